Background: an optimization exercise with open tools, aiming at small area. Do not read the settings as production practice. The RTL was checked by simulation tests, not by an equivalence proof against the original design. Runs are listed by start time; runs that overlapped did not see each other's results, and the first one shown may already differ from the original design. The series may have gaps, and a smaller design here may also do less where the tests do not look. Power figures rest on the tool's default switching activity, not on a simulated workload.

==> design.v <==
`default_nettype none
package screen_pkg;
	typedef logic [10:0] coord_t;
	typedef struct packed {
		coord_t x;
		coord_t y;
	} pixel_pos_t;
	typedef logic [24:0] key_mask_t;
	localparam int NUM_KEYS  = 25;
	localparam int NUM_WHITE = 15;
	localparam int NUM_BLACK = NUM_KEYS - NUM_WHITE;
	localparam int HIST_ROWS = 25;
	localparam int HIST_COLS = 50;
	localparam int PANEL_X_MAX  = 150;
	localparam int BLACK_X_MIN  = 30;
	localparam int SCREEN_Y_MAX = 450;
	localparam int WHITE_BAND   = 30;
	localparam int SEP_HALF     = 2;
	localparam int ROW_PIXELS   = 26;
	localparam int COL_PIXELS   = 10;
	function automatic int WHITE_KEY_IDX(input int i);
		case (i)
			0: WHITE_KEY_IDX = 0;
			1: WHITE_KEY_IDX = 2;
			2: WHITE_KEY_IDX = 3;
			3: WHITE_KEY_IDX = 5;
			4: WHITE_KEY_IDX = 7;
			5: WHITE_KEY_IDX = 8;
			6: WHITE_KEY_IDX = 10;
			7: WHITE_KEY_IDX = 12;
			8: WHITE_KEY_IDX = 14;
			9: WHITE_KEY_IDX = 15;
			10: WHITE_KEY_IDX = 17;
			11: WHITE_KEY_IDX = 19;
			12: WHITE_KEY_IDX = 20;
			13: WHITE_KEY_IDX = 22;
			14: WHITE_KEY_IDX = 24;
			default: WHITE_KEY_IDX = 0;
		endcase
	endfunction
	function automatic int BLACK_BAR_LO(input int i);
		case (i)
			0: BLACK_BAR_LO = 20;
			1: BLACK_BAR_LO = 80;
			2: BLACK_BAR_LO = 110;
			3: BLACK_BAR_LO = 170;
			4: BLACK_BAR_LO = 200;
			5: BLACK_BAR_LO = 230;
			6: BLACK_BAR_LO = 290;
			7: BLACK_BAR_LO = 320;
			8: BLACK_BAR_LO = 380;
			9: BLACK_BAR_LO = 410;
			default: BLACK_BAR_LO = 0;
		endcase
	endfunction
	function automatic int BLACK_BAR_HI(input int i);
		case (i)
			0: BLACK_BAR_HI = 40;
			1: BLACK_BAR_HI = 100;
			2: BLACK_BAR_HI = 130;
			3: BLACK_BAR_HI = 190;
			4: BLACK_BAR_HI = 220;
			5: BLACK_BAR_HI = 250;
			6: BLACK_BAR_HI = 310;
			7: BLACK_BAR_HI = 340;
			8: BLACK_BAR_HI = 400;
			9: BLACK_BAR_HI = 430;
			default: BLACK_BAR_HI = 0;
		endcase
	endfunction
	function automatic int BLACK_KEY_IDX(input int i);
		case (i)
			0: BLACK_KEY_IDX = 1;
			1: BLACK_KEY_IDX = 4;
			2: BLACK_KEY_IDX = 6;
			3: BLACK_KEY_IDX = 9;
			4: BLACK_KEY_IDX = 11;
			5: BLACK_KEY_IDX = 13;
			6: BLACK_KEY_IDX = 16;
			7: BLACK_KEY_IDX = 18;
			8: BLACK_KEY_IDX = 21;
			9: BLACK_KEY_IDX = 23;
			default: BLACK_KEY_IDX = 0;
		endcase
	endfunction
	function automatic int GAP_SEP(input int i);
		case (i)
			0: GAP_SEP = 60;
			1: GAP_SEP = 150;
			2: GAP_SEP = 270;
			3: GAP_SEP = 360;
			default: GAP_SEP = 0;
		endcase
	endfunction
	function automatic int NOTE_FIRST_COL(input int i);
		case (i)
			0: NOTE_FIRST_COL = 0;
			1: NOTE_FIRST_COL = 2;
			2: NOTE_FIRST_COL = 3;
			3: NOTE_FIRST_COL = 6;
			4: NOTE_FIRST_COL = 8;
			5: NOTE_FIRST_COL = 9;
			6: NOTE_FIRST_COL = 11;
			7: NOTE_FIRST_COL = 12;
			8: NOTE_FIRST_COL = 15;
			9: NOTE_FIRST_COL = 17;
			10: NOTE_FIRST_COL = 18;
			11: NOTE_FIRST_COL = 20;
			12: NOTE_FIRST_COL = 21;
			13: NOTE_FIRST_COL = 23;
			14: NOTE_FIRST_COL = 24;
			15: NOTE_FIRST_COL = 27;
			16: NOTE_FIRST_COL = 29;
			17: NOTE_FIRST_COL = 30;
			18: NOTE_FIRST_COL = 32;
			19: NOTE_FIRST_COL = 33;
			20: NOTE_FIRST_COL = 36;
			21: NOTE_FIRST_COL = 38;
			22: NOTE_FIRST_COL = 39;
			23: NOTE_FIRST_COL = 41;
			24: NOTE_FIRST_COL = 42;
			default: NOTE_FIRST_COL = 0;
		endcase
	endfunction
	function automatic int NOTE_WIDTH(input int i);
		case (i)
			0: NOTE_WIDTH = 3;
			1: NOTE_WIDTH = 2;
			2: NOTE_WIDTH = 3;
			3: NOTE_WIDTH = 3;
			4: NOTE_WIDTH = 2;
			5: NOTE_WIDTH = 3;
			6: NOTE_WIDTH = 2;
			7: NOTE_WIDTH = 3;
			8: NOTE_WIDTH = 3;
			9: NOTE_WIDTH = 2;
			10: NOTE_WIDTH = 3;
			11: NOTE_WIDTH = 2;
			12: NOTE_WIDTH = 3;
			13: NOTE_WIDTH = 2;
			14: NOTE_WIDTH = 3;
			15: NOTE_WIDTH = 3;
			16: NOTE_WIDTH = 2;
			17: NOTE_WIDTH = 3;
			18: NOTE_WIDTH = 2;
			19: NOTE_WIDTH = 3;
			20: NOTE_WIDTH = 3;
			21: NOTE_WIDTH = 2;
			22: NOTE_WIDTH = 3;
			23: NOTE_WIDTH = 2;
			24: NOTE_WIDTH = 3;
			default: NOTE_WIDTH = 0;
		endcase
	endfunction
	localparam int SCROLL_PERIOD = 1 << 10;
endpackage
`default_nettype wire
`default_nettype none
package palette_pkg;
	typedef struct packed {
		logic [7:0] r;
		logic [7:0] g;
		logic [7:0] b;
	} rgb_t;
	localparam rgb_t COL_BLACK     = 24'h000000;
	localparam rgb_t COL_WHITE     = 24'hFFFFFF;
	localparam rgb_t COL_WHITE_LIT = 24'h0080FF;
	localparam rgb_t COL_BLACK_LIT = 24'hFF8000;
	function automatic rgb_t NOTE_COLOUR(input int i);
		case (i)
			0: NOTE_COLOUR = 24'hFBB735;
			1: NOTE_COLOUR = 24'hF2A033;
			2: NOTE_COLOUR = 24'hE98931;
			3: NOTE_COLOUR = 24'hEA64B6;
			4: NOTE_COLOUR = 24'hEB403B;
			5: NOTE_COLOUR = 24'hCF3739;
			6: NOTE_COLOUR = 24'hB32E37;
			7: NOTE_COLOUR = 24'h8FAC51;
			8: NOTE_COLOUR = 24'h6C2A6A;
			9: NOTE_COLOUR = 24'h643701;
			10: NOTE_COLOUR = 24'h5C4399;
			11: NOTE_COLOUR = 24'h41C391;
			12: NOTE_COLOUR = 24'h274389;
			13: NOTE_COLOUR = 24'h235118;
			14: NOTE_COLOUR = 24'h1F5EA8;
			15: NOTE_COLOUR = 24'h20EF2C;
			16: NOTE_COLOUR = 24'h227FB0;
			17: NOTE_COLOUR = 24'h26983A;
			18: NOTE_COLOUR = 24'h39C0B3;
			19: NOTE_COLOUR = 24'h3238BC;
			20: NOTE_COLOUR = 24'h02C874;
			21: NOTE_COLOUR = 24'h1E4493;
			22: NOTE_COLOUR = 24'h009100;
			23: NOTE_COLOUR = 24'h02C874;
			24: NOTE_COLOUR = 24'h737300;
			default: NOTE_COLOUR = 24'h000000;
		endcase
	endfunction
endpackage
`default_nettype wire
`timescale 1ns/1ps
`default_nettype none
module scroll_timer
#(
	parameter int PERIOD = screen_pkg::SCROLL_PERIOD
) (
	input  logic CLK_to_DAC,
	input  logic RST_N,
	output logic step
);
	localparam int CW = (PERIOD > 2) ? $clog2(PERIOD) : 1;
	logic [CW-1:0] count;
	assign step = (count == CW'(PERIOD - 1));
	always_ff @(posedge CLK_to_DAC or negedge RST_N) begin
		if (!RST_N) begin
			count <= '0;
		end else if (step) begin
			count <= '0;
		end else begin
			count <= count + 1'b1;
		end
	end
endmodule
`default_nettype wire
`timescale 1ns/1ps
`default_nettype none
module note_history
(
	input  logic       CLK_to_DAC,
	input  logic       RST_N,
	input  logic       step,
	input  screen_pkg::key_mask_t  ctrl,
	input  screen_pkg::pixel_pos_t pos,
	output palette_pkg::rgb_t       colour,
	output logic       hit
);
	localparam int RW = $clog2(screen_pkg::HIST_ROWS);
	localparam int CLW = $clog2(screen_pkg::HIST_COLS);
	logic [screen_pkg::HIST_ROWS-1:0][screen_pkg::NUM_KEYS-1:0] hist;
	screen_pkg::coord_t        x_off;
	screen_pkg::coord_t        y_off;
	screen_pkg::coord_t        row_idx;
	logic [CLW-1:0] col_idx;
	screen_pkg::key_mask_t     row_mask;
	function automatic logic in_note(input int key, input int col);
		int first;
		first = screen_pkg::NOTE_FIRST_COL(key);
		in_note = (col >= first) && (col < first + screen_pkg::NOTE_WIDTH(key));
	endfunction
	always_ff @(posedge CLK_to_DAC or negedge RST_N) begin
		if (!RST_N) begin
			hist <= '0;
		end else if (step) begin
			hist <= {hist[screen_pkg::HIST_ROWS-2:0], ctrl};
		end
	end
	assign hit = (pos.x > screen_pkg::coord_t'(screen_pkg::PANEL_X_MAX)) && (pos.y <= screen_pkg::coord_t'(screen_pkg::SCREEN_Y_MAX));
	assign x_off = pos.x - screen_pkg::coord_t'(screen_pkg::PANEL_X_MAX + 1);
	assign row_idx = x_off / screen_pkg::coord_t'(screen_pkg::ROW_PIXELS);
	assign y_off = (pos.y == '0) ? '0 : pos.y - 1'b1;
	assign col_idx = CLW'(y_off / screen_pkg::coord_t'(screen_pkg::COL_PIXELS));
	assign row_mask = (row_idx < screen_pkg::coord_t'(screen_pkg::HIST_ROWS)) ? hist[row_idx[RW-1:0]] : '0;
	always_comb begin
		int key;
		colour = palette_pkg::COL_BLACK;
		for (int k = 0; k < screen_pkg::NUM_WHITE; k++) begin
			key = screen_pkg::WHITE_KEY_IDX(k);
			if (row_mask[key] && in_note(key, int'(col_idx))) begin
				colour = palette_pkg::NOTE_COLOUR(key);
			end
		end
		for (int b = 0; b < screen_pkg::NUM_BLACK; b++) begin
			key = screen_pkg::BLACK_KEY_IDX(b);
			if (row_mask[key] && in_note(key, int'(col_idx))) begin
				colour = palette_pkg::NOTE_COLOUR(key);
			end
		end
	end
endmodule
`default_nettype wire
`timescale 1ns/1ps
`default_nettype none
module key_panel
(
	input  screen_pkg::key_mask_t  ctrl,
	input  screen_pkg::pixel_pos_t pos,
	output palette_pkg::rgb_t       colour,
	output logic       hit
);
	int px;
	int py;
	assign px = int'(pos.x);
	assign py = int'(pos.y);
	assign hit = (px <= screen_pkg::PANEL_X_MAX) && (py <= screen_pkg::SCREEN_Y_MAX);
	always_comb begin
		int key;
		colour = palette_pkg::COL_WHITE;
		for (int k = 0; k < screen_pkg::NUM_WHITE; k++) begin
			key = screen_pkg::WHITE_KEY_IDX(k);
			if (py > screen_pkg::WHITE_BAND * k && py <= screen_pkg::WHITE_BAND * (k + 1) &&
				ctrl[key]) begin
				colour = palette_pkg::COL_WHITE_LIT;
			end
		end
		if (px > screen_pkg::BLACK_X_MIN) begin
			for (int b = 0; b < screen_pkg::NUM_BLACK; b++) begin
				key = screen_pkg::BLACK_KEY_IDX(b);
				if (py > screen_pkg::BLACK_BAR_LO(b) && py <= screen_pkg::BLACK_BAR_HI(b)) begin
					colour = ctrl[key] ? palette_pkg::COL_BLACK_LIT : palette_pkg::COL_BLACK;
				end
			end
			for (int s = 0; s < 4; s++) begin
				if (py > screen_pkg::GAP_SEP(s) - screen_pkg::SEP_HALF && py <= screen_pkg::GAP_SEP(s) + screen_pkg::SEP_HALF) begin
					colour = palette_pkg::COL_BLACK;
				end
			end
		end else begin
			for (int k = 1; k < screen_pkg::NUM_WHITE; k++) begin
				if (py > screen_pkg::WHITE_BAND * k - screen_pkg::SEP_HALF && py <= screen_pkg::WHITE_BAND * k + screen_pkg::SEP_HALF) begin
					colour = palette_pkg::COL_BLACK;
				end
			end
		end
	end
endmodule
`default_nettype wire
`timescale 1ns/1ps
`default_nettype none
module pixel_compose
(
	input  logic CLK_to_DAC,
	input  logic RST_N,
	input  palette_pkg::rgb_t panel_colour,
	input  logic panel_hit,
	input  palette_pkg::rgb_t wave_colour,
	input  logic wave_hit,
	output palette_pkg::rgb_t rgb
);
	palette_pkg::rgb_t next_rgb;
	always_comb begin
		if (panel_hit) begin
			next_rgb = panel_colour;
		end else if (wave_hit) begin
			next_rgb = wave_colour;
		end else begin
			next_rgb = palette_pkg::COL_BLACK;
		end
	end
	always_ff @(posedge CLK_to_DAC or negedge RST_N) begin
		if (!RST_N) begin
			rgb <= '0;
		end else begin
			rgb <= next_rgb;
		end
	end
endmodule
`default_nettype wire
`timescale 1ns/1ps
`default_nettype none
module vga_display
#(
	parameter int SCROLL_PERIOD = screen_pkg::SCROLL_PERIOD
) (
	input  logic       CLK_to_DAC,
	input  logic       RST_N,
	input  screen_pkg::coord_t     x,
	input  screen_pkg::coord_t     y,
	input  screen_pkg::key_mask_t  ctrl,
	output logic [7:0] vga_r,
	output logic [7:0] vga_g,
	output logic [7:0] vga_b
);
	screen_pkg::pixel_pos_t pos;
	logic       step;
	palette_pkg::rgb_t       panel_colour;
	logic       panel_hit;
	palette_pkg::rgb_t       wave_colour;
	logic       wave_hit;
	palette_pkg::rgb_t       rgb;
	assign pos.x = x;
	assign pos.y = y;
	scroll_timer #(.PERIOD(SCROLL_PERIOD)) u_scroll_timer (
		.CLK_to_DAC (CLK_to_DAC),
		.RST_N      (RST_N),
		.step       (step)
	);
	note_history u_note_history (
		.CLK_to_DAC (CLK_to_DAC),
		.RST_N      (RST_N),
		.step       (step),
		.ctrl       (ctrl),
		.pos        (pos),
		.colour     (wave_colour),
		.hit        (wave_hit)
	);
	key_panel u_key_panel (
		.ctrl   (ctrl),
		.pos    (pos),
		.colour (panel_colour),
		.hit    (panel_hit)
	);
	pixel_compose u_pixel_compose (
		.CLK_to_DAC   (CLK_to_DAC),
		.RST_N        (RST_N),
		.panel_colour (panel_colour),
		.panel_hit    (panel_hit),
		.wave_colour  (wave_colour),
		.wave_hit     (wave_hit),
		.rgb          (rgb)
	);
	assign vga_r = rgb.r;
	assign vga_g = rgb.g;
	assign vga_b = rgb.b;
endmodule
`default_nettype wire
==> run.sh <==
#!/bin/bash
# synth_recipe.tcl (not shown) runs the flow's synth.tcl, then flattens the netlist and writes it again
# the make line also repeats each setting of config.mk as NAME=value (left out here)
make -C /OpenROAD-flow-scripts/flow DESIGN_CONFIG=/design/flow/config.mk WORK_HOME=/design/flow/orfs CLKGATE_MAP_FILE= SYNTH_SCRIPT=/design/flow/synth_recipe.tcl finish
==> config.mk <==
export PLATFORM = sky130hd
export DESIGN_NAME = vga_display
export DESIGN_NICKNAME = vga_display
export VERILOG_FILES = /design/flow/design.v
export SDC_FILE = /design/flow/constraint.sdc
export NUM_CORES = 4
export LEC_CHECK = 0
export CAP_MARGIN = 20
export CORE_MARGIN = 2
export CORE_UTILIZATION = 40
export SLEW_MARGIN = 20
==> constraint.sdc <==
create_clock -name core_clock -period 12.5 [get_ports {CLK_to_DAC}]
set_input_delay 2.5000 -clock core_clock [delete_from_list [all_inputs] [get_ports {CLK_to_DAC}]]
set_output_delay 2.5000 -clock core_clock [all_outputs]
set_load 0.01 [all_outputs]
==> results of run 1 <==
## cells by family after synthesis
| kind of cell | synth area share (%) |
|---|---|
| buf+inv | 3.81 |
| compound gates | 10.2 |
| xor+xnor | 0.655 |
| flops | 45.7 |
| fa+ha+maj | 0.270 |
| mux | 28.3 |
| simple gates | 11.1 |
## placed cells by master (no fill, tap or decap), types with 13 or more instances in the layout
cell             instances
xnor2_1                 16
nand2_1                226
nor2_1                 107
nor2b_1                 14
o211ai_1                25
o22ai_1                 25
a21oi_1                121
mux2_2                 653
clkdlybuf4s50_1         71
clkbuf_1                14
nand3_1                144
nand2b_1                18
or3_1                   14
dfrtp_1                659
and3_1                  38
clkbuf_16               75
clkbuf_8                17
o22a_1                  15
buf_4                   55
clkinv_2                15
inv_1                   16
a31oi_1                 24
and2_1                  17
o31ai_1                 13
nand4_1                 33
nor4_1                  32
a211oi_1                19
o21ai_0                126
nor3_1                  43
mux2i_1                274
## worst min path at each step
stage,slack [ns],endpoint,startpoint,cells past startpoint
after global routing,0.48,u_scroll_timer.count[6],u_scroll_timer.count[6],1
after global placement,0.46,u_scroll_timer.count[4],u_scroll_timer.count[4],1
after detailed placement,0.46,u_scroll_timer.count[6],u_scroll_timer.count[6],1
final,0.47,u_scroll_timer.count[4],u_scroll_timer.count[4],1
after CTS,0.47,u_scroll_timer.count[6],u_scroll_timer.count[6],1
after floorplan,0.44,u_scroll_timer.count[6],u_scroll_timer.count[6],1
## power by group
part	internal, W	total (W)	switching [W]
registers	0.00214	0.00215	0.00000597
clock network	0.00140	0.00234	0.000934
logic	0.000813	0.00246	0.00165
total	0.00436	0.00695	0.00259
## metal layers
metal	up-vias	global-route usage, %	routed length (microns)
li1	11800	-	-
met1	13400	32.3	47900
met2	887	34.1	46900
met3	179	2.58	5680
met4	0	6.65	3090
met5	-	0	0
## registers in the layout (all words and copies together) (netlist names)
signal                count
u_scroll_timer.count     10
u_pixel_compose.rgb      24
u_note_history.hist     625
## metrics by stage
| stage | hold slack (ns) | util (%) | total power (W) |
|---|---|---|---|
| global route | 0.479 | 44.8 | 0.00723 |
| CTS | 0.472 | 44.8 | 0.00698 |
| detailed placement | 0.459 | 41.9 | 0.00463 |
| floorplan | 0.438 | - | 0.00403 |
| global placement | 0.457 | 41.9 | 0.00463 |
| finish | 0.469 | 44.8 | 0.00695 |
## cells in the mapped netlist, drive strengths merged, types with 14 or more instances
cell type  instances
nand2            230
o211ai            27
clkbuf           132
and3              39
inv               16
or3               15
nor3              44
or2               14
mux2i            275
a21oi            123
o21ai            138
nand3            148
nor2             111
a211oi            21
nand4             37
mux2             655
a31oi             26
nand2b            20
dfrtp            659
nor4              33
buf               85
o22a              15
nor2b             14
and2              18
o22ai             25
xnor2             16
## critical path, delay by kind of cell
kind	cells	cell delay [ns]
AOI/OAI and AO/OA	7	2.52
buffers and inverters	2	1.24
muxes	2	0.68
and+or+nand+nor	11	3.83
## final cells by class
| class | count | area, sq um | share of cell area (%) |
|---|---|---|---|
| Sequential cell | 659 | 16500 | 41.0 |
| Clock inverter | 32 | 472 | 1.17 |
| Antenna cell | 3 | 7.51 | 0.0187 |
| Multi-Input combinational cell | 2276 | 18300 | 45.5 |
| Clock buffer | 106 | 2160 | 5.38 |
| Tap cell | 1176 | 1470 | 3.66 |
| Timing Repair Buffer | 133 | 1260 | 3.13 |
| Inverter | 17 | 63.8 | 0.159 |
==> flow_summary_export.csv, run 1 <==
group,metric,value,unit
synthesis,synthCells,3170,
floorplanning,die_h,304,microns
worst_setup_path,regToRegStartpoint,"u_scroll_timer.count[2]",
run_status,outcome,"no timing/DRC/antenna violations",
sta,drv_slew,0,
grt,grt_pass1_vias,25400,
sta,clock.fmax,0.0961,GHz
final_layout,areaGrowthSynthToFinish,11.5,%
drt,vias_per_cell,5.99,
grt,grt_pass1_wl,160000,microns
run,cap_violations,0,
worst_setup_path,crit_chain,"clkdlybuf4s50_1, nand4_1, and3_1, nor2_2, o21ai_0, a32oi_2, nor2_1, o211ai_1, nand4_2, or3_4, a21oi_1, o21ai_0, and2_1, mux2_4, nor2_4, buf_4, mux2_2, a211oi_1, nand4_1, nand4_1, nor4_1, o41ai_2",
worst_setup_path,slowest_stage,"a32oi_2",
sta,setup_ws,2.09,ns
drt,route.detailed.drc,0,
sta,hold_violations,0,
worst_setup_path,cp-end-kind,"register",
power,p_leak,18.7,nW
clock_network,post-cts-setup-buffer-count,0,
placement,hpwlAfterDp,69800,microns
synthesis,netlist_area,36100,sq um
sta,tightest_slew,1.11,ns
sta,skew,0.0299,ns
floorplanning,core,89700,sq um
clock_network,clk_root_buffer_cell,"clkbuf_16",
worst_setup_path,critical_path.max_fanout,20,
synthesis,yosysTopAreaCell,"dfrtp_1",
clock_network,cts_tree,"built",
floorplanning,start_util,40.2,%
worst_setup_path,reg2reg_depth,8,
final_layout,drive_gt1_share,28.8,%
worst_setup_path,worstReg2RegEnd,"u_note_history.hist[456]",
synthesis,synthDistinctLibCells,120,
placement,post-place-ws,1.58,ns
synthesis,yosysTopAreaCellShare,45.7,%
placement,placed_cells,4261,
grt,grt_max_degree,176,
floorplanning,die_area,92600,sq um
synthesis,ys_ff_latch,659,
drt,postRouteAntennaNets,0,
clock_network,cts_made_buffers,74,
final_layout,design_area,40200,sq um
worst_setup_path,cp_data_required_time,12.96,ns
drt,drt-initial-drc-count,2177,
clock_network,clk_path_buf_depth,3,
synthesis,post_synth_main_area_contributors,"dfrtp_1 (46%), mux2_2 (20%), mux2i_1 (7.6%)",
worst_setup_path,max_stage_delay,0.81,ns
drt,vias,26400,
sta,max_slew_margin,25.3,%
sta,finalCritPeriodShare,83.3,%
clock_network,cts_hold_buf,0,
worst_setup_path,worst_setup_path_start_kind,"input pin",
placement,routabilityCongestion,0.971,
worst_setup_path,cpMostUsedCell,"nand4_1",
grt,grt_usage,22.0,%
sta,setup_viol,0,
synthesis,synth_fp_nets,3226,
clock_network,h-tree-depth,3,
power,power_density,173,nW/um^2
clock_network,cts_resized,0,
synthesis,async_flop_share,100,%
worst_setup_path,arrival,10.86,ns
power,ir_drop,0.182,mV
synthesis,synth_area_per_cell,11.4,sq um
sta,period_minus_slack,10.41,ns
sta,rsz0062_at_grt,"false",
drt,wl_per_cell,23.5,microns
synthesis,synth_seq_area_share,45.7,%
worst_setup_path,ff2ff_setup_slack,8.05,ns
final_layout,nFillCells,8413,
final_layout,fin_cells,4402,
worst_setup_path,cp-endpoint,"u_pixel_compose.rgb[9]",
placement,port-buffer-count,72,
grt,antenna_found_initial,4,
synthesis,yosys_warnings,4,
worst_hold_path,hold_class,"register to register",
synthesis,synthFlopType,"dfrtp_1",
sta,fin_tns_setup,0,ns
worst_setup_path,path_class,"input pin to register",
drt,first_pass_iters,5,
placement,postPlaceCellArea,37600,sq um
floorplanning,die_w,304,microns
worst_setup_path,cp-startpoint,"x[4]",
floorplanning,row_count,110,
clock_network,path_clk_slew,0.06,ns
grt,grt_overflow_total,0,
floorplanning,num_io_pins,73,
synthesis,synth-edff-count,0,
final_layout,fin_nets,3217,
clock_network,clk-insertion-delay-late,0.64,ns
drt,drt_wl_total,104000,microns
clock_network,cts.sink_count,659,
==> run 2, diff against run 1 <==
==> design.v (replaced) <==
`default_nettype none
package screen_pkg;
	typedef logic [10:0] coord_t;
	typedef struct packed {
		coord_t x;
		coord_t y;
	} pixel_pos_t;
	typedef logic [24:0] key_mask_t;
	localparam int NUM_KEYS  = 25;
	localparam int NUM_WHITE = 15;
	localparam int NUM_BLACK = NUM_KEYS - NUM_WHITE;
	localparam int HIST_ROWS = 25;
	localparam int HIST_COLS = 50;
	localparam int PANEL_X_MAX  = 150;
	localparam int BLACK_X_MIN  = 30;
	localparam int SCREEN_Y_MAX = 450;
	localparam int WHITE_BAND   = 30;
	localparam int SEP_HALF     = 2;
	localparam int ROW_PIXELS   = 26;
	localparam int COL_PIXELS   = 10;
	function automatic int WHITE_KEY_IDX(input int i);
		case (i)
			0: WHITE_KEY_IDX = 0;
			1: WHITE_KEY_IDX = 2;
			2: WHITE_KEY_IDX = 3;
			3: WHITE_KEY_IDX = 5;
			4: WHITE_KEY_IDX = 7;
			5: WHITE_KEY_IDX = 8;
			6: WHITE_KEY_IDX = 10;
			7: WHITE_KEY_IDX = 12;
			8: WHITE_KEY_IDX = 14;
			9: WHITE_KEY_IDX = 15;
			10: WHITE_KEY_IDX = 17;
			11: WHITE_KEY_IDX = 19;
			12: WHITE_KEY_IDX = 20;
			13: WHITE_KEY_IDX = 22;
			14: WHITE_KEY_IDX = 24;
			default: WHITE_KEY_IDX = 0;
		endcase
	endfunction
	function automatic int BLACK_BAR_LO(input int i);
		case (i)
			0: BLACK_BAR_LO = 20;
			1: BLACK_BAR_LO = 80;
			2: BLACK_BAR_LO = 110;
			3: BLACK_BAR_LO = 170;
			4: BLACK_BAR_LO = 200;
			5: BLACK_BAR_LO = 230;
			6: BLACK_BAR_LO = 290;
			7: BLACK_BAR_LO = 320;
			8: BLACK_BAR_LO = 380;
			9: BLACK_BAR_LO = 410;
			default: BLACK_BAR_LO = 0;
		endcase
	endfunction
	function automatic int BLACK_BAR_HI(input int i);
		case (i)
			0: BLACK_BAR_HI = 40;
			1: BLACK_BAR_HI = 100;
			2: BLACK_BAR_HI = 130;
			3: BLACK_BAR_HI = 190;
			4: BLACK_BAR_HI = 220;
			5: BLACK_BAR_HI = 250;
			6: BLACK_BAR_HI = 310;
			7: BLACK_BAR_HI = 340;
			8: BLACK_BAR_HI = 400;
			9: BLACK_BAR_HI = 430;
			default: BLACK_BAR_HI = 0;
		endcase
	endfunction
	function automatic int BLACK_KEY_IDX(input int i);
		case (i)
			0: BLACK_KEY_IDX = 1;
			1: BLACK_KEY_IDX = 4;
			2: BLACK_KEY_IDX = 6;
			3: BLACK_KEY_IDX = 9;
			4: BLACK_KEY_IDX = 11;
			5: BLACK_KEY_IDX = 13;
			6: BLACK_KEY_IDX = 16;
			7: BLACK_KEY_IDX = 18;
			8: BLACK_KEY_IDX = 21;
			9: BLACK_KEY_IDX = 23;
			default: BLACK_KEY_IDX = 0;
		endcase
	endfunction
	function automatic int GAP_SEP(input int i);
		case (i)
			0: GAP_SEP = 60;
			1: GAP_SEP = 150;
			2: GAP_SEP = 270;
			3: GAP_SEP = 360;
			default: GAP_SEP = 0;
		endcase
	endfunction
	function automatic int NOTE_FIRST_COL(input int i);
		case (i)
			0: NOTE_FIRST_COL = 0;
			1: NOTE_FIRST_COL = 2;
			2: NOTE_FIRST_COL = 3;
			3: NOTE_FIRST_COL = 6;
			4: NOTE_FIRST_COL = 8;
			5: NOTE_FIRST_COL = 9;
			6: NOTE_FIRST_COL = 11;
			7: NOTE_FIRST_COL = 12;
			8: NOTE_FIRST_COL = 15;
			9: NOTE_FIRST_COL = 17;
			10: NOTE_FIRST_COL = 18;
			11: NOTE_FIRST_COL = 20;
			12: NOTE_FIRST_COL = 21;
			13: NOTE_FIRST_COL = 23;
			14: NOTE_FIRST_COL = 24;
			15: NOTE_FIRST_COL = 27;
			16: NOTE_FIRST_COL = 29;
			17: NOTE_FIRST_COL = 30;
			18: NOTE_FIRST_COL = 32;
			19: NOTE_FIRST_COL = 33;
			20: NOTE_FIRST_COL = 36;
			21: NOTE_FIRST_COL = 38;
			22: NOTE_FIRST_COL = 39;
			23: NOTE_FIRST_COL = 41;
			24: NOTE_FIRST_COL = 42;
			default: NOTE_FIRST_COL = 0;
		endcase
	endfunction
	function automatic int NOTE_WIDTH(input int i);
		case (i)
			0: NOTE_WIDTH = 3;
			1: NOTE_WIDTH = 2;
			2: NOTE_WIDTH = 3;
			3: NOTE_WIDTH = 3;
			4: NOTE_WIDTH = 2;
			5: NOTE_WIDTH = 3;
			6: NOTE_WIDTH = 2;
			7: NOTE_WIDTH = 3;
			8: NOTE_WIDTH = 3;
			9: NOTE_WIDTH = 2;
			10: NOTE_WIDTH = 3;
			11: NOTE_WIDTH = 2;
			12: NOTE_WIDTH = 3;
			13: NOTE_WIDTH = 2;
			14: NOTE_WIDTH = 3;
			15: NOTE_WIDTH = 3;
			16: NOTE_WIDTH = 2;
			17: NOTE_WIDTH = 3;
			18: NOTE_WIDTH = 2;
			19: NOTE_WIDTH = 3;
			20: NOTE_WIDTH = 3;
			21: NOTE_WIDTH = 2;
			22: NOTE_WIDTH = 3;
			23: NOTE_WIDTH = 2;
			24: NOTE_WIDTH = 3;
			default: NOTE_WIDTH = 0;
		endcase
	endfunction
	localparam int SCROLL_PERIOD = 1 << 10;
endpackage
`default_nettype wire
`default_nettype none
package palette_pkg;
	typedef struct packed {
		logic [7:0] r;
		logic [7:0] g;
		logic [7:0] b;
	} rgb_t;
	localparam rgb_t COL_BLACK     = 24'h000000;
	localparam rgb_t COL_WHITE     = 24'hFFFFFF;
	localparam rgb_t COL_WHITE_LIT = 24'h0080FF;
	localparam rgb_t COL_BLACK_LIT = 24'hFF8000;
	function automatic rgb_t NOTE_COLOUR(input int i);
		case (i)
			0: NOTE_COLOUR = 24'hFBB735;
			1: NOTE_COLOUR = 24'hF2A033;
			2: NOTE_COLOUR = 24'hE98931;
			3: NOTE_COLOUR = 24'hEA64B6;
			4: NOTE_COLOUR = 24'hEB403B;
			5: NOTE_COLOUR = 24'hCF3739;
			6: NOTE_COLOUR = 24'hB32E37;
			7: NOTE_COLOUR = 24'h8FAC51;
			8: NOTE_COLOUR = 24'h6C2A6A;
			9: NOTE_COLOUR = 24'h643701;
			10: NOTE_COLOUR = 24'h5C4399;
			11: NOTE_COLOUR = 24'h41C391;
			12: NOTE_COLOUR = 24'h274389;
			13: NOTE_COLOUR = 24'h235118;
			14: NOTE_COLOUR = 24'h1F5EA8;
			15: NOTE_COLOUR = 24'h20EF2C;
			16: NOTE_COLOUR = 24'h227FB0;
			17: NOTE_COLOUR = 24'h26983A;
			18: NOTE_COLOUR = 24'h39C0B3;
			19: NOTE_COLOUR = 24'h3238BC;
			20: NOTE_COLOUR = 24'h02C874;
			21: NOTE_COLOUR = 24'h1E4493;
			22: NOTE_COLOUR = 24'h009100;
			23: NOTE_COLOUR = 24'h02C874;
			24: NOTE_COLOUR = 24'h737300;
			default: NOTE_COLOUR = 24'h000000;
		endcase
	endfunction
endpackage
`default_nettype wire
`timescale 1ns/1ps
`default_nettype none
module vga_display
#(
	parameter int SCROLL_PERIOD = screen_pkg::SCROLL_PERIOD
) (
	input  logic       CLK_to_DAC,
	input  logic       RST_N,
	input  screen_pkg::coord_t     x,
	input  screen_pkg::coord_t     y,
	input  screen_pkg::key_mask_t  ctrl,
	output logic [7:0] vga_r,
	output logic [7:0] vga_g,
	output logic [7:0] vga_b
);
	localparam int NK = screen_pkg::NUM_KEYS;
	localparam int NR = screen_pkg::HIST_ROWS;
	localparam int CW = (SCROLL_PERIOD > 2) ? $clog2(SCROLL_PERIOD) : 1;
	localparam int PM = SCROLL_PERIOD % NR;
	function automatic logic lt_c(input logic [10:0] v, input int c);
		logic r;
		r = 1'b0;
		for (int i = 0; i < 11; i++)
			r = c[i] ? (~v[i] | r) : (~v[i] & r);
		if (c > 2047) r = 1'b1;
		if (c <= 0) r = 1'b0;
		lt_c = r;
	endfunction
	localparam logic [4:0] C_BLACK = 5'd0;    
	localparam logic [4:0] C_WHITE = 5'd26;
	localparam logic [4:0] C_WLIT  = 5'd27;
	localparam logic [4:0] C_BLIT  = 5'd28;
	logic [CW-1:0] count;
	logic [4:0]    ph;         
	logic          stepped;    
	logic          step;
	assign step = (count == CW'(SCROLL_PERIOD - 1));
	always_ff @(posedge CLK_to_DAC or negedge RST_N) begin
		if (!RST_N) begin
			count   <= '0;
			ph      <= '0;
			stepped <= 1'b0;
		end else begin
			if (step) begin
				count   <= '0;
				ph      <= '0;
				stepped <= 1'b1;
			end else begin
				count <= count + 1'b1;
				ph    <= (ph == 5'(NR - 1)) ? 5'd0 : ph + 1'b1;
			end
		end
	end
	logic [NR-1:0][NK-1:0] ring;
	always_ff @(posedge CLK_to_DAC) begin
		for (int p = 1; p < NR; p++) ring[p] <= ring[p-1];
		ring[0] <= step ? ctrl : (stepped ? ring[NR-1] : '0);
	end
	logic        pan_x, wf_x, bar_x;
	logic [4:0]  row;
	logic [5:0]  pd;
	logic [4:0]  pos;
	logic [NR-1:0] psel;
	assign pan_x = lt_c(x, 151);
	assign wf_x  = ~pan_x & lt_c(x, 801);
	assign bar_x = ~lt_c(x, 31);
	always_comb begin
		row = '0;
		for (int i = 1; i < NR; i++)
			if (!lt_c(x, 151 + 26 * i)) row = 5'(i);
	end
	generate
		if (PM == NR - 1) begin : g_sub
			assign pd  = {1'b0, ph} - {1'b0, row};
			assign pos = pd[5] ? 5'(pd + 6'(NR)) : pd[4:0];
		end else begin : g_gen
			always_comb begin
				int t;
				t = (int'(ph) + int'(row) * PM) % NR;
				pos = 5'(t);
			end
			assign pd = '0;
		end
	endgenerate
	always_comb begin
		for (int p = 0; p < NR; p++) psel[p] = (pos == 5'(p));
	end
	logic [NK-1:0] mask;
	always_comb begin
		for (int k = 0; k < NK; k++) begin
			logic b;
			b = 1'b0;
			for (int p = 0; p < NR; p++) b = b | (psel[p] & ring[p][k]);
			mask[k] = pan_x ? ctrl[k] : (b & stepped);
		end
	end
	logic          y_in;
	logic [14:0]   band;      
	logic [9:0]    bar;       
	logic          gap_sep, full_sep;
	assign y_in = lt_c(y, 451);
	always_comb begin
		for (int k = 0; k < 15; k++)
			band[k] = (k == 0) ? lt_c(y, 31) : (~lt_c(y, 30 * k + 1) & lt_c(y, 30 * k + 31));
		for (int b = 0; b < 10; b++)
			bar[b] = ~lt_c(y, screen_pkg::BLACK_BAR_LO(b) + 1) & lt_c(y, screen_pkg::BLACK_BAR_HI(b) + 1);
		gap_sep = 1'b0;
		for (int s = 0; s < 4; s++)
			gap_sep = gap_sep | (~lt_c(y, screen_pkg::GAP_SEP(s) - 1) & lt_c(y, screen_pkg::GAP_SEP(s) + 3));
		full_sep = 1'b0;
		for (int k = 1; k < 15; k++)
			full_sep = full_sep | (~lt_c(y, 30 * k - 1) & lt_c(y, 30 * k + 3));
	end
	logic w_on, b_on, in_bar;
	logic [3:0] bidx, widx;
	always_comb begin
		int key;
		w_on = 1'b0;
		b_on = 1'b0;
		in_bar = 1'b0;
		bidx = '0;
		widx = '0;
		for (int k = 0; k < 15; k++) begin
			key = screen_pkg::WHITE_KEY_IDX(k);
			w_on = w_on | (band[k] & mask[key]);
			widx = widx | (band[k] ? 4'(k + 1) : 4'd0);
		end
		for (int b = 0; b < 10; b++) begin
			key = screen_pkg::BLACK_KEY_IDX(b);
			b_on = b_on | (bar[b] & mask[key]);
			in_bar = in_bar | bar[b];
			bidx = bidx | (bar[b] ? 4'(b) : 4'd0);
		end
	end
	logic [4:0] code_d, code_q;
	always_comb begin
		code_d = C_BLACK;
		if (y_in) begin
			if (pan_x) begin
				if (bar_x) begin
					if (in_bar)       code_d = b_on ? C_BLIT : C_BLACK;
					else if (gap_sep) code_d = C_BLACK;
					else              code_d = (w_on && y != '0) ? C_WLIT : C_WHITE;
				end else begin
					if (full_sep)     code_d = C_BLACK;
					else              code_d = (w_on && y != '0) ? C_WLIT : C_WHITE;
				end
			end else if (wf_x) begin
				if (b_on)             code_d = {1'b1, bidx};
				else if (w_on)        code_d = {1'b0, widx};
			end
		end
	end
	always_ff @(posedge CLK_to_DAC or negedge RST_N) begin
		if (!RST_N) code_q <= C_BLACK;
		else        code_q <= code_d;
	end
	palette_pkg::rgb_t rgb;
	always_comb begin
		case (code_q)
			C_WHITE: rgb = palette_pkg::COL_WHITE;
			C_WLIT:  rgb = palette_pkg::COL_WHITE_LIT;
			C_BLIT:  rgb = palette_pkg::COL_BLACK_LIT;
			default: begin
				if (code_q[4])
					rgb = palette_pkg::NOTE_COLOUR(screen_pkg::BLACK_KEY_IDX(int'(code_q[3:0])));
				else if (code_q != C_BLACK)
					rgb = palette_pkg::NOTE_COLOUR(screen_pkg::WHITE_KEY_IDX(int'(code_q[3:0]) - 1));
				else
					rgb = palette_pkg::COL_BLACK;
			end
		endcase
	end
	assign vga_r = rgb.r;
	assign vga_g = rgb.g;
	assign vga_b = rgb.b;
endmodule
`default_nettype wire
==> flow_summary_export.csv, run 2 <==
group,metric,value,unit
run_status,outcome,"no timing/DRC/antenna violations",
synthesis,yosysMostFrequentCell,"dfxtp_1",
drt,drt_wl_total,90400,microns
sta,clock.fmax,0.0954,GHz
drt,vias_per_cell,6.18,
synthesis,synthCells,2471,
synthesis,async_flop_share,3.25,%
sta,whs,0.340,ns
drt,vias,20800,
sta,finalCritPeriodShare,83.9,%
worst_setup_path,worst_setup_path_start_kind,"input pin",
worst_setup_path,slowest_stage,"clkdlybuf4s50_1",
synthesis,synthFlopType,"dfxtp_1",
synthesis,yosysTopAreaCell,"dfxtp_1",
drt,drt-initial-drc-count,2638,
sta,rsz0062_at_grt,"false",
final_layout,areaGrowthSynthToFinish,16.5,%
worst_setup_path,cpMostUsedCell,"o21ai_0",
worst_setup_path,max_stage_delay,0.93,ns
grt,grt_max_degree,62,
final_layout,design_area,28100,sq um
floorplanning,start_util,40.2,%
placement,placed_cells,3244,
sta,tightest_slew,1.23,ns
drt,wl_per_cell,26.9,microns
clock_network,cts_hold_buf,0,
clock_network,h-tree-depth,3,
worst_setup_path,path_class,"input pin to register",
floorplanning,core,60000,sq um
synthesis,synth_seq_area_share,54.0,%
worst_setup_path,cp_data_required_time,12.96,ns
synthesis,yosysTopAreaCellShare,51.8,%
power,p_leak,10.4,nW
synthesis,yosys_warnings,1,
synthesis,netlist_area,24100,sq um
clock_network,cts_tree,"built",
worst_setup_path,cpLargestDelayFamily,"compound AO/OA/AOI/OAI gates",
sta,skew,0.0260,ns
final_layout,fin_cells,3364,
run,cap_violations,0,
grt,antenna_found_initial,3,
floorplanning,die_w,250,microns
worst_setup_path,arrival,10.95,ns
final_layout,largest-register,"ring",
floorplanning,die_area,62300,sq um
final_layout,nFillCells,5565,
power,ir_drop,0.162,mV
final_layout,largest_register_ffs,625,
clock_network,post-cts-setup-buffer-count,0,
synthesis,post_synth_main_area_contributors,"dfxtp_1 (52%), nand2_1 (4.6%), o21ai_0 (3.6%)",
final_layout,largestRegisters,"ring x625, count x10",
sta,drv_slew,0,
drt,met3_length,9220,microns
drt,wl_met1,37700,microns
drt,postRouteAntennaNets,0,
clock_network,cts.sink_count,646,
sta,setup_viol,0,
sta,max_slew_margin,17.8,%
clock_network,clk_path_buf_depth,3,
worst_hold_path,hold_class,"register to register",
clock_network,path_clk_slew,0.06,ns
placement,hpwlAfterDp,61100,microns
power,power_density,170,nW/um^2
clock_network,cts_made_buffers,66,
synthesis,synth_area_per_cell,9.77,sq um
floorplanning,die_h,250,microns
final_layout,layout_common_cells,"dfxtp_1 (625), nand2_1 (297), o21ai_0 (173), nor2_1 (157), a21oi_1 (149)",
final_layout,final_common_cell,"dfxtp_1",
placement,routabilityCongestion,0.964,
clock_network,cts_resized,0,
sta,fin_tns_setup,0,ns
drt,highest_layer,"met5",
synthesis,ys_ff_latch,646,
grt,grt_overflow_total,0,
synthesis,synth-edff-count,0,
grt,grt_pass1_wl,132000,microns
sta,hold_violations,0,
synthesis,synthDistinctLibCells,105,
worst_setup_path,critPathBufInv,4,
floorplanning,row_count,90,
final_layout,drive_gt1_share,10.7,%
clock_network,clk-insertion-delay-late,0.59,ns
grt,grt_usage,28.1,%
worst_setup_path,critical_path.max_fanout,34,
synthesis,synth_fp_nets,2559,
worst_setup_path,cp-end-kind,"register",
synthesis,synth_common_cells,"dfxtp_1 (625), nand2_1 (297), o21ai_0 (175), nor2_1 (158), a21oi_1 (153)",
clock_network,clk_root_buffer_cell,"clkbuf_16",
drt,route.detailed.drc,0,
drt,first_pass_iters,8,
grt,grt_pass1_vias,20100,
placement,port-buffer-count,72,
floorplanning,num_io_pins,73,
drt,met2WireLength,39200,microns
sta,period_minus_slack,10.48,ns
final_layout,fin_nets,2618,
placement,postPlaceCellArea,25800,sq um
## run 2: changes by cell type in the layout (fill, tap and decap cells not counted), moves of 50 or more
cell | before | now
mux2i_1 | 274 | 45
a22oi_1 | 9 | 80
nand3_1 | 144 | 85
nor2_1 | 107 | 157
nand2_1 | 226 | 297
dfxtp_1 | 0 | 625
mux2_2 | 653 | 16
dfrtp_1 | 659 | 21
## run 2: final cells by class
class	count	area [sq um]	area share [%]
Clock inverter	26	358	1.27
Inverter	24	90.1	0.320
Sequential cell	646	13000	46.3
Multi-Input combinational cell	1644	10400	37.0
Antenna cell	3	7.51	0.0267
Clock buffer	91	1950	6.92
Tap cell	782	978	3.48
Timing Repair Buffer	148	1300	4.61
## run 2: layer usage
layer	up-vias	global-route usage, %
met3	255	6.60
met2	1158	42.8
li1	9256	-
met5	-	0
met1	10100	37.6
met4	2	13.2
## run 2: path summary, 6_finish.rpt
kind / depth (start not counted) / slack [ns] / endpoint / from
setup / recovery: 31 / 2.02 / code_q[3] / x[4]
hold / removal: 0 / 0.34 / ring[459] / ring[434]
setup reg to reg: 19 / 6.30 / code_q[3] / ph[0]
hold reg to reg: 0 / 0.34 / ring[459] / ring[434]
max in group asynchronous: 1 / 10.23 / count[4] / RST_N
min in group asynchronous: 1 / 1.91 / count[5] / RST_N
## run 2: cell families after synthesis
group	after synthesis	share of synthesized area, %
AO/OA/AOI/OAI	803	23.3
AND/OR/NAND/NOR	722	13.7
flip-flops	646	54.0
buffers and inverters	181	3.46
multiplexers	66	2.97
adder cells (fa/ha/maj)	39	2.05
XOR/XNOR	14	0.539
## run 2: where the power goes
group / switching, W / total [W] / internal (W) / leakage [nW]
logic: 0.000497 / 0.000636 / 0.000139 / 3.91
clock network: 0.000821 / 0.00208 / 0.00126 / 1.15
registers: 0.000000640 / 0.00206 / 0.00206 / 5.30
total: 0.00132 / 0.00478 / 0.00346 / 10.4
## run 2: stage by stage
stage	utilization (%)	total power, W	setup WS, ns
after floorplan	-	0.00242	3.83
after global placement	43.0	0.00271	1.78
after detailed placement	43.0	0.00271	1.67
after CTS	46.9	0.00476	2.26
after global routing	46.9	0.00488	1.60
final	46.9	0.00478	2.02
==> run 3, diff against run 2 <==
--- a/design.v
+++ b/design.v
@@ -213,10 +213,13 @@
 	output logic [7:0] vga_g,
 	output logic [7:0] vga_b
 );
-	localparam int NK = screen_pkg::NUM_KEYS;
-	localparam int NR = screen_pkg::HIST_ROWS;
-	localparam int CW = (SCROLL_PERIOD > 2) ? $clog2(SCROLL_PERIOD) : 1;
-	localparam int PM = SCROLL_PERIOD % NR;
+	localparam int NK   = screen_pkg::NUM_KEYS;
+	localparam int NR   = screen_pkg::HIST_ROWS;
+	localparam int PM   = SCROLL_PERIOD % NR;
+	localparam int QMAX = (SCROLL_PERIOD - 1) / NR;
+	localparam int RLST = (SCROLL_PERIOD - 1) % NR;
+	localparam int QW   = (QMAX > 1) ? $clog2(QMAX + 1) : 1;
+	localparam logic [13:0] HAS_BLACK = 14'b11_0110_1110_1101;
 	function automatic logic lt_c(input logic [10:0] v, input int c);
 		logic r;
 		r = 1'b0;
@@ -226,29 +229,38 @@
 		if (c <= 0) r = 1'b0;
 		lt_c = r;
 	endfunction
-	localparam logic [4:0] C_BLACK = 5'd0;    
-	localparam logic [4:0] C_WHITE = 5'd26;
-	localparam logic [4:0] C_WLIT  = 5'd27;
-	localparam logic [4:0] C_BLIT  = 5'd28;
-	logic [CW-1:0] count;
-	logic [4:0]    ph;         
+	function automatic logic lt_c10(input logic [9:0] v, input int c);
+		logic r;
+		r = 1'b0;
+		for (int i = 0; i < 10; i++)
+			r = c[i] ? (~v[i] | r) : (~v[i] & r);
+		if (c > 1023) r = 1'b1;
+		if (c <= 0) r = 1'b0;
+		lt_c10 = r;
+	endfunction
+	localparam logic [4:0] C_BLACK = 5'b0_0000;
+	localparam logic [4:0] C_WHITE = 5'b1_0001;
+	localparam logic [4:0] C_WLIT  = 5'b1_0100;
+	localparam logic [4:0] C_BLIT  = 5'b1_1000;
+	logic [QW-1:0] q;          
+	logic [4:0]    ph;
 	logic          stepped;    
 	logic          step;
-	assign step = (count == CW'(SCROLL_PERIOD - 1));
+	assign step = (q == QW'(QMAX)) && (ph == 5'(RLST));
 	always_ff @(posedge CLK_to_DAC or negedge RST_N) begin
 		if (!RST_N) begin
-			count   <= '0;
+			q       <= '0;
 			ph      <= '0;
 			stepped <= 1'b0;
+		end else if (step) begin
+			q       <= '0;
+			ph      <= '0;
+			stepped <= 1'b1;
+		end else if (ph == 5'(NR - 1)) begin
+			q       <= q + 1'b1;
+			ph      <= '0;
 		end else begin
-			if (step) begin
-				count   <= '0;
-				ph      <= '0;
-				stepped <= 1'b1;
-			end else begin
-				count <= count + 1'b1;
-				ph    <= (ph == 5'(NR - 1)) ? 5'd0 : ph + 1'b1;
-			end
+			ph      <= ph + 1'b1;
 		end
 	end
 	logic [NR-1:0][NK-1:0] ring;
@@ -260,14 +272,14 @@
 	logic [4:0]  row;
 	logic [5:0]  pd;
 	logic [4:0]  pos;
-	logic [NR-1:0] psel;
+	logic [NR:0] psel;         
 	assign pan_x = lt_c(x, 151);
 	assign wf_x  = ~pan_x & lt_c(x, 801);
-	assign bar_x = ~lt_c(x, 31);
+	assign bar_x = ~lt_c10({2'b0, x[7:0]}, 31);    
 	always_comb begin
 		row = '0;
 		for (int i = 1; i < NR; i++)
-			if (!lt_c(x, 151 + 26 * i)) row = 5'(i);
+			if (!lt_c10(x[9:0], 151 + 26 * i)) row = 5'(i);    
 	end
 	generate
 		if (PM == NR - 1) begin : g_sub
@@ -283,55 +295,65 @@
 		end
 	endgenerate
 	always_comb begin
-		for (int p = 0; p < NR; p++) psel[p] = (pos == 5'(p));
+		for (int p = 0; p < NR; p++) psel[p] = ~pan_x & (pos == 5'(p));
+		psel[NR] = pan_x;
 	end
 	logic [NK-1:0] mask;
 	always_comb begin
 		for (int k = 0; k < NK; k++) begin
 			logic b;
-			b = 1'b0;
+			b = psel[NR] & ctrl[k];
 			for (int p = 0; p < NR; p++) b = b | (psel[p] & ring[p][k]);
-			mask[k] = pan_x ? ctrl[k] : (b & stepped);
+			mask[k] = b;
 		end
 	end
-	logic          y_in;
-	logic [14:0]   band;      
-	logic [9:0]    bar;       
-	logic          gap_sep, full_sep;
+	logic        y_in, yz;
+	logic [10:0] ym1;
+	logic [7:0]  yh;           
+	logic [4:0]  s;
+	logic        c15;
+	logic [3:0]  r15;          
+	logic [3:0]  j;            
+	logic [14:0] jhot;
+	logic        lo1, lo9, hi20, hi28;
 	assign y_in = lt_c(y, 451);
+	assign yz   = (y[8:0] == '0);
+	assign ym1  = {2'b0, y[8:0] - 9'd1};
+	assign yh   = yz ? 8'd0 : ym1[8:1];
+	assign s    = {1'b0, yh[7:4]} + {1'b0, yh[3:0]};
+	assign c15  = s[4] | (s[3:0] == 4'hF);
+	assign r15  = c15 ? s[3:0] + 1'b1 : s[3:0];
+	assign j    = yh[7:4] + {3'b0, c15};
+	always_comb begin
+		for (int i = 0; i < 15; i++) jhot[i] = (j == 4'(i));
+	end
+	assign lo1  = (r15 == 4'd0);
+	assign lo9  = (r15 <= 4'd4);
+	assign hi20 = (r15 >= 4'd10);
+	assign hi28 = (r15 == 4'd14);
+	logic        w_on, b_on, in_bar, sep, gsep;
+	logic [3:0]  kb;           
 	always_comb begin
-		for (int k = 0; k < 15; k++)
-			band[k] = (k == 0) ? lt_c(y, 31) : (~lt_c(y, 30 * k + 1) & lt_c(y, 30 * k + 31));
-		for (int b = 0; b < 10; b++)
-			bar[b] = ~lt_c(y, screen_pkg::BLACK_BAR_LO(b) + 1) & lt_c(y, screen_pkg::BLACK_BAR_HI(b) + 1);
-		gap_sep = 1'b0;
-		for (int s = 0; s < 4; s++)
-			gap_sep = gap_sep | (~lt_c(y, screen_pkg::GAP_SEP(s) - 1) & lt_c(y, screen_pkg::GAP_SEP(s) + 3));
-		full_sep = 1'b0;
-		for (int k = 1; k < 15; k++)
-			full_sep = full_sep | (~lt_c(y, 30 * k - 1) & lt_c(y, 30 * k + 3));
-	end
-	logic w_on, b_on, in_bar;
-	logic [3:0] bidx, widx;
-	always_comb begin
-		int key;
+		logic bs;
 		w_on = 1'b0;
 		b_on = 1'b0;
 		in_bar = 1'b0;
-		bidx = '0;
-		widx = '0;
-		for (int k = 0; k < 15; k++) begin
-			key = screen_pkg::WHITE_KEY_IDX(k);
-			w_on = w_on | (band[k] & mask[key]);
-			widx = widx | (band[k] ? 4'(k + 1) : 4'd0);
-		end
-		for (int b = 0; b < 10; b++) begin
-			key = screen_pkg::BLACK_KEY_IDX(b);
-			b_on = b_on | (bar[b] & mask[key]);
-			in_bar = in_bar | bar[b];
-			bidx = bidx | (bar[b] ? 4'(b) : 4'd0);
+		sep = 1'b0;
+		gsep = 1'b0;
+		for (int i = 0; i < 15; i++)
+			w_on = w_on | (jhot[i] & mask[screen_pkg::WHITE_KEY_IDX(i)]);
+		for (int k = 0; k < 14; k++) begin
+			if (HAS_BLACK[k]) begin
+				bs = (jhot[k] & hi20) | (jhot[k+1] & lo9);
+				in_bar = in_bar | bs;
+				b_on = b_on | (bs & mask[screen_pkg::WHITE_KEY_IDX(k) + 1]);
+			end else begin
+				gsep = gsep | (jhot[k] & hi28) | (jhot[k+1] & lo1);
+			end
+			sep = sep | (jhot[k] & hi28) | (jhot[k+1] & lo1);
 		end
 	end
+	assign kb = hi20 ? j : j - 1'b1;
 	logic [4:0] code_d, code_q;
 	always_comb begin
 		code_d = C_BLACK;
@@ -339,15 +361,15 @@
 			if (pan_x) begin
 				if (bar_x) begin
 					if (in_bar)       code_d = b_on ? C_BLIT : C_BLACK;
-					else if (gap_sep) code_d = C_BLACK;
-					else              code_d = (w_on && y != '0) ? C_WLIT : C_WHITE;
+					else if (gsep)    code_d = C_BLACK;
+					else              code_d = (w_on && !yz) ? C_WLIT : C_WHITE;
 				end else begin
-					if (full_sep)     code_d = C_BLACK;
-					else              code_d = (w_on && y != '0) ? C_WLIT : C_WHITE;
+					if (sep)          code_d = C_BLACK;
+					else              code_d = (w_on && !yz) ? C_WLIT : C_WHITE;
 				end
-			end else if (wf_x) begin
-				if (b_on)             code_d = {1'b1, bidx};
-				else if (w_on)        code_d = {1'b0, widx};
+			end else if (wf_x && stepped) begin
+				if (in_bar && b_on)   code_d = {1'b1, kb};
+				else if (w_on)        code_d = {1'b0, j + 4'd1};
 			end
 		end
 	end
@@ -357,17 +379,18 @@
 	end
 	palette_pkg::rgb_t rgb;
 	always_comb begin
+		rgb = palette_pkg::COL_BLACK;
 		case (code_q)
 			C_WHITE: rgb = palette_pkg::COL_WHITE;
 			C_WLIT:  rgb = palette_pkg::COL_WHITE_LIT;
 			C_BLIT:  rgb = palette_pkg::COL_BLACK_LIT;
 			default: begin
-				if (code_q[4])
-					rgb = palette_pkg::NOTE_COLOUR(screen_pkg::BLACK_KEY_IDX(int'(code_q[3:0])));
-				else if (code_q != C_BLACK)
-					rgb = palette_pkg::NOTE_COLOUR(screen_pkg::WHITE_KEY_IDX(int'(code_q[3:0]) - 1));
-				else
-					rgb = palette_pkg::COL_BLACK;
+				for (int i = 0; i < 15; i++)
+					if (code_q == {1'b0, 4'(i + 1)})
+						rgb = palette_pkg::NOTE_COLOUR(screen_pkg::WHITE_KEY_IDX(i));
+				for (int k = 0; k < 14; k++)
+					if (HAS_BLACK[k] && code_q == {1'b1, 4'(k)})
+						rgb = palette_pkg::NOTE_COLOUR(screen_pkg::WHITE_KEY_IDX(k) + 1);
 			end
 		endcase
 	end
==> flow/run.sh (new file) <==
#!/bin/bash
# Standard ORFS layout (standard.sh) with these changes to how the
# layout is made:
#  - synthesis maps logic with an area-oriented ABC script
#    (flow/abc_area.script) in place of the stock one, on a private copy of
#    the ORFS scripts folder; every other script is used unchanged,
#  - no separate adder mapping (ADDER_MAP_FILE empty), so ABC sees all logic,
#  - clock tree from clkbuf_4 cells in small clusters, without dummy loads,
#  - port buffers use the smallest buffer cell.
# ORFS writes each step's log under orfs/logs; make's output goes to
# run_standard.log here.
set -euo pipefail
W=$(pwd)
rm -rf "$W/scripts_own"
cp -r "$FLOW_HOME/scripts" "$W/scripts_own"
cp "$W/flow/abc_area.script" "$W/scripts_own/abc_area.script"
bash "$W/standard.sh" \
	SCRIPTS_DIR="$W/scripts_own" \
	ABC_AREA=1 \
	ADDER_MAP_FILE= \
	"CTS_ARGS=-sink_clustering_enable -repair_clock_nets -dont_use_dummy_load -buf_list {sky130_fd_sc_hd__clkbuf_4} -sink_clustering_size 10 -sink_clustering_max_diameter 50" \
	"BUFFER_PORTS_ARGS=-buffer_cell sky130_fd_sc_hd__buf_1" \
	finish > "$W/run_standard.log" 2>&1
==> flow/abc_area.script (new file) <==
strash
dc2
&get -n
&dch
&nf -a -R 1000
&put
strash
&get -n
&dch
&nf -a -R 1000
&put
topo
stime -c
==> standard.sh (new file) <==
#!/bin/bash
# synth_recipe.tcl (not shown) runs the flow's synth.tcl, then flattens the netlist and writes it again
# the make line also repeats each setting of config.mk as NAME=value (left out here)
make -C /OpenROAD-flow-scripts/flow DESIGN_CONFIG=/design/flow/config.mk WORK_HOME=/design/flow/orfs CLKGATE_MAP_FILE= SYNTH_SCRIPT=/design/flow/synth_recipe.tcl "${@:-finish}"
removed: run.sh
==> flow_summary_export.csv, run 3 <==
group,metric,value,unit
run_status,outcome,"no timing/DRC/antenna violations",
final_layout,areaGrowthSynthToFinish,10.1,%
power,power_density,155,nW/um^2
worst_setup_path,cp_data_required_time,13.14,ns
clock_network,cts_made_buffers,75,
sta,whs,0.287,ns
sta,setup_ws,2.93,ns
sta,hold_violations,0,
final_layout,fin_nets,1783,
synthesis,synthFlopType,"dfxtp_1",
clock_network,clk-insertion-delay-late,0.79,ns
floorplanning,die_area,48800,sq um
sta,period_minus_slack,9.57,ns
synthesis,synthDistinctLibCells,55,
synthesis,synth_area_per_cell,12.1,sq um
final_layout,layout_common_cells,"dfxtp_1 (625), a222oi_1 (152), nand2_1 (128), nor2_1 (81), clkbuf_4 (75)",
clock_network,path_clk_slew,0.10,ns
clock_network,cts.sink_count,642,
synthesis,post_synth_main_area_contributors,"dfxtp_1 (66%), a222oi_1 (8.1%), nand2_1 (2.6%)",
clock_network,cts_hold_buf,0,
synthesis,synth_seq_area_share,68.7,%
synthesis,synth_fp_nets,1605,
grt,grt_max_degree,31,
power,ir_drop,0.102,mV
power,power,0.00321,W
floorplanning,die_w,221,microns
clock_network,clk_root_buffer_cell,"clkbuf_4",
power,p_leak,7.58,nW
final_layout,final_common_cell,"dfxtp_1",
sta,setup_viol,0,
clock_network,cts_tree,"built",
synthesis,yosysMostFrequentCell,"dfxtp_1",
synthesis,yosysTopAreaCellShare,66.5,%
drt,drt-initial-drc-count,2582,
run,cap_violations,0,
synthesis,synthCells,1556,
drt,postRouteAntennaNets,0,
worst_setup_path,slowest_stage,"a311oi_1",
placement,port-buffer-count,72,
sta,finalCritPeriodShare,76.6,%
synthesis,ys_ff_latch,642,
synthesis,netlist_area,18800,sq um
worst_setup_path,path_class,"input pin to register",
grt,grt_overflow_total,0,
grt,grt_usage,23.5,%
drt,route.detailed.drc,0,
sta,drv_slew,0,
grt,grt_pass1_vias,14200,
worst_setup_path,cp-end-kind,"register",
clock_network,cts_resized,0,
synthesis,synth_common_cells,"dfxtp_1 (625), a222oi_1 (152), nand2_1 (128), nor2_1 (105), a22oi_1 (56)",
floorplanning,die_h,221,microns
sta,rsz0062_at_grt,"false",
sta,skew,0.0897,ns
final_layout,drive_gt1_share,7.56,%
grt,antenna_found_initial,1,
worst_hold_path,hold_class,"register to register",
synthesis,async_flop_share,2.65,%
placement,routabilityCongestion,0.900,
sta,clock.fmax,0.104,GHz
placement,post-place-ws,2.42,ns
worst_setup_path,arrival,10.21,ns
floorplanning,start_util,40.5,%
final_layout,largest-register,"ring",
sta,tightest_slew,1.15,ns
drt,vias,14500,
drt,drt_wl_total,59100,microns
clock_network,post-cts-setup-buffer-count,0,
clock_network,h-tree-depth,3,
worst_setup_path,max_stage_delay,0.51,ns
sta,fin_tns_setup,0,ns
synthesis,yosysTopAreaCell,"dfxtp_1",
drt,first_pass_iters,9,
sta,max_slew_margin,23.1,%
final_layout,largest_register_ffs,625,
clock_network,clk_path_buf_depth,3,
worst_setup_path,worst_setup_path_start_kind,"input pin",
worst_setup_path,critical_path.max_fanout,25,
grt,grt_pass1_wl,87700,microns
drt,wl_per_cell,25.3,microns
worst_setup_path,ff2ff_setup_slack,6.88,ns
synthesis,synth-edff-count,0,
placement,hpwlAfterDp,34700,microns
drt,vias_per_cell,6.19,
floorplanning,core,46500,sq um
floorplanning,row_count,79,
floorplanning,num_io_pins,73,
final_layout,largestRegisters,"ring x625, q x6",
synthesis,yosys_warnings,1,
final_layout,final_core_util,44.6,%
run 3: kinds of logic (layout without fill, tap and decap cells):
kind of cell,Yosys count,in the layout,synth area share [%]
buf+inv,11,187,0.219
flops,642,642,68.7
compound gates,427,427,18.3
simple gates,448,448,11.4
mux,1,1,0.0532
xor+xnor,27,27,1.26
other cells,0,1,0
run 3: metal layers:
| layer | wire length [microns] | vias up | global-route usage [%] |
|---|---|---|---|
| met1 | 24700 | 6960 | 31.7 |
| met4 | 2120 | 0 | 9.74 |
| met3 | 6050 | 149 | 5.51 |
| met5 | 0 | - | 0 |
| li1 | - | 6443 | - |
| met2 | 26300 | 929 | 36.1 |
run 3: cell type report:
type,instances,area (sq um)
multi-input combinational,903,5920
antenna,1,2.50
sequential,642,12900
fill,4374,25700
timing repair buffer,101,500
clock buffer,75,563
inverter,11,41.3
tap,607,759
run 3: path summary, 6_finish.rpt:
path | cells past startpoint | from | endpoint
setup / recovery | 41 | x[7] | code_q[3]
hold / removal | 0 | ring[493] | ring[518]
setup reg to reg | 22 | ph[1] | code_q[3]
hold reg to reg | 0 | ring[493] | ring[518]
max in group asynchronous | 1 | RST_N | code_q[4]
min in group asynchronous | 1 | RST_N | stepped
run 3: where the power goes:
part	internal (W)	switching [W]	total, W
Combinational	0.0000616	0.000216	0.000278
Sequential	0.00204	0.000000400	0.00205
Clock	0.000278	0.000610	0.000887
run 3: through the flow:
step / cells / area (sq um)
5_1_grt: 2340 / 20700
2_1_floorplan: 1556 / 18800
3_3_place_gp: 2264 / 20200
3_5_place_dp: 2264 / 20200
4_1_cts: 2339 / 20700
6_report: 2340 / 20700
run 3: critical path, delay by kind of cell:
kind                   cells  cell delay [ns]
buffers and inverters      2             0.52
AO/OA/AOI/OAI             22             4.04
XOR/XNOR                   1             0.23
AND/OR/NAND/NOR           16             2.90
==> run 4, diff against run 3 <==
--- a/design.v
+++ b/design.v
@@ -239,9 +239,9 @@
 		lt_c10 = r;
 	endfunction
 	localparam logic [4:0] C_BLACK = 5'b0_0000;
-	localparam logic [4:0] C_WHITE = 5'b1_0001;
-	localparam logic [4:0] C_WLIT  = 5'b1_0100;
-	localparam logic [4:0] C_BLIT  = 5'b1_1000;
+	localparam logic [4:0] C_WHITE = 5'b1_0000;
+	localparam logic [4:0] C_WLIT  = 5'b1_0010;
+	localparam logic [4:0] C_BLIT  = 5'b1_0101;
 	logic [QW-1:0] q;          
 	logic [4:0]    ph;
 	logic          stepped;    
@@ -276,10 +276,78 @@
 	assign pan_x = lt_c(x, 151);
 	assign wf_x  = ~pan_x & lt_c(x, 801);
 	assign bar_x = ~lt_c10({2'b0, x[7:0]}, 31);    
+	logic [4:0] rbase, rcut;
 	always_comb begin
-		row = '0;
-		for (int i = 1; i < NR; i++)
-			if (!lt_c10(x[9:0], 151 + 26 * i)) row = 5'(i);    
+		rbase = '0;
+		rcut  = 5'd16;
+		case (x[9:4])
+			6'd0: begin rbase = 5'd0; rcut = 5'd16; end
+			6'd1: begin rbase = 5'd0; rcut = 5'd16; end
+			6'd2: begin rbase = 5'd0; rcut = 5'd16; end
+			6'd3: begin rbase = 5'd0; rcut = 5'd16; end
+			6'd4: begin rbase = 5'd0; rcut = 5'd16; end
+			6'd5: begin rbase = 5'd0; rcut = 5'd16; end
+			6'd6: begin rbase = 5'd0; rcut = 5'd16; end
+			6'd7: begin rbase = 5'd0; rcut = 5'd16; end
+			6'd8: begin rbase = 5'd0; rcut = 5'd16; end
+			6'd9: begin rbase = 5'd0; rcut = 5'd16; end
+			6'd10: begin rbase = 5'd0; rcut = 5'd16; end
+			6'd11: begin rbase = 5'd0; rcut = 5'd1; end
+			6'd12: begin rbase = 5'd1; rcut = 5'd11; end
+			6'd13: begin rbase = 5'd2; rcut = 5'd16; end
+			6'd14: begin rbase = 5'd2; rcut = 5'd5; end
+			6'd15: begin rbase = 5'd3; rcut = 5'd15; end
+			6'd16: begin rbase = 5'd4; rcut = 5'd16; end
+			6'd17: begin rbase = 5'd4; rcut = 5'd9; end
+			6'd18: begin rbase = 5'd5; rcut = 5'd16; end
+			6'd19: begin rbase = 5'd5; rcut = 5'd3; end
+			6'd20: begin rbase = 5'd6; rcut = 5'd13; end
+			6'd21: begin rbase = 5'd7; rcut = 5'd16; end
+			6'd22: begin rbase = 5'd7; rcut = 5'd7; end
+			6'd23: begin rbase = 5'd8; rcut = 5'd16; end
+			6'd24: begin rbase = 5'd8; rcut = 5'd1; end
+			6'd25: begin rbase = 5'd9; rcut = 5'd11; end
+			6'd26: begin rbase = 5'd10; rcut = 5'd16; end
+			6'd27: begin rbase = 5'd10; rcut = 5'd5; end
+			6'd28: begin rbase = 5'd11; rcut = 5'd15; end
+			6'd29: begin rbase = 5'd12; rcut = 5'd16; end
+			6'd30: begin rbase = 5'd12; rcut = 5'd9; end
+			6'd31: begin rbase = 5'd13; rcut = 5'd16; end
+			6'd32: begin rbase = 5'd13; rcut = 5'd3; end
+			6'd33: begin rbase = 5'd14; rcut = 5'd13; end
+			6'd34: begin rbase = 5'd15; rcut = 5'd16; end
+			6'd35: begin rbase = 5'd15; rcut = 5'd7; end
+			6'd36: begin rbase = 5'd16; rcut = 5'd16; end
+			6'd37: begin rbase = 5'd16; rcut = 5'd1; end
+			6'd38: begin rbase = 5'd17; rcut = 5'd11; end
+			6'd39: begin rbase = 5'd18; rcut = 5'd16; end
+			6'd40: begin rbase = 5'd18; rcut = 5'd5; end
+			6'd41: begin rbase = 5'd19; rcut = 5'd15; end
+			6'd42: begin rbase = 5'd20; rcut = 5'd16; end
+			6'd43: begin rbase = 5'd20; rcut = 5'd9; end
+			6'd44: begin rbase = 5'd21; rcut = 5'd16; end
+			6'd45: begin rbase = 5'd21; rcut = 5'd3; end
+			6'd46: begin rbase = 5'd22; rcut = 5'd13; end
+			6'd47: begin rbase = 5'd23; rcut = 5'd16; end
+			6'd48: begin rbase = 5'd23; rcut = 5'd7; end
+			6'd49: begin rbase = 5'd24; rcut = 5'd16; end
+			6'd50: begin rbase = 5'd24; rcut = 5'd16; end
+			6'd51: begin rbase = 5'd24; rcut = 5'd16; end
+			6'd52: begin rbase = 5'd24; rcut = 5'd16; end
+			6'd53: begin rbase = 5'd24; rcut = 5'd16; end
+			6'd54: begin rbase = 5'd24; rcut = 5'd16; end
+			6'd55: begin rbase = 5'd24; rcut = 5'd16; end
+			6'd56: begin rbase = 5'd24; rcut = 5'd16; end
+			6'd57: begin rbase = 5'd24; rcut = 5'd16; end
+			6'd58: begin rbase = 5'd24; rcut = 5'd16; end
+			6'd59: begin rbase = 5'd24; rcut = 5'd16; end
+			6'd60: begin rbase = 5'd24; rcut = 5'd16; end
+			6'd61: begin rbase = 5'd24; rcut = 5'd16; end
+			6'd62: begin rbase = 5'd24; rcut = 5'd16; end
+			6'd63: begin rbase = 5'd24; rcut = 5'd16; end
+			default: ;
+		endcase
+		row = rbase + {4'b0, ({1'b0, x[3:0]} >= rcut)};
 	end
 	generate
 		if (PM == NR - 1) begin : g_sub
@@ -307,30 +375,32 @@
 			mask[k] = b;
 		end
 	end
-	logic        y_in, yz;
-	logic [10:0] ym1;
-	logic [7:0]  yh;           
+	logic        y_in, yz, y0, top;
+	logic [7:0]  u;
 	logic [4:0]  s;
 	logic        c15;
-	logic [3:0]  r15;          
+	logic [3:0]  rr;           
+	logic [3:0]  jj;           
 	logic [3:0]  j;            
 	logic [14:0] jhot;
 	logic        lo1, lo9, hi20, hi28;
 	assign y_in = lt_c(y, 451);
 	assign yz   = (y[8:0] == '0);
-	assign ym1  = {2'b0, y[8:0] - 9'd1};
-	assign yh   = yz ? 8'd0 : ym1[8:1];
-	assign s    = {1'b0, yh[7:4]} + {1'b0, yh[3:0]};
+	assign u    = y[8:1];
+	assign y0   = y[0];
+	assign s    = {1'b0, u[7:4]} + {1'b0, u[3:0]};
 	assign c15  = s[4] | (s[3:0] == 4'hF);
-	assign r15  = c15 ? s[3:0] + 1'b1 : s[3:0];
-	assign j    = yh[7:4] + {3'b0, c15};
+	assign rr   = c15 ? s[3:0] + 1'b1 : s[3:0];
+	assign jj   = u[7:4] + {3'b0, c15};
+	assign top  = (rr == 4'd0) & ~y0 & ~yz;
+	assign j    = jj - {3'b0, top};
 	always_comb begin
 		for (int i = 0; i < 15; i++) jhot[i] = (j == 4'(i));
 	end
-	assign lo1  = (r15 == 4'd0);
-	assign lo9  = (r15 <= 4'd4);
-	assign hi20 = (r15 >= 4'd10);
-	assign hi28 = (r15 == 4'd14);
+	assign lo1  = ((rr == 4'd0) & y0) | ((rr == 4'd1) & ~y0);
+	assign lo9  = ((rr >= 4'd1) & (rr <= 4'd4)) | ((rr == 4'd0) & y0) | ((rr == 4'd5) & ~y0);
+	assign hi20 = (rr >= 4'd11) | ((rr == 4'd10) & y0) | top;
+	assign hi28 = ((rr == 4'd14) & y0) | top;
 	logic        w_on, b_on, in_bar, sep, gsep;
 	logic [3:0]  kb;           
 	always_comb begin
@@ -353,7 +423,7 @@
 			sep = sep | (jhot[k] & hi28) | (jhot[k+1] & lo1);
 		end
 	end
-	assign kb = hi20 ? j : j - 1'b1;
+	assign kb = j + {3'b0, hi20};
 	logic [4:0] code_d, code_q;
 	always_comb begin
 		code_d = C_BLACK;
@@ -368,7 +438,7 @@
 					else              code_d = (w_on && !yz) ? C_WLIT : C_WHITE;
 				end
 			end else if (wf_x && stepped) begin
-				if (in_bar && b_on)   code_d = {1'b1, kb};
+				if (in_bar && b_on)   code_d = {1'b1, kb};    
 				else if (w_on)        code_d = {1'b0, j + 4'd1};
 			end
 		end
@@ -389,7 +459,7 @@
 					if (code_q == {1'b0, 4'(i + 1)})
 						rgb = palette_pkg::NOTE_COLOUR(screen_pkg::WHITE_KEY_IDX(i));
 				for (int k = 0; k < 14; k++)
-					if (HAS_BLACK[k] && code_q == {1'b1, 4'(k)})
+					if (HAS_BLACK[k] && code_q == {1'b1, 4'(k + 1)})
 						rgb = palette_pkg::NOTE_COLOUR(screen_pkg::WHITE_KEY_IDX(k) + 1);
 			end
 		endcase
==> flow_summary_export.csv, run 4 <==
group,metric,value,unit
run_status,outcome,"no timing/DRC/antenna violations",
placement,port-buffer-count,72,
floorplanning,die_w,220,microns
clock_network,cts_tree,"built",
synthesis,synthFlopType,"dfxtp_1",
synthesis,yosysTopAreaCellShare,66.8,%
worst_setup_path,cp_data_required_time,13.09,ns
sta,clock.fmax,0.0951,GHz
synthesis,yosysTopAreaCell,"dfxtp_1",
power,power_density,160,nW/um^2
synthesis,netlist_area,18700,sq um
sta,skew,0.0895,ns
grt,grt_usage,24.8,%
worst_setup_path,path_class,"input pin to register",
clock_network,cts_made_buffers,75,
final_layout,largest_register_ffs,625,
power,ir_drop,0.0796,mV
placement,hpwlAfterDp,37200,microns
worst_setup_path,cp-end-kind,"register",
synthesis,ys_ff_latch,642,
synthesis,async_flop_share,2.65,%
worst_setup_path,critical_path.max_fanout,18,
sta,tightest_slew,1.13,ns
placement,routabilityCongestion,0.926,
synthesis,synth_common_cells,"dfxtp_1 (625), a222oi_1 (150), nor2_1 (115), nand2_1 (114), a22oi_1 (59)",
synthesis,synthCells,1532,
worst_hold_path,hold_class,"register to register",
grt,grt_pass1_wl,89700,microns
synthesis,synthDistinctLibCells,52,
sta,drv_slew,0,
drt,vias,14300,
sta,setup_viol,0,
grt,grt_overflow_total,0,
sta,rsz0062_at_grt,"false",
worst_setup_path,cpMostUsedCell,"nor2_1",
synthesis,synth-edff-count,0,
clock_network,cts.sink_count,642,
run,cap_violations,0,
sta,period_minus_slack,10.51,ns
final_layout,final_common_cell,"dfxtp_1",
final_layout,areaGrowthSynthToFinish,10.6,%
floorplanning,row_count,79,
final_layout,fin_cells,2325,
clock_network,clk-insertion-delay-late,0.79,ns
floorplanning,start_util,40.4,%
sta,finalCritPeriodShare,84.1,%
grt,grt_pass1_vias,14200,
clock_network,post-cts-setup-buffer-count,0,
drt,vias_per_cell,6.16,
sta,hold_violations,0,
worst_setup_path,worst_setup_path_start_kind,"input pin",
drt,first_pass_iters,8,
synthesis,post_synth_main_area_contributors,"dfxtp_1 (67%), a222oi_1 (8.0%), a22oi_1 (2.4%)",
synthesis,synth_seq_area_share,69.0,%
sta,fin_tns_setup,0,ns
synthesis,synth_fp_nets,1581,
drt,postRouteAntennaNets,0,
clock_network,h-tree-depth,3,
drt,wl_per_cell,26.0,microns
clock_network,cts_resized,0,
worst_setup_path,arrival,11.10,ns
clock_network,path_clk_slew,0.11,ns
worst_setup_path,slowest_stage,"nor2_2",
final_layout,drive_gt1_share,8.28,%
floorplanning,die_area,48600,sq um
placement,post-place-ws,1.46,ns
final_layout,largestRegisters,"ring x625, q x6",
synthesis,yosysMostFrequentCell,"dfxtp_1",
grt,antenna_found_initial,2,
floorplanning,die_h,220,microns
drt,drt-initial-drc-count,2661,
power,p_leak,7.64,nW
drt,drt_wl_total,60500,microns
final_layout,fin_nets,1767,
grt,grt_max_degree,31,
sta,setup_ws,1.99,ns
drt,route.detailed.drc,0,
synthesis,yosys_warnings,1,
clock_network,clk_path_buf_depth,3,
synthesis,synth_area_per_cell,12.2,sq um
final_layout,largest-register,"ring",
worst_setup_path,max_stage_delay,0.75,ns
sta,max_slew_margin,24.2,%
floorplanning,core,46400,sq um
placement,placed_cells,2248,
clock_network,cts_hold_buf,0,
floorplanning,num_io_pins,73,
clock_network,clk_root_buffer_cell,"clkbuf_4",
final_layout,layout_common_cells,"dfxtp_1 (625), a222oi_1 (150), nand2_1 (114), nor2_1 (90), clkbuf_4 (75)",
[run 4: changes by cell type after synthesis, sizes merged, moves of 6 or more]
cell | previous run | this run
a221oi | 28 | 22
nand3 | 52 | 46
nand4 | 40 | 53
a21oi | 49 | 32
and2 | 17 | 6
nor2 | 105 | 115
nand2 | 128 | 114
xor2 | 11 | 19
[run 4: final timing paths]
kind / startpoint / endpoint / slack, ns / cells after the start
min in group asynchronous: RST_N / q[4] / 1.68 / 1
min reg2reg: ring[93] / ring[118] / 0.29 / 0
max: x[7] / code_q[1] / 1.99 / 36
min: ring[93] / ring[118] / 0.29 / 0
max reg2reg: ph[0] / code_q[1] / 6.32 / 22
max in group asynchronous: RST_N / ph[0] / 10.45 / 1
[run 4: layout make-up]
type	instances	area, sq um
fill	4310	25600
sequential	642	12900
multi-input combinational	879	5850
tap	607	759
timing repair buffer	109	574
clock buffer	75	563
inverter	11	41.3
antenna	2	5.00
[run 4: per-stage QoR]
step / util [%] / instance area [sq um] / total power (W) / hold WS, ns
floorplan: - / 18700 / 0.00226 / 0.326
global placement: 43.5 / 20200 / 0.00245 / 0.330
detailed placement: 43.5 / 20200 / 0.00245 / 0.335
CTS: 44.7 / 20700 / 0.00332 / 0.282
global route: 44.7 / 20700 / 0.00342 / 0.297
finish: 44.7 / 20700 / 0.00332 / 0.288
[run 4: cells by family after synthesis]
| family | after synthesis | synth area share, % |
|---|---|---|
| flip-flops | 642 | 69.0 |
| AND/OR/NAND/NOR | 443 | 11.4 |
| AO/OA/AOI/OAI | 399 | 17.5 |
| XOR/XNOR | 32 | 1.50 |
| buffers and inverters | 11 | 0.220 |
| adder cells (fa/ha/maj) | 4 | 0.214 |
| multiplexers | 1 | 0.0534 |
[run 4: worst max-delay path, delay by kind of cell]
kind	cells	cell delay, ns
compound gates	14	2.45
fa+ha+maj	3	1.28
xor+xnor	1	0.10
buf+inv	4	1.50
simple gates	14	3.26
[run 4: layer usage]
layer	track usage (%)	share of wire, %	vias up
met2	38.4	44	849
li1	-	-	6355
met4	9.40	3.0	2
met3	4.10	10	130
met1	34.8	42	6993
met5	0	0.021	-
[run 4: report_power, final]
group	total [W]	internal, W	leakage (nW)	switching [W]
combinational	0.000373	0.0000772	2.04	0.000296
sequential	0.00205	0.00204	5.25	0.000000329
clock	0.000903	0.000277	0.345	0.000626
==> run 5, diff against run 4 <==
--- a/design.v
+++ b/design.v
@@ -276,77 +276,28 @@
 	assign pan_x = lt_c(x, 151);
 	assign wf_x  = ~pan_x & lt_c(x, 801);
 	assign bar_x = ~lt_c10({2'b0, x[7:0]}, 31);    
+	function automatic int row_of(input int v);
+		int r;
+		r = (v < 151) ? 0 : (v - 151) / 26;
+		row_of = (r > NR - 1) ? NR - 1 : r;
+	endfunction
+	function automatic int cut_of(input int blk);
+		int c;
+		c = 16;
+		for (int o = 15; o >= 1; o--)
+			if (row_of(16 * blk + o) != row_of(16 * blk)) c = o;
+		cut_of = c;
+	endfunction
 	logic [4:0] rbase, rcut;
 	always_comb begin
 		rbase = '0;
 		rcut  = 5'd16;
-		case (x[9:4])
-			6'd0: begin rbase = 5'd0; rcut = 5'd16; end
-			6'd1: begin rbase = 5'd0; rcut = 5'd16; end
-			6'd2: begin rbase = 5'd0; rcut = 5'd16; end
-			6'd3: begin rbase = 5'd0; rcut = 5'd16; end
-			6'd4: begin rbase = 5'd0; rcut = 5'd16; end
-			6'd5: begin rbase = 5'd0; rcut = 5'd16; end
-			6'd6: begin rbase = 5'd0; rcut = 5'd16; end
-			6'd7: begin rbase = 5'd0; rcut = 5'd16; end
-			6'd8: begin rbase = 5'd0; rcut = 5'd16; end
-			6'd9: begin rbase = 5'd0; rcut = 5'd16; end
-			6'd10: begin rbase = 5'd0; rcut = 5'd16; end
-			6'd11: begin rbase = 5'd0; rcut = 5'd1; end
-			6'd12: begin rbase = 5'd1; rcut = 5'd11; end
-			6'd13: begin rbase = 5'd2; rcut = 5'd16; end
-			6'd14: begin rbase = 5'd2; rcut = 5'd5; end
-			6'd15: begin rbase = 5'd3; rcut = 5'd15; end
-			6'd16: begin rbase = 5'd4; rcut = 5'd16; end
-			6'd17: begin rbase = 5'd4; rcut = 5'd9; end
-			6'd18: begin rbase = 5'd5; rcut = 5'd16; end
-			6'd19: begin rbase = 5'd5; rcut = 5'd3; end
-			6'd20: begin rbase = 5'd6; rcut = 5'd13; end
-			6'd21: begin rbase = 5'd7; rcut = 5'd16; end
-			6'd22: begin rbase = 5'd7; rcut = 5'd7; end
-			6'd23: begin rbase = 5'd8; rcut = 5'd16; end
-			6'd24: begin rbase = 5'd8; rcut = 5'd1; end
-			6'd25: begin rbase = 5'd9; rcut = 5'd11; end
-			6'd26: begin rbase = 5'd10; rcut = 5'd16; end
-			6'd27: begin rbase = 5'd10; rcut = 5'd5; end
-			6'd28: begin rbase = 5'd11; rcut = 5'd15; end
-			6'd29: begin rbase = 5'd12; rcut = 5'd16; end
-			6'd30: begin rbase = 5'd12; rcut = 5'd9; end
-			6'd31: begin rbase = 5'd13; rcut = 5'd16; end
-			6'd32: begin rbase = 5'd13; rcut = 5'd3; end
-			6'd33: begin rbase = 5'd14; rcut = 5'd13; end
-			6'd34: begin rbase = 5'd15; rcut = 5'd16; end
-			6'd35: begin rbase = 5'd15; rcut = 5'd7; end
-			6'd36: begin rbase = 5'd16; rcut = 5'd16; end
-			6'd37: begin rbase = 5'd16; rcut = 5'd1; end
-			6'd38: begin rbase = 5'd17; rcut = 5'd11; end
-			6'd39: begin rbase = 5'd18; rcut = 5'd16; end
-			6'd40: begin rbase = 5'd18; rcut = 5'd5; end
-			6'd41: begin rbase = 5'd19; rcut = 5'd15; end
-			6'd42: begin rbase = 5'd20; rcut = 5'd16; end
-			6'd43: begin rbase = 5'd20; rcut = 5'd9; end
-			6'd44: begin rbase = 5'd21; rcut = 5'd16; end
-			6'd45: begin rbase = 5'd21; rcut = 5'd3; end
-			6'd46: begin rbase = 5'd22; rcut = 5'd13; end
-			6'd47: begin rbase = 5'd23; rcut = 5'd16; end
-			6'd48: begin rbase = 5'd23; rcut = 5'd7; end
-			6'd49: begin rbase = 5'd24; rcut = 5'd16; end
-			6'd50: begin rbase = 5'd24; rcut = 5'd16; end
-			6'd51: begin rbase = 5'd24; rcut = 5'd16; end
-			6'd52: begin rbase = 5'd24; rcut = 5'd16; end
-			6'd53: begin rbase = 5'd24; rcut = 5'd16; end
-			6'd54: begin rbase = 5'd24; rcut = 5'd16; end
-			6'd55: begin rbase = 5'd24; rcut = 5'd16; end
-			6'd56: begin rbase = 5'd24; rcut = 5'd16; end
-			6'd57: begin rbase = 5'd24; rcut = 5'd16; end
-			6'd58: begin rbase = 5'd24; rcut = 5'd16; end
-			6'd59: begin rbase = 5'd24; rcut = 5'd16; end
-			6'd60: begin rbase = 5'd24; rcut = 5'd16; end
-			6'd61: begin rbase = 5'd24; rcut = 5'd16; end
-			6'd62: begin rbase = 5'd24; rcut = 5'd16; end
-			6'd63: begin rbase = 5'd24; rcut = 5'd16; end
-			default: ;
-		endcase
+		for (int blk = 0; blk < 64; blk++) begin
+			if (x[9:4] == 6'(blk)) begin
+				rbase = 5'(row_of(16 * blk));
+				rcut  = 5'(cut_of(blk));
+			end
+		end
 		row = rbase + {4'b0, ({1'b0, x[3:0]} >= rcut)};
 	end
 	generate
--- a/flow/run.sh
+++ b/flow/run.sh
@@ -7,17 +7,21 @@
 #  - no separate adder mapping (ADDER_MAP_FILE empty), so ABC sees all logic,
 #  - clock tree from clkbuf_4 cells in small clusters, without dummy loads,
 #  - port buffers use the smallest buffer cell.
-# ORFS writes each step's log under orfs/logs; make's output goes to
-# run_standard.log here.
+# make's output goes to run_standard.log here; ORFS writes each step's full
+# log under orfs/logs, and those logs are copied to logs_orfs/ here as well.
 set -euo pipefail
 W=$(pwd)
 rm -rf "$W/scripts_own"
 cp -r "$FLOW_HOME/scripts" "$W/scripts_own"
 cp "$W/flow/abc_area.script" "$W/scripts_own/abc_area.script"
+status=0
 bash "$W/standard.sh" \
 	SCRIPTS_DIR="$W/scripts_own" \
 	ABC_AREA=1 \
 	ADDER_MAP_FILE= \
 	"CTS_ARGS=-sink_clustering_enable -repair_clock_nets -dont_use_dummy_load -buf_list {sky130_fd_sc_hd__clkbuf_4} -sink_clustering_size 10 -sink_clustering_max_diameter 50" \
 	"BUFFER_PORTS_ARGS=-buffer_cell sky130_fd_sc_hd__buf_1" \
-	finish > "$W/run_standard.log" 2>&1
+	finish > "$W/run_standard.log" 2>&1 || status=$?
+mkdir -p "$W/logs_orfs"
+cp "$W"/orfs/logs/*/*/*/*.log "$W/logs_orfs/" 2>/dev/null || true
+exit $status
==> flow_summary_export.csv, run 5 <==
group,metric,value,unit
sta,setup_ws,2.49,ns
sta,clock.fmax,0.0999,GHz
sta,drv_slew,0,
synthesis,synth_common_cells,"dfxtp_1 (625), a222oi_1 (159), nand2_1 (124), nor2_1 (103), a22oi_1 (61)",
drt,postRouteAntennaNets,0,
drt,first_pass_iters,9,
clock_network,path_clk_slew,0.11,ns
power,ir_drop,0.0857,mV
power,p_comb_share,11.6,%
clock_network,cts_resized,0,
power,p_leak,7.62,nW
sta,hold_violations,0,
clock_network,h-tree-depth,3,
run,cap_violations,0,
worst_hold_path,hold_class,"register to register",
floorplanning,die_h,220,microns
run_status,outcome,"no timing/DRC/antenna violations",
placement,routabilityCongestion,0.926,
worst_setup_path,critical_path.max_fanout,25,
sta,rsz0062_at_grt,"false",
synthesis,synthFlopType,"dfxtp_1",
clock_network,cts_made_buffers,75,
floorplanning,num_io_pins,73,
power,p_clk_share,26.8,%
sta,tightest_slew,1.23,ns
power,power_density,160,nW/um^2
final_layout,final_common_cell,"dfxtp_1",
worst_setup_path,critPathBufInv,3,
worst_setup_path,arrival,10.63,ns
synthesis,synthDistinctLibCells,46,
floorplanning,row_count,79,
final_layout,largest-register,"ring",
worst_setup_path,path_class,"input pin to register",
worst_setup_path,cp-end-kind,"register",
sta,fin_tns_setup,0,ns
clock_network,clk_root_buffer_cell,"clkbuf_4",
synthesis,synth_area_per_cell,12.1,sq um
drt,route.detailed.drc,0,
final_layout,drive_gt1_share,7.52,%
synthesis,synthCells,1543,
grt,grt_pass1_wl,89100,microns
clock_network,post-cts-setup-buffer-count,0,
grt,grt_max_degree,35,
drt,wl_per_cell,25.9,microns
grt,antenna_found_initial,3,
floorplanning,die_w,220,microns
floorplanning,start_util,40.4,%
sta,finalCritPeriodShare,80.1,%
clock_network,cts_tree,"built",
sta,period_minus_slack,10.01,ns
worst_setup_path,cpLargestDelayFamily,"simple AND/OR/NAND/NOR gates",
synthesis,post_synth_main_area_contributors,"dfxtp_1 (67%), a222oi_1 (8.5%), nand2_1 (2.5%)",
power,swShare,27.9,%
worst_setup_path,worst_setup_path_start_kind,"input pin",
clock_network,clk_path_buf_depth,3,
clock_network,cts.sink_count,642,
drt,drt_wl_total,60200,microns
floorplanning,core,46400,sq um
final_layout,layout_common_cells,"dfxtp_1 (625), a222oi_1 (159), nand2_1 (124), nor2_1 (78), clkbuf_4 (75)",
final_layout,fin_nets,1767,
floorplanning,die_area,48600,sq um
worst_setup_path,max_stage_delay,0.60,ns
final_layout,areaGrowthSynthToFinish,10.6,%
sta,max_slew_margin,17.7,%
final_layout,largest_register_ffs,625,
synthesis,async_flop_share,2.65,%
synthesis,yosysTopAreaCellShare,66.7,%
power,internal-power,0.00240,W
synthesis,ys_ff_latch,642,
final_layout,largestRegisters,"ring x625, q x6",
clock_network,clk-insertion-delay-late,0.76,ns
synthesis,yosysTopAreaCell,"dfxtp_1",
synthesis,netlist_area,18700,sq um
sta,skew,0.0654,ns
synthesis,yosys_warnings,1,
final_layout,nFillCells,4277,
placement,hpwlAfterDp,35200,microns
synthesis,synth_fp_nets,1592,
drt,vias_per_cell,6.19,
synthesis,yosysMostFrequentCell,"dfxtp_1",
placement,port-buffer-count,72,
placement,post-place-ws,1.95,ns
power,switchingPower,0.000927,W
grt,grt_usage,24.6,%
drt,vias,14400,
clock_network,cts_hold_buf,0,
synthesis,synth-edff-count,0,
drt,drt-initial-drc-count,2234,
worst_setup_path,cp_data_required_time,13.12,ns
grt,grt_pass1_vias,14400,
worst_setup_path,slowest_stage,"buf_1",
grt,grt_overflow_total,0,
sta,setup_viol,0,
power,p_seq_share,61.5,%
synthesis,synth_seq_area_share,69.0,%
==> run 5: worst paths after layout <==
| kind | slack [ns] | cells past startpoint | to | from |
|---|---|---|---|---|
| worst max-delay path | 2.49 | 36 | code_q[2] | x[5] |
| worst min-delay path | 0.31 | 0 | ring[408] | ring[383] |
| worst max register to register | 6.38 | 26 | code_q[2] | ph[0] |
| worst min register to register | 0.31 | 0 | ring[408] | ring[383] |
| max in group asynchronous | 10.22 | 2 | stepped | RST_N |
| min in group asynchronous | 1.72 | 1 | q[5] | RST_N |
==> run 5: power by group through the flow <==
stage	registers, W	logic, W	clock network (W)
floorplan	0.00209	0.000167	0
global placement	0.00209	0.000375	0
detailed placement	0.00209	0.000375	0
CTS	0.00205	0.000377	0.000914
global route	0.00205	0.000400	0.000994
finish	0.00205	0.000387	0.000892
==> run 5: through the flow <==
| stage | cells | hold slack, ns | utilization [%] | power, W | cell area [sq um] |
|---|---|---|---|---|---|
| after floorplan | 1543 | 0.326 | - | 0.00226 | 18700 |
| after global placement | 2246 | 0.332 | 43.5 | 0.00247 | 20100 |
| after detailed placement | 2247 | 0.335 | 43.5 | 0.00247 | 20200 |
| final | 2325 | 0.312 | 44.7 | 0.00332 | 20700 |
| after global routing | 2325 | 0.305 | 44.7 | 0.00344 | 20700 |
| after CTS | 2322 | 0.304 | 44.7 | 0.00334 | 20700 |
==> run 5: kinds of logic (layout without fill, tap and decap cells) <==
family	Yosys count	after routing	share of synthesized area (%)
AND/OR/NAND/NOR	478	478	12.4
adder cells (fa/ha/maj)	3	3	0.160
AO/OA/AOI/OAI	373	373	16.5
XOR/XNOR	35	35	1.64
flip-flops	642	642	69.0
other	0	2	0
buffers and inverters	12	185	0.240
==> run 5: routing by layer <==
| layer | global-route usage [%] | share of wire (%) | wire length (microns) |
|---|---|---|---|
| met3 | 4.10 | 8.7 | 5260 |
| met2 | 39.4 | 46 | 27600 |
| met5 | 0 | 0.022 | 13 |
| met4 | 9.87 | 3.1 | 1870 |
| met1 | 33.3 | 42 | 25500 |
==> run 5: area by class of cell <==
| class | count | area [sq um] | share of cell area [%] |
|---|---|---|---|
| multi-input combinational | 889 | 5960 | 28.7 |
| tap | 607 | 759 | 3.66 |
| inverter | 12 | 45.0 | 0.217 |
| timing repair buffer | 98 | 467 | 2.25 |
| antenna | 2 | 5.00 | 0.0241 |
| sequential | 642 | 12900 | 62.4 |
| clock buffer | 75 | 563 | 2.72 |

port drivers added, routing unchanged:
The results above use ideal ports. As a check the final layouts listed here were re-extracted and re-timed, cells and wires unchanged. Step 1: set_driving_cell puts a clkbuf_16 on CLK_to_DAC and a buf_2 on each other input, an assumption about the parent block. Step 2 also shifts input and output timing later by t, the mid clock arrival at the registers, as if the neighbouring blocks saw the same clock. Slacks: ideal / step 1 / step 2; pairs: ideal / step 1.
| run | shift t [ns] | setup WS [ns] | worst register clock-pin slew, ns | worst data-port slew with drivers (ns) |
|---|---|---|---|---|
| run 1 | 0.691 | 2.092 / 2.126 / 1.435 | 0.07 / 0.07 | 0.05 |
| run 2 | 0.635 | 2.016 / 2.055 / 1.421 | 0.07 / 0.07 | 0.04 |
| run 3 | 0.789 | 2.926 / 2.948 / 2.159 | 0.11 / 0.11 | 0.06 |
| run 4 | 0.781 | 1.988 / 2.016 / 1.235 | 0.12 / 0.12 | 0.07 |
| run 5 | 0.775 | 2.489 / 2.511 / 1.736 | 0.11 / 0.11 | 0.10 |
After both steps setup and hold are still met in every run listed. For run 3, which loses most, drivers alone change the setup slack by +0.022 ns; drivers and shift together by -0.767 ns.
